Source: an optimization exercise on an open RTL-to-GDS flow (aim: small area, a short achievable clock period and few clock cycles). Production flows keep margins and buffers that such runs may drop.
In this exercise RTL edits were held to simulation tests only and were not proved equivalent to the original.
Runs are listed by start time; runs that overlapped did not see each other's results, and the first one shown may already differ from the original design.
Some runs may be left out. An edit can pass the tests and still lose a function that they never use.
Power figures rest on the tool's default switching activity, not on a simulated workload.

==> flow/design.v <==
package sat_pkg;
    localparam int SEGMENT_SLOTS = 64;
    localparam int CACHE_DEPTH   = 8;
    localparam int ORD_W   = 6;
    localparam int ADDR_W  = 32;
    localparam int HOST_W  = 64;
    localparam int SLOT_W  = (SEGMENT_SLOTS > 1) ? $clog2(SEGMENT_SLOTS) : 1;
    localparam int CACHE_W = (CACHE_DEPTH > 1) ? $clog2(CACHE_DEPTH) : 1;
    localparam int CNT_W   = $clog2(CACHE_DEPTH + 1);
    localparam int SCAN_W  = (SLOT_W + 1 > CNT_W) ? SLOT_W + 1 : CNT_W;
    localparam logic [1:0] OP_LOAD       = 2'd0;
    localparam logic [1:0] OP_XLATE_ADDR = 2'd1;
    localparam logic [1:0] OP_XLATE_OFS  = 2'd2;
    localparam logic [1:0] ST_OK        = 2'd0;
    localparam logic [1:0] ST_DUPLICATE = 2'd1;
    localparam logic [1:0] ST_NOT_FOUND = 2'd2;
    typedef struct packed {
        logic [ADDR_W-1:0] base;
        logic [ADDR_W-1:0] size;
        logic [HOST_W-1:0] mapped;
    } seg_entry_t;
    typedef enum logic [2:0] {
        S_IDLE,
        S_CACHE,
        S_TABLE,
        S_MAP,
        S_DONE
    } state_t;
endpackage
module segment_address_translator_top (
    input  logic                       clk,
    input  logic                       rst_n,
    input  logic                       cmd_valid,
    output logic                       cmd_ready,
    input  logic [1:0]                 cmd_opcode,
    input  logic [sat_pkg::ORD_W-1:0]  cmd_ordinal,
    input  logic [sat_pkg::ADDR_W-1:0] cmd_segment_base,
    input  logic [sat_pkg::ADDR_W-1:0] cmd_segment_size,
    input  logic [sat_pkg::HOST_W-1:0] cmd_mapped_base,
    input  logic [sat_pkg::ADDR_W-1:0] cmd_address,
    input  logic [sat_pkg::ADDR_W-1:0] cmd_offset,
    output logic                       res_valid,
    input  logic                       res_ready,
    output logic [1:0]                 res_status,
    output logic [sat_pkg::HOST_W-1:0] res_translated,
    output logic                       res_cache_hit,
    input  logic                       cfg_write,
    input  logic [sat_pkg::ADDR_W-1:0] cfg_data
);
    sat_pkg::state_t                     state_reg, state_next;
    logic [sat_pkg::ADDR_W-1:0]          image_base_reg;
    logic [sat_pkg::SEGMENT_SLOTS-1:0]   valid_reg, valid_next;
    logic [sat_pkg::CACHE_DEPTH-1:0][sat_pkg::SLOT_W-1:0] recent_reg;
    logic [sat_pkg::CACHE_DEPTH-1:0][sat_pkg::SLOT_W-1:0] recent_next;
    logic [sat_pkg::CNT_W-1:0]           count_reg, count_next;
    logic [sat_pkg::SCAN_W-1:0]          scan_reg, scan_next;
    logic                                rd_cand_reg, rd_cand_next;
    logic [sat_pkg::SLOT_W-1:0]          rd_ord_reg, rd_ord_next;
    logic [sat_pkg::ADDR_W-1:0]          addr_reg, addr_next;
    logic [sat_pkg::ADDR_W-1:0]          diff_reg, diff_next;
    logic [sat_pkg::HOST_W-1:0]          mapped_reg, mapped_next;
    logic [1:0]                          status_reg, status_next;
    logic [sat_pkg::HOST_W-1:0]          translated_reg, translated_next;
    logic                                cache_hit_reg, cache_hit_next;
    logic [2*sat_pkg::ADDR_W+sat_pkg::HOST_W-1:0] mem [sat_pkg::SEGMENT_SLOTS];
    logic [2*sat_pkg::ADDR_W+sat_pkg::HOST_W-1:0] mem_rdata_reg;
    logic [2*sat_pkg::ADDR_W+sat_pkg::HOST_W-1:0] mem_wdata;
    logic [sat_pkg::ADDR_W-1:0]          rd_base;
    logic [sat_pkg::ADDR_W-1:0]          rd_size;
    logic [sat_pkg::HOST_W-1:0]          rd_mapped;
    logic                                mem_we;
    logic [sat_pkg::SLOT_W-1:0]          mem_waddr;
    logic [sat_pkg::SLOT_W-1:0]          mem_raddr;
    logic                                accept;
    logic                                ord_ok;
    logic                                issue;
    logic                                in_range;
    logic                                hit;
    logic [sat_pkg::ADDR_W:0]            range_end;
    logic [sat_pkg::CNT_W-1:0]           clamp_count;
    assign accept    = cmd_valid && cmd_ready;
    assign ord_ok    = 32'(cmd_ordinal) < sat_pkg::SEGMENT_SLOTS;
    assign mem_waddr = sat_pkg::SLOT_W'(cmd_ordinal);
    assign mem_wdata = {cmd_segment_base, cmd_segment_size, cmd_mapped_base};
    assign {rd_base, rd_size, rd_mapped} = mem_rdata_reg;
    assign mem_we    = accept && (cmd_opcode == sat_pkg::OP_LOAD) && ord_ok
                       && !valid_reg[mem_waddr];
    assign range_end = {1'b0, rd_base} + {1'b0, rd_size};
    assign in_range  = (addr_reg >= rd_base) && ({1'b0, addr_reg} < range_end);
    assign hit       = rd_cand_reg && in_range;
    always_comb
    begin
        issue     = 1'b0;
        mem_raddr = scan_reg[sat_pkg::SLOT_W-1:0];
        case (state_reg)
            sat_pkg::S_CACHE:
            begin
                issue     = scan_reg < sat_pkg::SCAN_W'(count_reg);
                mem_raddr = recent_reg[scan_reg[sat_pkg::CACHE_W-1:0]];
            end
            sat_pkg::S_TABLE:
            begin
                issue = 32'(scan_reg) < sat_pkg::SEGMENT_SLOTS;
            end
            default:
            begin
                issue = 1'b0;
            end
        endcase
    end
    always_comb
    begin
        state_next = state_reg;
        case (state_reg)
            sat_pkg::S_IDLE:
            begin
                if (cmd_valid)
                begin
                    if (cmd_opcode == sat_pkg::OP_XLATE_ADDR || cmd_opcode == sat_pkg::OP_XLATE_OFS)
                    begin
                        state_next = sat_pkg::S_CACHE;
                    end
                    else
                    begin
                        state_next = sat_pkg::S_DONE;
                    end
                end
            end
            sat_pkg::S_CACHE:
            begin
                if (hit)
                begin
                    state_next = sat_pkg::S_MAP;
                end
                else if (!issue)
                begin
                    state_next = sat_pkg::S_TABLE;
                end
            end
            sat_pkg::S_TABLE:
            begin
                if (hit)
                begin
                    state_next = sat_pkg::S_MAP;
                end
                else if (!issue)
                begin
                    state_next = sat_pkg::S_DONE;
                end
            end
            sat_pkg::S_MAP:
            begin
                state_next = sat_pkg::S_DONE;
            end
            sat_pkg::S_DONE:
            begin
                if (res_ready)
                begin
                    state_next = sat_pkg::S_IDLE;
                end
            end
            default:
            begin
                state_next = sat_pkg::S_IDLE;
            end
        endcase
    end
    always_comb
    begin
        valid_next      = valid_reg;
        recent_next     = recent_reg;
        count_next      = count_reg;
        scan_next       = scan_reg;
        rd_cand_next    = 1'b0;
        rd_ord_next     = rd_ord_reg;
        addr_next       = addr_reg;
        diff_next       = diff_reg;
        mapped_next     = mapped_reg;
        status_next     = status_reg;
        translated_next = translated_reg;
        cache_hit_next  = cache_hit_reg;
        clamp_count     = (32'(count_reg) >= sat_pkg::CACHE_DEPTH)
                          ? sat_pkg::CNT_W'(sat_pkg::CACHE_DEPTH - 1) : count_reg;
        case (state_reg)
            sat_pkg::S_IDLE:
            begin
                if (accept)
                begin
                    scan_next       = '0;
                    status_next     = sat_pkg::ST_OK;
                    translated_next = '0;
                    cache_hit_next  = 1'b0;
                    if (cmd_opcode == sat_pkg::OP_XLATE_OFS)
                    begin
                        addr_next = image_base_reg + cmd_offset;
                    end
                    else
                    begin
                        addr_next = cmd_address;
                    end
                    if (cmd_opcode == sat_pkg::OP_LOAD && ord_ok)
                    begin
                        if (valid_reg[mem_waddr])
                        begin
                            status_next = sat_pkg::ST_DUPLICATE;
                        end
                        else
                        begin
                            valid_next[mem_waddr] = 1'b1;
                        end
                    end
                end
            end
            sat_pkg::S_CACHE, sat_pkg::S_TABLE:
            begin
                if (hit)
                begin
                    diff_next      = addr_reg - rd_base;
                    mapped_next    = rd_mapped;
                    cache_hit_next = (state_reg == sat_pkg::S_CACHE);
                    if (state_reg == sat_pkg::S_TABLE)
                    begin
                        count_next = clamp_count;
                        if (clamp_count == '0 || recent_reg[0] != rd_ord_reg)
                        begin
                            for (int k = 1; k < sat_pkg::CACHE_DEPTH; k++)
                            begin
                                recent_next[k] = recent_reg[k-1];
                            end
                            recent_next[0] = rd_ord_reg;
                            count_next     = clamp_count + 1'b1;
                        end
                    end
                end
                else if (issue)
                begin
                    scan_next    = scan_reg + 1'b1;
                    rd_cand_next = valid_reg[mem_raddr];
                    rd_ord_next  = mem_raddr;
                end
                else if (state_reg == sat_pkg::S_CACHE)
                begin
                    scan_next = '0;
                end
                else
                begin
                    status_next = sat_pkg::ST_NOT_FOUND;
                end
            end
            sat_pkg::S_MAP:
            begin
                translated_next = mapped_reg + sat_pkg::HOST_W'(diff_reg);
            end
            default:
            begin
                rd_cand_next = 1'b0;
            end
        endcase
    end
    assign cmd_ready      = (state_reg == sat_pkg::S_IDLE);
    assign res_valid      = (state_reg == sat_pkg::S_DONE);
    assign res_status     = status_reg;
    assign res_translated = translated_reg;
    assign res_cache_hit  = cache_hit_reg;
    always_ff @(posedge clk or negedge rst_n)
    begin
        if (!rst_n)
        begin
            state_reg      <= sat_pkg::S_IDLE;
            image_base_reg <= '0;
            valid_reg      <= '0;
            count_reg      <= '0;
            rd_cand_reg    <= 1'b0;
        end
        else
        begin
            state_reg   <= state_next;
            valid_reg   <= valid_next;
            count_reg   <= count_next;
            rd_cand_reg <= rd_cand_next;
            if (cfg_write)
            begin
                image_base_reg <= cfg_data;
            end
        end
    end
    always_ff @(posedge clk)
    begin
        recent_reg     <= recent_next;
        scan_reg       <= scan_next;
        rd_ord_reg     <= rd_ord_next;
        addr_reg       <= addr_next;
        diff_reg       <= diff_next;
        mapped_reg     <= mapped_next;
        status_reg     <= status_next;
        translated_reg <= translated_next;
        cache_hit_reg  <= cache_hit_next;
    end
    always_ff @(posedge clk)
    begin
        if (mem_we)
        begin
            mem[mem_waddr] <= mem_wdata;
        end
        mem_rdata_reg <= mem[mem_raddr];
    end
endmodule
==> flow/run.sh <==
#!/bin/bash
# synth_recipe.tcl (not shown) runs the flow's synth.tcl, then flattens the netlist and writes it again
# the make line also repeats each setting of config.mk as NAME=value (left out here)
make -C /OpenROAD-flow-scripts/flow DESIGN_CONFIG=/design/flow/config.mk WORK_HOME=/design/flow/orfs CLKGATE_MAP_FILE= SYNTH_SCRIPT=/design/flow/synth_recipe.tcl finish
==> flow/config.mk <==
export PLATFORM = sky130hd
export DESIGN_NAME = segment_address_translator_top
export DESIGN_NICKNAME = segment_address_translator_top
export VERILOG_FILES = /design/flow/design.v
export SDC_FILE = /design/flow/constraint.sdc
export NUM_CORES = 8
export LEC_CHECK = 0
export CAP_MARGIN = 20
export CORE_MARGIN = 2
export CORE_UTILIZATION = 35
export PLACE_DENSITY = 0.5
export SLEW_MARGIN = 20
export SYNTH_MEMORY_MAX_BITS = 16384
==> flow/constraint.sdc <==
create_clock -name core_clock -period 8.0 [get_ports {clk}]
set_input_delay 1.6000 -clock core_clock [delete_from_list [all_inputs] [get_ports {clk}]]
set_output_delay 1.6000 -clock core_clock [all_outputs]
set_load 0.01 [all_outputs]
==> results of run 1 <==
-- per-layer routing --
layer,vias up,global-route usage,part of all wire
met2,9666,0.3764,0.47
met3,1633,0.03548,0.075
met1,117600,0.3342,0.43
met4,28,0.06951,0.032
met5,-,0,0.00014
li1,99100,-,-
-- power groups by stage --
| stage | clock network [uW] | logic, uW | registers [uW] |
|---|---|---|---|
| 6_report | 42100 | 63700 | 51700 |
| 5_1_grt | 44400 | 67500 | 51700 |
| 4_1_cts | 42700 | 63500 | 51700 |
| 3_5_place_dp | 0 | 63300 | 52700 |
| 3_3_place_gp | 0 | 63400 | 52700 |
| 2_1_floorplan | 0 | 35400 | 52000 |
-- cell families (layout without fill, tap and decap cells) --
group           Yosys count  count (layout)
simple gates          12210           12210
other cells               0              78
xor+xnor                117             117
compound gates         3247            3247
mux                     101             101
fa+ha+maj               174             174
buf+inv                1962            2898
flops                  8680            8680
-- cell type report --
class | instances | area, um^2 | area share
Inverter | 102 | 424.2 | 0.001062
Timing Repair Buffer | 1105 | 12290 | 0.03077
Tap cell | 13250 | 16580 | 0.04151
Antenna cell | 78 | 195.2 | 0.0004888
Clock buffer | 1139 | 24020 | 0.06014
Clock inverter | 552 | 5165 | 0.01293
Multi-Input combinational cell | 15850 | 81820 | 0.2049
Sequential cell | 8680 | 258900 | 0.6482
-- synthesized netlist by cell type (128+ instances only) --
cell type / number / area share
a211oi_1: 141 / 0.0030
a21oi_1: 667 / 0.0096
a311oi_1: 1806 / 0.045
a31oi_1: 272 / 0.0049
and3_1: 1058 / 0.019
buf_2: 739 / 0.011
clkbuf_1: 968 / 0.010
dfxtp_1: 128 / 0.0074
edfxtp_1: 8448 / 0.73
ha_1: 170 / 0.0061
nand2_1: 8381 / 0.090
nand3_1: 2119 / 0.030
nor2_1: 192 / 0.0021
nor3_1: 285 / 0.0041
-- cell usage in the layout, fill, tap and decap left out, drive strengths merged, types with 67 or more instances in the layout --
master,count
edfxtp,8448
nand2,8381
nand3,2119
a311oi,1807
clkbuf,1139
and3,1058
buf,930
a21oi,667
clkinv,445
nor3,285
a31oi,272
nor2,192
clkdlybuf4s50,175
ha,170
a211oi,142
dfxtp,128
inv,117
dfrtp,104
o21ai,102
diode,78
bufinv,77
a21o,67
-- how the worst min path moves through the flow --
stage / start / end / slack (ns)
after CTS: mem_rdata_reg[6] / mapped_reg[6] / 0.36
after global routing: mem_rdata_reg[6] / mapped_reg[6] / 0.36
final: mem_rdata_reg[6] / mapped_reg[6] / 0.38
after detailed placement: mem_rdata_reg[6] / mapped_reg[6] / 0.39
after global placement: mem_rdata_reg[28] / mapped_reg[28] / 0.39
after floorplan: mem_rdata_reg[0] / mapped_reg[0] / 0.39
-- per-stage QoR --
| stage | util | setup slack (ns) |
|---|---|---|
| after detailed placement | 0.3726 | 0.9620 |
| after floorplan | - | -1.572 |
| final | 0.4022 | 1.563 |
| after global routing | 0.4021 | 1.284 |
| after CTS | 0.4020 | 1.508 |
| after global placement | 0.3724 | 0.2346 |
==> out/qor.yml, run 1 <==
p_leak_uw: 0.1347
cts_resized: 0
synthMuxAreaShare: 0.003959
grt_max_degree: 151
nets: 27060
crit_path_max_fanout: 57
netlist_instances: 26490
wirelength_um: 1225000
clkTransAtPathRegs_ns: 0.06
yosysWarnings: 1
switching_power_uw: 66000
io_pins: 306
yosysSeqAreaShare: 0.7426
r2r_cells: 12
cp-start-kind: "flop"
min_period_ns: 6.437
vias_per_cell: 5.597
vdd_drop_max_v: 0.0004037
critPathCapture: "mem_rdata_reg[61]"
synth_fa_ha_area_frac: 0.006332
clock_latency_ns: 1.19
design_area_mm2: 0.3993
cpMostUsedCell: "buf_4"
final_max_slew_viol_count: 0
synth_cell_types: 80
finalHoldViolCount: 0
pwr-share-comb: 0.405
cts-root-buf: "clkbuf_16"
fin_skew_ns: 0.1644
p_per_area_mw_per_mm2: 394.4
reg2reg_to: "mem_rdata_reg[61]"
die_w_um: 1002
antenna_found_initial: 150
hpwl_um: 706600
cp-startpoint: "state_reg[1]"
internal_power_uw: 91510
rows: 366
worstSetupPathType: "reg -> reg"
cp.required_ns: 9.07
wire_per_inst_um: 30.07
grt_pass1_wl_um: 1713000
drtPass1Iterations: 6
hold_buffers: 0
largest_reg_flops: 8192
ys.flop_type: "edfxtp_1"
power_frac_clock: 0.267
syn_area_per_cell_um2: 13.16
port_buffers: 305
critPathBufInv: 4
synth_comb_area_leader: "simple AND/OR/NAND/NOR gates"
synth-edff-count: 8448
floorplan.initialDensity: 0.3511
cts_buffers: 916
ant_nets: 0
gp_congestion: 0.8710
placed_cell_area_mm2: 0.3699
rsz0062_at_grt: "false"
drc: 0
path_cells: "or3b_1 > o21ai_0 > o21a_4 > clkinv_8 > buf_4 > buf_4 > a311oi_1 > a31oi_1 > a21oi_1 > a21oi_1 > a21oi_2 > buf_4"
grt_usage: 0.2356
reg2reg_from: "state_reg[1]"
fillCellCount: 92460
setup_violations: 0
swShare: 0.4190
timing.hold.ws_ns: 0.3823
dp.cells: 38980
route.vias.total: 228100
synth-compound-area-share: 0.07026
cts_tree: "done"
area_growth_pct: 14.56
tightest_slew_ns: 1.377
crit_slowest_cell: "o21a_4"
cp_num_cells: 12
core-area_mm2: 0.9928
htree_levels: 6
ys_seq_elements: 8680
synthSimpleGateAreaFrac: 0.1491
end_kind: "flop"
die_y_um: 1002
path_delay_family: "compound AO/OA/AOI/OAI gates"
cts_setup_buffers: 0
cts.path.max_buffers: 5
cts.sinks: 8680
grt-ovfl-total: 0
fin_tns_setup_ns: 0
dr.first_iter.drc_count: 27990
cpPeakStageDelay_ns: 0.74
maxSlewHeadroom: 0.07564
grt_pass1_vias: 214500
drive_above_1_share: 0.08777
async_flop_share: 0.01198
finalPower_uw: 157500
fmax_mhz: 155.3
reg2reg_slack_ns: 1.56
power_frac_seq: 0.328
min_period_over_period: 0.8046
status: "complete, no violations"
hold_depth: 0
hold_path_class: "reg -> reg"
syn_area_mm2: 0.3486
die_area_mm2: 1.004
maxCapViolations: 0
fin_cells: 40750
arrival_ns: 7.50
synth_xor_xnor_area_share: 0.002940
Testbench counts, summed over its fixed seeds: cycles 144,522.
==> inputs of run 2 (changes only) <==
==> flow/design.v (replaced) <==
package sat_pkg;
    localparam int SEGMENT_SLOTS = 64;
    localparam int CACHE_DEPTH   = 8;
    localparam int ORD_W   = 6;
    localparam int ADDR_W  = 32;
    localparam int HOST_W  = 64;
    localparam logic [1:0] OP_LOAD       = 2'd0;
    localparam logic [1:0] OP_XLATE_ADDR = 2'd1;
    localparam logic [1:0] OP_XLATE_OFS  = 2'd2;
    localparam logic [1:0] ST_OK        = 2'd0;
    localparam logic [1:0] ST_DUPLICATE = 2'd1;
    localparam logic [1:0] ST_NOT_FOUND = 2'd2;
endpackage
module segment_address_translator_top (
    input  logic                       clk,
    input  logic                       rst_n,
    input  logic                       cmd_valid,
    output logic                       cmd_ready,
    input  logic [1:0]                 cmd_opcode,
    input  logic [sat_pkg::ORD_W-1:0]  cmd_ordinal,
    input  logic [sat_pkg::ADDR_W-1:0] cmd_segment_base,
    input  logic [sat_pkg::ADDR_W-1:0] cmd_segment_size,
    input  logic [sat_pkg::HOST_W-1:0] cmd_mapped_base,
    input  logic [sat_pkg::ADDR_W-1:0] cmd_address,
    input  logic [sat_pkg::ADDR_W-1:0] cmd_offset,
    output logic                       res_valid,
    input  logic                       res_ready,
    output logic [1:0]                 res_status,
    output logic [sat_pkg::HOST_W-1:0] res_translated,
    output logic                       res_cache_hit,
    input  logic                       cfg_write,
    input  logic [sat_pkg::ADDR_W-1:0] cfg_data
);
    localparam int N = sat_pkg::SEGMENT_SLOTS;
    localparam int D = sat_pkg::CACHE_DEPTH;
    logic        adv;
    logic [31:0] image_base_reg;
    logic        p1;
    logic [1:0]  op1;
    logic [5:0]  ord1;
    logic [31:0] base1;
    logic [32:0] end1;      
    logic [63:0] delta1;
    logic [31:0] in_a;
    logic [31:0] in_b;
    assign in_a = (cmd_opcode == sat_pkg::OP_LOAD) ? cmd_segment_base :
                  (cmd_opcode == sat_pkg::OP_XLATE_ADDR) ? cmd_address : cmd_offset;
    assign in_b = (cmd_opcode == sat_pkg::OP_LOAD) ? cmd_segment_size :
                  (cmd_opcode == sat_pkg::OP_XLATE_OFS) ? image_base_reg : 32'd0;
    always_ff @(posedge clk or negedge rst_n)
    begin
        if (!rst_n)
        begin
            p1             <= 1'b0;
            image_base_reg <= '0;
        end
        else
        begin
            if (adv)
            begin
                p1 <= cmd_valid;
            end
            if (cfg_write)
            begin
                image_base_reg <= cfg_data;
            end
        end
    end
    always_ff @(posedge clk)
    begin
        if (adv)
        begin
            op1    <= cmd_opcode;
            ord1   <= cmd_ordinal;
            base1  <= cmd_segment_base;
            end1   <= {1'b0, in_a} + {1'b0, in_b};
            delta1 <= cmd_mapped_base - {32'd0, cmd_segment_base};
        end
    end
    logic [N-1:0]         valid_reg;
    logic [N-1:0]         covers;
    logic [N-1:0][63:0]   delta_tab;
    logic                 ld1;
    logic                 dup1;
    logic [31:0]          a1;
    assign a1   = end1[31:0];
    assign ld1  = p1 && (op1 == sat_pkg::OP_LOAD);
    assign dup1 = valid_reg[ord1];
    always_ff @(posedge clk or negedge rst_n)
    begin
        if (!rst_n)
        begin
            valid_reg <= '0;
        end
        else if (adv && ld1)
        begin
            valid_reg[ord1] <= 1'b1;
        end
    end
    for (genvar i = 0; i < N; i++)
    begin : g_ent
        logic [31:0] base_q;
        logic [32:0] end_q;
        logic [63:0] delta_q;
        logic        we;
        assign we = adv && ld1 && !dup1 && (ord1 == 6'(i));
        always_ff @(posedge clk)
        begin
            if (we)
            begin
                base_q  <= base1;
                end_q   <= end1;
                delta_q <= delta1;
            end
        end
        assign covers[i]     = valid_reg[i] && (a1 >= base_q) && ({1'b0, a1} < end_q);
        assign delta_tab[i] = delta_q;
    end
    logic        p2;
    logic [1:0]  op2;
    logic        dup2;
    logic [31:0] a2;
    logic [N-1:0] c2;
    always_ff @(posedge clk or negedge rst_n)
    begin
        if (!rst_n)
            p2 <= 1'b0;
        else if (adv)
            p2 <= p1;
    end
    always_ff @(posedge clk)
    begin
        if (adv)
        begin
            op2  <= op1;
            dup2 <= dup1;
            a2   <= a1;
            c2   <= covers;
        end
    end
    logic [D-1:0][5:0] rec;
    logic [D-1:0]      rec_v;
    logic [D-1:0]      lh;
    logic              lhit;
    logic [5:0]        lord;
    logic              tany;
    logic [N-1:0]      tlow;
    logic [5:0]        tord;
    logic              xl2;
    logic              found2;
    logic [N-1:0]      win2;
    logic [1:0]        st2;
    assign xl2 = (op2 == sat_pkg::OP_XLATE_ADDR) || (op2 == sat_pkg::OP_XLATE_OFS);
    always_comb
    begin
        for (int k = 0; k < D; k++)
        begin
            lh[k] = rec_v[k] && c2[rec[k]];
        end
        lhit = |lh;
        lord = rec[D-1];
        for (int k = D - 1; k >= 0; k--)
        begin
            if (lh[k])
            begin
                lord = rec[k];
            end
        end
        tany = |c2;
        for (int i = 0; i < N; i++)
        begin
            tlow[i] = c2[i] && !(|(c2 & ((N'(1) << i) - N'(1))));
        end
        tord = '0;
        for (int i = 0; i < N; i++)
        begin
            if (tlow[i])
            begin
                tord = tord | 6'(i);
            end
        end
        found2 = xl2 && (lhit || tany);
        if (!found2)
            win2 = '0;
        else if (lhit)
            win2 = N'(1) << lord;
        else
            win2 = tlow;
        if (op2 == sat_pkg::OP_LOAD && dup2)
            st2 = sat_pkg::ST_DUPLICATE;
        else if (xl2 && !found2)
            st2 = sat_pkg::ST_NOT_FOUND;
        else
            st2 = sat_pkg::ST_OK;
    end
    always_ff @(posedge clk or negedge rst_n)
    begin
        if (!rst_n)
        begin
            rec_v <= '0;
        end
        else if (adv && p2 && xl2 && !lhit && tany)
        begin
            rec_v <= {rec_v[D-2:0], 1'b1};
        end
    end
    always_ff @(posedge clk)
    begin
        if (adv && p2 && xl2 && !lhit && tany)
        begin
            rec <= {rec[D-2:0], tord};
        end
    end
    logic         p3;
    logic [N-1:0] win3;
    logic [31:0]  a3;
    logic [1:0]   st3;
    logic         hit3;
    always_ff @(posedge clk or negedge rst_n)
    begin
        if (!rst_n)
            p3 <= 1'b0;
        else if (adv)
            p3 <= p2;
    end
    always_ff @(posedge clk)
    begin
        if (adv)
        begin
            win3 <= win2;
            a3   <= found2 ? a2 : 32'd0;
            st3  <= st2;
            hit3 <= found2 && lhit;
        end
    end
    logic [63:0] dsel;
    always_comb
    begin
        dsel = '0;
        for (int i = 0; i < N; i++)
        begin
            dsel = dsel | ({64{win3[i]}} & delta_tab[i]);
        end
    end
    logic        p4;
    logic [63:0] d4;
    logic [31:0] a4;
    logic [1:0]  st4;
    logic        hit4;
    always_ff @(posedge clk or negedge rst_n)
    begin
        if (!rst_n)
            p4 <= 1'b0;
        else if (adv)
            p4 <= p3;
    end
    always_ff @(posedge clk)
    begin
        if (adv)
        begin
            d4   <= dsel;
            a4   <= a3;
            st4  <= st3;
            hit4 <= hit3;
        end
    end
    logic [66:0] res4;
    assign res4 = {st4, hit4, d4 + {32'd0, a4}};
    logic        r_v;
    logic        b_v;
    logic [66:0] r_d;
    logic [66:0] b_d;
    logic        take;
    logic        in_v;
    assign adv  = !b_v;
    assign take = r_v && res_ready;
    assign in_v = adv && p4;
    always_ff @(posedge clk or negedge rst_n)
    begin
        if (!rst_n)
        begin
            r_v <= 1'b0;
            b_v <= 1'b0;
        end
        else
        begin
            r_v <= (r_v && !take) || b_v || in_v;
            b_v <= r_v && !take && (b_v || in_v);
        end
    end
    always_ff @(posedge clk)
    begin
        if (!r_v || take)
        begin
            r_d <= b_v ? b_d : res4;
        end
        if (adv)
        begin
            b_d <= res4;
        end
    end
    assign cmd_ready      = adv;
    assign res_valid      = r_v;
    assign res_status     = r_d[66:65];
    assign res_cache_hit  = r_d[64];
    assign res_translated = r_d[63:0];
endmodule
==> out/qor.yml, run 2 <==
clkTransAtPathRegs_ns: 0.06
cts_buffers: 1108
finalWorstSetupSlack_ns: 1.968
yosysSeqAreaShare: 0.6593
async_flop_share: 0.01225
cts.path.max_buffers: 6
area_growth_pct: 15.97
worstSetupPathType: "reg -> reg"
crit_path_max_fanout: 20
yosys-top-cells-count: "8,805 x edfxtp_1, 4,134 x ha_1, 4,089 x inv_1"
synth_area_leader_cell: "edfxtp_1"
ant_nets: 0
cts_tree: "done"
drive_above_1_share: 0.09113
hpwl_um: 949300
status: "complete, no violations"
min_period_over_period: 0.7540
cts-root-buf: "clkbuf_16"
nets: 33860
core-area_mm2: 1.161
syn_area_per_cell_um2: 14.69
vias_per_cell: 5.786
cts_setup_buffers: 0
route.vias.total: 265500
synth_xor_xnor_area_share: 0.003290
ys.flop_type: "edfxtp_1"
p_per_area_mw_per_mm2: 352.7
arrival_ns: 6.84
synth_comb_area_leader: "adder cells"
yosysWarnings: 1
layout_commonest_cell: "edfxtp_1"
grt_usage: 0.2742
grt_max_degree: 111
gp_congestion: 0.8661
dr.first_iter.drc_count: 40600
floorplan.initialDensity: 0.3507
antenna_found_initial: 197
cp-start-kind: "flop"
finalHoldViolCount: 0
synth_top_area_frac: 0.6492
synthSimpleGateAreaFrac: 0.04646
layout_common_cells: "8,805 x edfxtp_1, 4,134 x ha_1, 4,088 x inv_1, 1,392 x a21o_1, 1,129 x clkbuf_16"
netlist_instances: 27720
rsz0062_at_grt: "false"
cts.sinks: 8982
die_w_um: 1083
final_max_slew_viol_count: 0
ys_seq_elements: 8982
fin_skew_ns: 0.1332
timing.hold.ws_ns: 0.3564
grt-ovfl-total: 0
clock_latency_ns: 1.32
largest_reg_flops: 4096
regMostFlops: "g_ent.delta_q"
cp.required_ns: 8.81
wirelength_um: 1650000
p_leak_uw: 0.1869
cts_resized: 0
min_period_ns: 6.032
hold_path_class: "in -> async"
synth-compound-area-share: 0.1080
hold_buffers: 0
end_kind: "flop"
die_y_um: 1083
synth-edff-count: 8805
htree_levels: 7
grt_pass1_vias: 252300
setup_violations: 0
synth_cell_types: 95
tightest_slew_ns: 1.428
port_buffers: 305
wire_per_inst_um: 35.96
die_area_mm2: 1.172
fmax_mhz: 165.8
synth_fa_ha_area_frac: 0.1271
drtPass1Iterations: 8
synthMuxAreaShare: 0.01223
synth_most_common_cell: "edfxtp_1"
io_pins: 306
synth_area_leaders: "edfxtp_1 65%, ha_1 13%, inv_1 3.8%"
fillCellCount: 106400
vdd_drop_max_v: 0.0003157
dpl_worst_slack_ns: 1.013
syn_area_mm2: 0.4073
maxSlewHeadroom: 0.04445
maxCapViolations: 0
rows: 396
grt_pass1_wl_um: 2199000
drc: 0
## run 2: changes by cell type after synthesis, sizes merged, moves of 1325 or more
cell,before,now
a21o,67,1392
a311oi,1807,10
ha,170,4134
inv,101,4092
nand2,8381,403
nand3,2119,170
## run 2: critical path: stages (launching register included)
cell and delay, ns:
edfxtp_1 1.00, buf_4 0.34, mux4_2 0.54, mux4_2 0.48
mux4_2 0.55, nor2_1 0.34, nand3_2 0.46, buf_12 0.35
nor2_4 0.83, buf_4 0.65
## run 2: worst paths after layout
kind / from / endpoint / slack (ns) / depth (start not counted)
worst max-delay path: ord1[0] / g_ent[51].delta_q[58] / 1.97 / 9
worst min-delay path: rst_n / image_base_reg[26] / 0.36 / 1
worst max register to register: ord1[0] / g_ent[51].delta_q[58] / 1.97 / 9
worst min register to register: a3[3] / a4[3] / 0.41 / 0
max in group asynchronous: rst_n / b_v / 5.97 / 3
min in group core_clock: a3[3] / a4[3] / 0.41 / 0
## run 2: power breakdown
part | leakage [uW] | internal [uW] | switching (uW) | total [uW]
Clock | 0.0161 | 27600 | 19800 | 47400
Combinational | 0.0890 | 17300 | 42000 | 59300
Sequential | 0.0818 | 57700 | 2210 | 59900
Total | 0.187 | 103000 | 64000 | 167000
## run 2: metrics by stage
step           instances  power (uW)    util  setup TNS, ns  cell area (um^2)
2_1_floorplan      27720       88200       -       -7838.11            407300
3_3_place_gp       43860      118000  0.3773              0            438200
3_5_place_dp       43890      118800  0.3779              0            438900
4_1_cts            45730      166000  0.4063              0            471800
5_1_grt            45820      171500  0.4066              0            472200
6_report           45890      166600  0.4067              0            472300
## run 2: kinds of logic (layout without fill, tap and decap cells)
group | count (synthesis) | count (layout)
flops | 8982 | 8982
other cells | 0 | 157
fa+ha+maj | 4137 | 4137
xor+xnor | 153 | 153
simple gates | 3352 | 3352
buf+inv | 4720 | 7211
compound gates | 6058 | 6058
mux | 315 | 315
## run 2: area by class of cell
cell class / instances / area, um^2 / share of cell area
repair buffers: 1284 / 13660 / 0.02891
clock inverters: 437 / 3530 / 0.007473
multi-input cells: 14020 / 122000 / 0.2583
flip-flops and latches: 8982 / 268500 / 0.5685
well taps: 15520 / 19420 / 0.04112
inverters: 4093 / 15380 / 0.03257
diodes: 157 / 392.9 / 0.0008318
clock buffers: 1397 / 29460 / 0.06237
## run 2: per-layer routing
layer	wire length [um]	vias up	track usage
met5	224	-	0
met4	80630	34	0.1151
met3	160700	3229	0.04506
met2	750300	15730	0.4395
met1	658100	136700	0.3703
li1	-	109900	-
Testbench counts for the RTL of run 2, summed over its fixed seeds: cycles 4,840.
==> inputs of run 3 (changes only) <==
==> flow/design.v (replaced) <==
package sat_pkg;
    localparam int SEGMENT_SLOTS = 64;
    localparam int CACHE_DEPTH   = 8;
    localparam int ORD_W   = 6;
    localparam int ADDR_W  = 32;
    localparam int HOST_W  = 64;
    localparam logic [1:0] OP_LOAD       = 2'd0;
    localparam logic [1:0] OP_XLATE_ADDR = 2'd1;
    localparam logic [1:0] OP_XLATE_OFS  = 2'd2;
    localparam logic [1:0] ST_OK        = 2'd0;
    localparam logic [1:0] ST_DUPLICATE = 2'd1;
    localparam logic [1:0] ST_NOT_FOUND = 2'd2;
endpackage
module segment_address_translator_top (
    input  logic                       clk,
    input  logic                       rst_n,
    input  logic                       cmd_valid,
    output logic                       cmd_ready,
    input  logic [1:0]                 cmd_opcode,
    input  logic [sat_pkg::ORD_W-1:0]  cmd_ordinal,
    input  logic [sat_pkg::ADDR_W-1:0] cmd_segment_base,
    input  logic [sat_pkg::ADDR_W-1:0] cmd_segment_size,
    input  logic [sat_pkg::HOST_W-1:0] cmd_mapped_base,
    input  logic [sat_pkg::ADDR_W-1:0] cmd_address,
    input  logic [sat_pkg::ADDR_W-1:0] cmd_offset,
    output logic                       res_valid,
    input  logic                       res_ready,
    output logic [1:0]                 res_status,
    output logic [sat_pkg::HOST_W-1:0] res_translated,
    output logic                       res_cache_hit,
    input  logic                       cfg_write,
    input  logic [sat_pkg::ADDR_W-1:0] cfg_data
);
    localparam int N = sat_pkg::SEGMENT_SLOTS;
    localparam int D = sat_pkg::CACHE_DEPTH;
    function automatic logic ge_n(input logic [32:0] a, input logic [32:0] nb);
        logic [32:0] g;
        logic [32:0] p;
        logic [16:0] g1, p1;
        logic [8:0]  g2, p2;
        logic [4:0]  g3, p3;
        logic [2:0]  g4, p4;
        logic [1:0]  g5, p5;
        g = a & nb;
        p = a | nb;
        for (int j = 0; j < 16; j++) begin
            g1[j] = g[2*j+1] | (p[2*j+1] & g[2*j]);
            p1[j] = p[2*j+1] & p[2*j];
        end
        g1[16] = g[32]; p1[16] = p[32];
        for (int j = 0; j < 8; j++) begin
            g2[j] = g1[2*j+1] | (p1[2*j+1] & g1[2*j]);
            p2[j] = p1[2*j+1] & p1[2*j];
        end
        g2[8] = g1[16]; p2[8] = p1[16];
        for (int j = 0; j < 4; j++) begin
            g3[j] = g2[2*j+1] | (p2[2*j+1] & g2[2*j]);
            p3[j] = p2[2*j+1] & p2[2*j];
        end
        g3[4] = g2[8]; p3[4] = p2[8];
        for (int j = 0; j < 2; j++) begin
            g4[j] = g3[2*j+1] | (p3[2*j+1] & g3[2*j]);
            p4[j] = p3[2*j+1] & p3[2*j];
        end
        g4[2] = g3[4]; p4[2] = p3[4];
        g5[0] = g4[1] | (p4[1] & g4[0]);
        p5[0] = p4[1] & p4[0];
        g5[1] = g4[2]; p5[1] = p4[2];
        ge_n = g5[1] | (p5[1] & (g5[0] | p5[0]));
    endfunction
    function automatic logic [N-1:0] lowbit(input logic [N-1:0] x);
        logic [N-1:0] s;
        s = x;
        for (int d = 1; d < N; d = d * 2) begin
            s = s | (s << d);
        end
        lowbit = x & ~(s << 1);
    endfunction
    function automatic logic [5:0] encode(input logic [N-1:0] x);
        encode = '0;
        for (int i = 0; i < N; i++) begin
            if (x[i]) encode = encode | 6'(i);
        end
    endfunction
    function automatic logic [N-1:0] rotl1(input logic [N-1:0] x);
        rotl1 = {x[N-2:0], x[N-1]};
    endfunction
    logic        adv;
    logic [5:0]  phase;
    logic [31:0] image_base_reg;
    logic        p1;
    logic [1:0]  op1;
    logic [5:0]  ord1;
    logic [31:0] base1;
    logic [32:0] end1;      
    logic [63:0] delta1;
    logic [31:0] in_a;
    logic [31:0] in_b;
    assign in_a = (cmd_opcode == sat_pkg::OP_LOAD) ? cmd_segment_base :
                  (cmd_opcode == sat_pkg::OP_XLATE_ADDR) ? cmd_address : cmd_offset;
    assign in_b = (cmd_opcode == sat_pkg::OP_LOAD) ? cmd_segment_size :
                  (cmd_opcode == sat_pkg::OP_XLATE_OFS) ? image_base_reg : 32'd0;
    always_ff @(posedge clk)
    begin
        if (adv)
        begin
            op1    <= cmd_opcode;
            ord1   <= cmd_ordinal;
            base1  <= cmd_segment_base;
            end1   <= {1'b0, in_a} + {1'b0, in_b};
            delta1 <= cmd_mapped_base - {32'd0, cmd_segment_base};
        end
    end
    logic ld1;
    logic aligned1;         
    assign ld1      = p1 && (op1 == sat_pkg::OP_LOAD);
    assign aligned1 = ord1[0] ^ phase[0];
    logic        wv;
    logic [5:0]  word;
    logic [31:0] wbase;
    logic [32:0] wend;
    logic [63:0] wdelta;
    always_ff @(posedge clk)
    begin
        word   <= ord1;
        wbase  <= base1;
        wend   <= end1;
        wdelta <= delta1;
    end
    logic [N-1:0]         rv;
    logic [N-1:0][31:0]   rnb;
    logic [N-1:0][32:0]   rne;
    logic [N-1:0][63:0]   rdl;
    logic        we;
    logic [5:0]  wq;        
    logic [31:0] wd_nb;
    logic [32:0] wd_ne;
    logic [63:0] wd_dl;
    logic [N-1:0] ins;
    assign we    = wv || (adv && ld1 && aligned1);
    assign wq    = (wv ? word : ord1) + phase + 6'd1;
    assign wd_nb = ~(wv ? wbase : base1);
    assign wd_ne = ~(wv ? wend : end1);
    assign wd_dl = wv ? wdelta : delta1;
    for (genvar j = 0; j < N; j++)
    begin : g_pos
        localparam int JP = (j + N - 1) % N;
        if (j % 2 == 0)
        begin : g_ins
            assign ins[j] = we && (wq[5:1] == 5'(j / 2)) && !rv[JP];
        end
        else
        begin : g_pass
            assign ins[j] = 1'b0;
        end
        always_ff @(posedge clk or negedge rst_n)
        begin
            if (!rst_n)
                rv[j] <= 1'b0;
            else
                rv[j] <= ins[j] ? 1'b1 : rv[JP];
        end
        always_ff @(posedge clk)
        begin
            rnb[j] <= ins[j] ? wd_nb : rnb[JP];
            rne[j] <= ins[j] ? wd_ne : rne[JP];
            rdl[j] <= ins[j] ? wd_dl : rdl[JP];
        end
    end
    logic dup1;
    assign dup1 = rv[ord1 + phase] || (wv && (word == ord1));
    logic        p2;
    logic [1:0]  op2;
    logic        dup2;
    logic [31:0] a2;
    logic [N-1:0] cp;
    always_ff @(posedge clk)
    begin
        if (adv)
        begin
            op2  <= op1;
            dup2 <= dup1;
            a2   <= end1[31:0];
        end
    end
    for (genvar j = 0; j < N; j++)
    begin : g_cmp
        assign cp[j] = rv[j] && ge_n({1'b0, a2}, {1'b1, rnb[j]}) && !ge_n({1'b0, a2}, rne[j]);
    end
    logic        p3;
    logic [1:0]  op3;
    logic        dup3;
    logic [31:0] a3;
    logic [N-1:0] c3;
    always_ff @(posedge clk)
    begin
        if (adv)
        begin
            op3  <= op2;
            dup3 <= dup2;
            a3   <= a2;
        end
        c3 <= adv ? rotl1(cp) : rotl1(c3);
    end
    logic [D-1:0][5:0] rec;     
    logic [D-1:0]      rec_v;
    logic [D-1:0]      lh;
    logic              lhit;
    logic [5:0]        lpos;
    logic              tany;
    logic [N-1:0]      zmask;   
    logic [N-1:0]      hi3;
    logic [N-1:0]      tlow;
    logic [5:0]        tpos;
    logic              xl3;
    logic              found3;
    logic [N-1:0]      win3;
    logic [1:0]        st3;
    logic              upd;
    assign xl3 = (op3 == sat_pkg::OP_XLATE_ADDR) || (op3 == sat_pkg::OP_XLATE_OFS);
    always_comb
    begin
        for (int k = 0; k < D; k++)
        begin
            lh[k] = rec_v[k] && c3[rec[k]];
        end
        lhit = |lh;
        lpos = rec[D-1];
        for (int k = D - 1; k >= 0; k--)
        begin
            if (lh[k])
            begin
                lpos = rec[k];
            end
        end
        tany = |c3;
        for (int j = 0; j < N; j++)
        begin
            zmask[j] = (6'(j) >= phase);
        end
        hi3  = c3 & zmask;
        tlow = (|hi3) ? lowbit(hi3) : lowbit(c3);
        tpos = encode(tlow);
        found3 = xl3 && (lhit || tany);
        if (!found3)
            win3 = '0;
        else if (lhit)
            win3 = N'(1) << lpos;
        else
            win3 = tlow;
        if (op3 == sat_pkg::OP_LOAD && dup3)
            st3 = sat_pkg::ST_DUPLICATE;
        else if (xl3 && !found3)
            st3 = sat_pkg::ST_NOT_FOUND;
        else
            st3 = sat_pkg::ST_OK;
    end
    assign upd = adv && p3 && xl3 && !lhit && tany;
    always_ff @(posedge clk or negedge rst_n)
    begin
        if (!rst_n)
        begin
            rec_v <= '0;
        end
        else if (upd)
        begin
            rec_v <= {rec_v[D-2:0], 1'b1};
        end
    end
    always_ff @(posedge clk)
    begin
        for (int k = 0; k < D; k++)
        begin
            if (upd)
                rec[k] <= ((k == 0) ? tpos : rec[k-1]) + 6'd1;
            else
                rec[k] <= rec[k] + 6'd1;
        end
    end
    logic         p4;
    logic [N-1:0] win4;
    logic [31:0]  a4;
    logic [1:0]   st4;
    logic         hit4;
    always_ff @(posedge clk)
    begin
        if (adv)
        begin
            a4   <= found3 ? a3 : 32'd0;
            st4  <= st3;
            hit4 <= found3 && lhit;
        end
        win4 <= adv ? rotl1(win3) : rotl1(win4);
    end
    logic [63:0] dsel;
    always_comb
    begin
        dsel = '0;
        for (int j = 0; j < N; j++)
        begin
            dsel = dsel | ({64{win4[j]}} & rdl[j]);
        end
    end
    logic [66:0] res4;
    assign res4 = {st4, hit4, dsel + {32'd0, a4}};
    logic        r_v;
    logic        b_v;
    logic [66:0] r_d;
    logic [66:0] b_d;
    logic        take;
    logic        in_v;
    assign take = r_v && res_ready;
    assign in_v = adv && p4;
    logic       b_v_next;
    logic       r_v_next;
    logic       wv_next;
    logic       p1_next;
    logic       ld1_next;
    logic       ord1_0_next;
    logic       adv_next;
    always_comb
    begin
        r_v_next    = (r_v && !take) || b_v || in_v;
        b_v_next    = r_v && !take && (b_v || in_v);
        wv_next     = adv && ld1 && !aligned1;
        p1_next     = adv ? cmd_valid : p1;
        ld1_next    = adv ? (cmd_valid && cmd_opcode == sat_pkg::OP_LOAD) : ld1;
        ord1_0_next = adv ? cmd_ordinal[0] : ord1[0];
        adv_next    = !b_v_next && !(wv_next && ld1_next && (ord1_0_next ^ !phase[0]));
    end
    always_ff @(posedge clk or negedge rst_n)
    begin
        if (!rst_n)
        begin
            adv            <= 1'b1;
            phase          <= '0;
            image_base_reg <= '0;
            p1             <= 1'b0;
            p2             <= 1'b0;
            p3             <= 1'b0;
            p4             <= 1'b0;
            wv             <= 1'b0;
            r_v            <= 1'b0;
            b_v            <= 1'b0;
        end
        else
        begin
            adv   <= adv_next;
            phase <= phase + 6'd1;
            if (cfg_write)
            begin
                image_base_reg <= cfg_data;
            end
            p1  <= p1_next;
            if (adv)
            begin
                p2 <= p1;
                p3 <= p2;
                p4 <= p3;
            end
            wv  <= wv_next;
            r_v <= r_v_next;
            b_v <= b_v_next;
        end
    end
    always_ff @(posedge clk)
    begin
        if (!r_v || take)
        begin
            r_d <= b_v ? b_d : res4;
        end
        if (adv)
        begin
            b_d <= res4;
        end
    end
    assign cmd_ready      = adv;
    assign res_valid      = r_v;
    assign res_status     = r_d[66:65];
    assign res_cache_hit  = r_d[64];
    assign res_translated = r_d[63:0];
endmodule
==> out/qor.yml, run 3 <==
status: "complete, no violations"
arrival_ns: 8.54
hpwl_um: 1076000
crit_path_max_fanout: 11
dp.cells: 44150
min_period_over_period: 0.9521
ant_nets: 0
async_flop_share: 0.01302
drive_above_1_share: 0.09538
path_delay_family: "compound AO/OA/AOI/OAI gates"
grt_pass1_vias: 266000
critPathBufInv: 5
multi_input_comb_area_mm2: 0.1297
ys.flop_type: "dfxtp_1"
cpMostUsedCell: "buf_4"
rsz0062_at_grt: "false"
cpPeakStageDelay_ns: 0.74
regMostFlops: "rdl"
cts.path.max_buffers: 5
finalHoldViolCount: 0
fin_skew_ns: 0.1152
cp.required_ns: 8.92
clock_latency_ns: 1.19
dr.first_iter.drc_count: 33300
port_buffers: 305
grt-ovfl-total: 0
maxSlewHeadroom: 0.09828
hold_path_class: "reg -> reg"
layout_common_cells: "8,500 x dfxtp_1, 5,142 x o21ai_0, 4,948 x nand2_1, 1,402 x a21oi_1, 1,278 x nor2_1"
netlist_instances: 33620
yosys-top-cells-count: "8,567 x dfxtp_1, 5,163 x o21ai_0, 4,949 x nand2_1"
synth_most_common_cell: "dfxtp_1"
end_kind: "flop"
final_max_slew_viol_count: 0
cts-root-buf: "clkbuf_16"
grt_pass1_wl_um: 2205000
maxCapViolations: 0
path_cells: "a22o_1 > a221oi_1 > nand4_1 > or4_1 > ha_1 > a21oi_1 > o21ai_0 > a21oi_1 > o21ai_0 > a21oi_1 > o21ai_0 > a2111oi_1 > buf_4 > o41ai_2 > buf_4 > a311oi_1 > buf_4 > nor3_1 > buf_4 > o31ai_1 > a2111oi_0 > buf_4 > xnor2_1 > mux2_2"
antenna_found_initial: 151
finalPower_uw: 160700
largest_reg_flops: 4096
dpl_worst_slack_ns: 0.4390
die_y_um: 969.9
cts_resized: 0
fin_cells: 45990
synth_cell_types: 99
cts.sinks: 9061
postLayoutCoreUtil: 0.4039
layout_commonest_cell: "dfxtp_1"
cts_tree: "done"
route.vias.total: 279000
cp-start-kind: "flop"
hp-start: "rnb[138]"
reg2reg_from: "win4[1]"
synth-edff-count: 376
yosysWarnings: 1
final-seq-area_mm2: 0.1860
syn_area_per_cell_um2: 9.712
drc: 0
ys_seq_elements: 9061
syn_area_mm2: 0.3266
area_growth_pct: 14.98
reg2reg_slack_ns: 0.38
htree_levels: 6
yosysSeqAreaShare: 0.5688
vias_per_cell: 6.067
fmax_mhz: 131.3
synth_top_area_frac: 0.5252
rows: 354
nets: 33180
synth_area_leaders: "dfxtp_1 53%, o21ai_0 7.9%, nand2_1 5.7%"
reg2reg_to: "r_d[63]"
worstSetupPathType: "reg -> reg"
wirelength_um: 1633000
io_pins: 306
min_to: "rnb[170]"
cts_buffers: 953
drtPass1Iterations: 14
finalWorstSetupSlack_ns: 0.3832
p_per_area_mw_per_mm2: 428.1
cts_setup_buffers: 0
clkTransAtPathRegs_ns: 0.06
synth_area_leader_cell: "dfxtp_1"
gp_congestion: 0.9515
core-area_mm2: 0.9297
die_w_um: 969.9
floorplan.initialDensity: 0.3513
tightest_slew_ns: 1.344
fin_tns_setup_ns: 0
grt_usage: 0.3322
r2r_cells: 24
setup_violations: 0
p_leak_uw: 0.1353
vdd_drop_max_v: 0.0002968
crit_slowest_cell: "or4_1"
wire_per_inst_um: 35.51
min_period_ns: 7.617
hold_buffers: 0
fillCellCount: 90540
die_area_mm2: 0.9408
grt_max_degree: 155
hold_depth: 0
-- run 3: how the worst max path moves through the flow --
stage	slack, ns	end	start	depth (start not counted)
after global placement	-0.54	end1[31]	cmd_opcode[0]	20
after floorplan	1.38	end1[32]	cmd_opcode[0]	21
after CTS	0.38	r_d[63]	win4[22]	26
after detailed placement	0.44	r_d[63]	win4[22]	26
final	0.38	r_d[63]	win4[1]	24
after global routing	0.12	r_d[47]	win4[22]	26
-- run 3: kinds of logic after synthesis --
kind of cell | synth area share
mux | 0.02463
compound gates | 0.2315
simple gates | 0.09729
flops | 0.5688
buf+inv | 0.03658
fa+ha+maj | 0.03604
xor+xnor | 0.005203
-- run 3: area by class of cell --
class,count,area share
Sequential cell,9061,0.4954
Multi-Input combinational cell,21440,0.3455
Clock buffer,1402,0.07542
Tap cell,12280,0.04093
Timing Repair Buffer,1191,0.02987
Clock inverter,352,0.01050
Inverter,180,0.001806
Antenna cell,88,0.0005865
-- run 3: worst register-to-register path, stage by stage (launching register included) --
cell and delay, ns:
dfxtp_4 0.51, a22o_1 0.28, a221oi_1 0.34, nand4_1 0.20, or4_1 0.74, ha_1 0.43
a21oi_1 0.13, o21ai_0 0.18, a21oi_1 0.12, o21ai_0 0.19, a21oi_1 0.13, o21ai_0 0.58
a2111oi_1 0.21, buf_4 0.19, o41ai_2 0.64, buf_4 0.28, a311oi_1 0.11, buf_4 0.17
nor3_1 0.43, buf_4 0.21, o31ai_1 0.22, a2111oi_0 0.54, buf_4 0.19, xnor2_1 0.07
mux2_2 0.29
-- run 3: power breakdown --
part	switching, uW	total (uW)	internal [uW]
Sequential	12000	70700	58600
Combinational	30700	43800	13100
Clock	19600	46300	26700
Total	62300	161000	98400
-- run 3: routing by layer --
layer  share of wire  up-vias  global-route usage
li1                -   121200                   -
met1            0.39   138900              0.4034
met2            0.45    14600              0.5382
met3           0.080     4240             0.06466
met4           0.079       46              0.2183
met5         0.00019        -                   0
-- run 3: stage by stage --
stage	hold WS [ns]	area [um^2]
floorplan	0.3243	326600
global placement	0.3322	342800
detailed placement	0.3354	343000
CTS	0.3131	375200
global route	0.3241	375300
finish	0.3102	375500
Testbench counts for the RTL of run 3, summed over its fixed seeds: cycles 4,993.
==> inputs of run 4 (changes only) <==
--- a/flow/design.v
+++ b/flow/design.v
@@ -11,6 +11,88 @@
     localparam logic [1:0] ST_DUPLICATE = 2'd1;
     localparam logic [1:0] ST_NOT_FOUND = 2'd2;
 endpackage
+module sat_range (
+    input  logic        v,
+    input  logic [31:0] a,
+    input  logic [31:0] nbase,
+    input  logic [32:0] nend,
+    output logic        hit
+);
+function automatic logic ge_n(input logic [32:0] a, input logic [32:0] nb);
+    logic [32:0] g;
+    logic [32:0] p;
+    logic [16:0] g1, p1;
+    logic [8:0]  g2, p2;
+    logic [4:0]  g3, p3;
+    logic [2:0]  g4, p4;
+    logic [1:0]  g5, p5;
+    g = a & nb;
+    p = a | nb;
+    for (int j = 0; j < 16; j++) begin
+        g1[j] = g[2*j+1] | (p[2*j+1] & g[2*j]);
+        p1[j] = p[2*j+1] & p[2*j];
+    end
+    g1[16] = g[32]; p1[16] = p[32];
+    for (int j = 0; j < 8; j++) begin
+        g2[j] = g1[2*j+1] | (p1[2*j+1] & g1[2*j]);
+        p2[j] = p1[2*j+1] & p1[2*j];
+    end
+    g2[8] = g1[16]; p2[8] = p1[16];
+    for (int j = 0; j < 4; j++) begin
+        g3[j] = g2[2*j+1] | (p2[2*j+1] & g2[2*j]);
+        p3[j] = p2[2*j+1] & p2[2*j];
+    end
+    g3[4] = g2[8]; p3[4] = p2[8];
+    for (int j = 0; j < 2; j++) begin
+        g4[j] = g3[2*j+1] | (p3[2*j+1] & g3[2*j]);
+        p4[j] = p3[2*j+1] & p3[2*j];
+    end
+    g4[2] = g3[4]; p4[2] = p3[4];
+    g5[0] = g4[1] | (p4[1] & g4[0]);
+    p5[0] = p4[1] & p4[0];
+    g5[1] = g4[2]; p5[1] = p4[2];
+    ge_n = g5[1] | (p5[1] & (g5[0] | p5[0]));
+endfunction
+    assign hit = v && ge_n({1'b0, a}, {1'b1, nbase}) && !ge_n({1'b0, a}, nend);
+endmodule
+module sat_add64 (
+    input  logic [63:0] a,
+    input  logic [63:0] b,
+    input  logic        cin,
+    output logic [63:0] s
+);
+function automatic logic [63:0] add64(input logic [63:0] a, input logic [63:0] b,
+                                      input logic cin);
+    logic [63:0] g;
+    logic [63:0] p;
+    logic [63:0] x;
+    int          j;
+    g = a & b;
+    p = a | b;
+    x = a ^ b;
+    g[0] = g[0] | (p[0] & cin);
+    for (int l = 0; l < 6; l++) begin
+        for (int i = 0; i < 64; i++) begin
+            if (((i >> l) & 1) == 1) begin
+                j = ((i >> l) << l) - 1;
+                g[i] = g[i] | (p[i] & g[j]);
+                p[i] = p[i] & p[j];
+            end
+        end
+    end
+    add64 = x ^ {g[62:0], cin};
+endfunction
+    assign s = add64(a, b, cin);
+endmodule
+module sat_add32 (
+    input  logic [31:0] a,
+    input  logic [31:0] b,
+    output logic [32:0] s
+);
+    logic [63:0] s64;
+    sat_add64 u_add (.a({32'd0, a}), .b({32'd0, b}), .cin(1'b0), .s(s64));
+    assign s = s64[32:0];
+endmodule
 module segment_address_translator_top (
     input  logic                       clk,
     input  logic                       rst_n,
@@ -33,41 +115,6 @@
 );
     localparam int N = sat_pkg::SEGMENT_SLOTS;
     localparam int D = sat_pkg::CACHE_DEPTH;
-    function automatic logic ge_n(input logic [32:0] a, input logic [32:0] nb);
-        logic [32:0] g;
-        logic [32:0] p;
-        logic [16:0] g1, p1;
-        logic [8:0]  g2, p2;
-        logic [4:0]  g3, p3;
-        logic [2:0]  g4, p4;
-        logic [1:0]  g5, p5;
-        g = a & nb;
-        p = a | nb;
-        for (int j = 0; j < 16; j++) begin
-            g1[j] = g[2*j+1] | (p[2*j+1] & g[2*j]);
-            p1[j] = p[2*j+1] & p[2*j];
-        end
-        g1[16] = g[32]; p1[16] = p[32];
-        for (int j = 0; j < 8; j++) begin
-            g2[j] = g1[2*j+1] | (p1[2*j+1] & g1[2*j]);
-            p2[j] = p1[2*j+1] & p1[2*j];
-        end
-        g2[8] = g1[16]; p2[8] = p1[16];
-        for (int j = 0; j < 4; j++) begin
-            g3[j] = g2[2*j+1] | (p2[2*j+1] & g2[2*j]);
-            p3[j] = p2[2*j+1] & p2[2*j];
-        end
-        g3[4] = g2[8]; p3[4] = p2[8];
-        for (int j = 0; j < 2; j++) begin
-            g4[j] = g3[2*j+1] | (p3[2*j+1] & g3[2*j]);
-            p4[j] = p3[2*j+1] & p3[2*j];
-        end
-        g4[2] = g3[4]; p4[2] = p3[4];
-        g5[0] = g4[1] | (p4[1] & g4[0]);
-        p5[0] = p4[1] & p4[0];
-        g5[1] = g4[2]; p5[1] = p4[2];
-        ge_n = g5[1] | (p5[1] & (g5[0] | p5[0]));
-    endfunction
     function automatic logic [N-1:0] lowbit(input logic [N-1:0] x);
         logic [N-1:0] s;
         s = x;
@@ -90,39 +137,47 @@
     logic [31:0] image_base_reg;
     logic        p1;
     logic [1:0]  op1;
-    logic [5:0]  ord1;
+    logic [5:0]  pos1;      
     logic [31:0] base1;
     logic [32:0] end1;      
     logic [63:0] delta1;
-    logic [31:0] in_a;
-    logic [31:0] in_b;
-    assign in_a = (cmd_opcode == sat_pkg::OP_LOAD) ? cmd_segment_base :
-                  (cmd_opcode == sat_pkg::OP_XLATE_ADDR) ? cmd_address : cmd_offset;
-    assign in_b = (cmd_opcode == sat_pkg::OP_LOAD) ? cmd_segment_size :
-                  (cmd_opcode == sat_pkg::OP_XLATE_OFS) ? image_base_reg : 32'd0;
+    logic [32:0] in_end;    
+    logic [32:0] in_ofs;    
+    logic [32:0] in_sum;
+    sat_add32 u_add_end (.a(cmd_segment_base), .b(cmd_segment_size), .s(in_end));
+    sat_add32 u_add_ofs (.a(image_base_reg), .b(cmd_offset), .s(in_ofs));
+    assign in_sum = (cmd_opcode == sat_pkg::OP_LOAD) ? in_end :
+                    (cmd_opcode == sat_pkg::OP_XLATE_OFS) ? {1'b0, in_ofs[31:0]} :
+                    {1'b0, cmd_address};
+    logic [63:0] in_delta;
+    sat_add64 u_add_delta (.a(cmd_mapped_base), .b({32'hffff_ffff, ~cmd_segment_base}),
+                           .cin(1'b1), .s(in_delta));
     always_ff @(posedge clk)
     begin
         if (adv)
         begin
             op1    <= cmd_opcode;
-            ord1   <= cmd_ordinal;
             base1  <= cmd_segment_base;
-            end1   <= {1'b0, in_a} + {1'b0, in_b};
-            delta1 <= cmd_mapped_base - {32'd0, cmd_segment_base};
+            end1   <= in_sum[32:0];
+            delta1 <= in_delta;
         end
     end
     logic ld1;
     logic aligned1;         
     assign ld1      = p1 && (op1 == sat_pkg::OP_LOAD);
-    assign aligned1 = ord1[0] ^ phase[0];
+    assign aligned1 = pos1[0];
+    always_ff @(posedge clk)
+    begin
+        pos1 <= adv ? (cmd_ordinal + phase + 6'd1) : (pos1 + 6'd1);
+    end
     logic        wv;
-    logic [5:0]  word;
+    logic [5:0]  wpos;      
     logic [31:0] wbase;
     logic [32:0] wend;
     logic [63:0] wdelta;
     always_ff @(posedge clk)
     begin
-        word   <= ord1;
+        wpos   <= pos1 + 6'd1;
         wbase  <= base1;
         wend   <= end1;
         wdelta <= delta1;
@@ -132,13 +187,13 @@
     logic [N-1:0][32:0]   rne;
     logic [N-1:0][63:0]   rdl;
     logic        we;
-    logic [5:0]  wq;        
+    logic [N-1:0] wsel;     
     logic [31:0] wd_nb;
     logic [32:0] wd_ne;
     logic [63:0] wd_dl;
     logic [N-1:0] ins;
     assign we    = wv || (adv && ld1 && aligned1);
-    assign wq    = (wv ? word : ord1) + phase + 6'd1;
+    assign wsel  = N'(1) << (wv ? wpos : pos1);
     assign wd_nb = ~(wv ? wbase : base1);
     assign wd_ne = ~(wv ? wend : end1);
     assign wd_dl = wv ? wdelta : delta1;
@@ -147,7 +202,7 @@
         localparam int JP = (j + N - 1) % N;
         if (j % 2 == 0)
         begin : g_ins
-            assign ins[j] = we && (wq[5:1] == 5'(j / 2)) && !rv[JP];
+            assign ins[j] = we && wsel[JP] && !rv[JP];
         end
         else
         begin : g_pass
@@ -168,7 +223,7 @@
         end
     end
     logic dup1;
-    assign dup1 = rv[ord1 + phase] || (wv && (word == ord1));
+    assign dup1 = rv[pos1] || (wv && (wpos == pos1));
     logic        p2;
     logic [1:0]  op2;
     logic        dup2;
@@ -185,7 +240,7 @@
     end
     for (genvar j = 0; j < N; j++)
     begin : g_cmp
-        assign cp[j] = rv[j] && ge_n({1'b0, a2}, {1'b1, rnb[j]}) && !ge_n({1'b0, a2}, rne[j]);
+        sat_range u_range (.v(rv[j]), .a(a2), .nbase(rnb[j]), .nend(rne[j]), .hit(cp[j]));
     end
     logic        p3;
     logic [1:0]  op3;
@@ -211,7 +266,7 @@
     logic [N-1:0]      zmask;   
     logic [N-1:0]      hi3;
     logic [N-1:0]      tlow;
-    logic [5:0]        tpos;
+    logic [5:0]        tpos1;   
     logic              xl3;
     logic              found3;
     logic [N-1:0]      win3;
@@ -234,13 +289,10 @@
             end
         end
         tany = |c3;
-        for (int j = 0; j < N; j++)
-        begin
-            zmask[j] = (6'(j) >= phase);
-        end
+        zmask = {N{1'b1}} << phase;
         hi3  = c3 & zmask;
         tlow = (|hi3) ? lowbit(hi3) : lowbit(c3);
-        tpos = encode(tlow);
+        tpos1 = encode(rotl1(tlow));
         found3 = xl3 && (lhit || tany);
         if (!found3)
             win3 = '0;
@@ -256,6 +308,14 @@
             st3 = sat_pkg::ST_OK;
     end
     assign upd = adv && p3 && xl3 && !lhit && tany;
+    logic [D-1:0][5:0] rec_inc;
+    always_comb
+    begin
+        for (int k = 0; k < D; k++)
+        begin
+            rec_inc[k] = rec[k] + 6'd1;
+        end
+    end
     always_ff @(posedge clk or negedge rst_n)
     begin
         if (!rst_n)
@@ -272,9 +332,9 @@
         for (int k = 0; k < D; k++)
         begin
             if (upd)
-                rec[k] <= ((k == 0) ? tpos : rec[k-1]) + 6'd1;
+                rec[k] <= (k == 0) ? tpos1 : rec_inc[k-1];
             else
-                rec[k] <= rec[k] + 6'd1;
+                rec[k] <= rec_inc[k];
         end
     end
     logic         p4;
@@ -301,8 +361,25 @@
             dsel = dsel | ({64{win4[j]}} & rdl[j]);
         end
     end
-    logic [66:0] res4;
-    assign res4 = {st4, hit4, dsel + {32'd0, a4}};
+    logic        p5;
+    logic [63:0] d5;
+    logic [31:0] a5;
+    logic [1:0]  st5;
+    logic        hit5;
+    always_ff @(posedge clk)
+    begin
+        if (adv)
+        begin
+            d5   <= dsel;
+            a5   <= a4;
+            st5  <= st4;
+            hit5 <= hit4;
+        end
+    end
+    logic [63:0] sum5;
+    logic [66:0] res5;
+    sat_add64 u_add_res (.a(d5), .b({32'd0, a5}), .cin(1'b0), .s(sum5));
+    assign res5 = {st5, hit5, sum5};
     logic        r_v;
     logic        b_v;
     logic [66:0] r_d;
@@ -310,13 +387,13 @@
     logic        take;
     logic        in_v;
     assign take = r_v && res_ready;
-    assign in_v = adv && p4;
+    assign in_v = adv && p5;
     logic       b_v_next;
     logic       r_v_next;
     logic       wv_next;
     logic       p1_next;
     logic       ld1_next;
-    logic       ord1_0_next;
+    logic       pos1_0_next;
     logic       adv_next;
     always_comb
     begin
@@ -325,8 +402,8 @@
         wv_next     = adv && ld1 && !aligned1;
         p1_next     = adv ? cmd_valid : p1;
         ld1_next    = adv ? (cmd_valid && cmd_opcode == sat_pkg::OP_LOAD) : ld1;
-        ord1_0_next = adv ? cmd_ordinal[0] : ord1[0];
-        adv_next    = !b_v_next && !(wv_next && ld1_next && (ord1_0_next ^ !phase[0]));
+        pos1_0_next = adv ? (cmd_ordinal[0] ^ phase[0] ^ 1'b1) : !pos1[0];
+        adv_next    = !b_v_next && !(wv_next && ld1_next && pos1_0_next);
     end
     always_ff @(posedge clk or negedge rst_n)
     begin
@@ -339,6 +416,7 @@
             p2             <= 1'b0;
             p3             <= 1'b0;
             p4             <= 1'b0;
+            p5             <= 1'b0;
             wv             <= 1'b0;
             r_v            <= 1'b0;
             b_v            <= 1'b0;
@@ -357,6 +435,7 @@
                 p2 <= p1;
                 p3 <= p2;
                 p4 <= p3;
+                p5 <= p4;
             end
             wv  <= wv_next;
             r_v <= r_v_next;
@@ -367,15 +446,30 @@
     begin
         if (!r_v || take)
         begin
-            r_d <= b_v ? b_d : res4;
+            r_d <= b_v ? b_d : res5;
         end
         if (adv)
         begin
-            b_d <= res4;
+            b_d <= res5;
+        end
+    end
+    logic nrdy_q;
+    logic nrv_q;
+    always_ff @(posedge clk or negedge rst_n)
+    begin
+        if (!rst_n)
+        begin
+            nrdy_q <= 1'b0;
+            nrv_q  <= 1'b1;
+        end
+        else
+        begin
+            nrdy_q <= !adv_next;
+            nrv_q  <= !r_v_next;
         end
     end
-    assign cmd_ready      = adv;
-    assign res_valid      = r_v;
+    assign cmd_ready      = !nrdy_q;
+    assign res_valid      = !nrv_q;
     assign res_status     = r_d[66:65];
     assign res_cache_hit  = r_d[64];
     assign res_translated = r_d[63:0];
==> flow/flow/run.sh (new file) <==
#!/bin/bash
# Layout flow: the standard layout (standard.sh), with two changes.
#  1. Synthesis maps logic with abc_speed.script (delay-driven ABC mapping with a
#     delay target) in place of ORFS's own abc_speed.script; everything else in
#     synthesis, registers included, is the standard synthesis.
#  2. Timing repair aims below the clock period (SETUP_SLACK_MARGIN) only after
#     placement (CTS and global route stages), not at floorplan.
# Each step's full output goes to a log file of its own in this folder.
set -euo pipefail
W=$(pwd)
rm -rf "$W/scripts"
cp -r "$FLOW_HOME/scripts" "$W/scripts"
cp "$W/flow/abc_speed.script" "$W/scripts/abc_speed.script"
export SCRIPTS_DIR="$W/scripts"

MARGIN=$(cat "$W/flow/setup_margin.txt")

bash standard.sh synth > "$W/log_synth.txt" 2>&1
bash standard.sh floorplan > "$W/log_floorplan.txt" 2>&1
bash standard.sh place > "$W/log_place.txt" 2>&1
SETUP_SLACK_MARGIN=$MARGIN bash standard.sh cts > "$W/log_cts.txt" 2>&1
SETUP_SLACK_MARGIN=$MARGIN bash standard.sh route > "$W/log_route.txt" 2>&1
bash standard.sh finish > "$W/log_finish.txt" 2>&1
test -f "$W/out/final.def"
==> flow/flow/abc_speed.script (new file) <==
strash
dch -f
map -D 2500
buffer -c
topo
upsize -D 2500
dnsize -D 2500
stime -c
==> flow/flow/setup_margin.txt (new file) <==
3.5
==> flow/standard.sh (new file) <==
#!/bin/bash
# synth_recipe.tcl (not shown) runs the flow's synth.tcl, then flattens the netlist and writes it again
# the make line also repeats each setting of config.mk as NAME=value (left out here)
make -C /OpenROAD-flow-scripts/flow DESIGN_CONFIG=/design/flow/config.mk WORK_HOME=/design/flow/orfs CLKGATE_MAP_FILE= SYNTH_SCRIPT=/design/flow/synth_recipe.tcl "${@:-finish}"
--- a/flow/config.mk
+++ b/flow/config.mk
@@ -7,7 +7,8 @@
 export LEC_CHECK = 0
 export CAP_MARGIN = 20
 export CORE_MARGIN = 2
-export CORE_UTILIZATION = 35
-export PLACE_DENSITY = 0.5
+export CORE_UTILIZATION = 50
+export PLACE_DENSITY = 0.62
 export SLEW_MARGIN = 20
+export SYNTH_HIERARCHICAL = 1
 export SYNTH_MEMORY_MAX_BITS = 16384
removed: flow/run.sh
==> out/qor.yml, run 4 <==
final_max_slew_viol_count: 0
tightest_slew_ns: 1.354
cts_buffers: 895
finalHoldViolCount: 0
nets: 40560
cts.sinks: 9163
grt_pass1_wl_um: 2053000
maxSlewHeadroom: 0.09534
end_kind: "flop"
top_layer: "met5"
p_per_area_mw_per_mm2: 397.5
cp-start-kind: "flop"
dr.first_iter.drc_count: 51770
die_w_um: 833.2
design_area_mm2: 0.3917
vdd_drop_max_v: 0.0005461
status: "complete, no violations"
area_growth_pct: 13.95
drtPass1Iterations: 9
route.vias.total: 315800
hpwl_um: 950400
setup_violations: 0
internal_power_uw: 95510
clkTransAtPathRegs_ns: 0.07
syn_area_mm2: 0.3438
grt_usage: 0.4046
grt-ovfl-total: 0
wire_per_inst_um: 29.62
io_pins: 306
placed_cell_area_mm2: 0.3586
netlist_instances: 39850
p_leak_uw: 0.1524
crit_path_max_fanout: 165
cp.required_ns: 9.02
rsz0062_at_grt: "true"
htree_levels: 6
die_y_um: 833.2
syn_area_per_cell_um2: 8.626
ant_nets: 0
min_period_over_period: 0.5751
rows: 304
wirelength_um: 1479000
fin_cells: 49940
power_frac_clock: 0.286
arrival_ns: 5.62
grt_max_degree: 179
cts.path.max_buffers: 4
dp.cells: 48110
finalPower_uw: 155700
cts_tree: "done"
pwr-share-comb: 0.283
dr_wl_met3_um: 217200
drive_above_1_share: 0.07093
grt_pass1_vias: 286000
port_buffers: 305
clock_latency_ns: 1.27
power_frac_seq: 0.431
core-area_mm2: 0.6850
gp_congestion: 1.021
maxCapViolations: 0
fin_tns_setup_ns: 0
vias_per_cell: 6.324
largest_reg_flops: 4096
min_period_ns: 4.601
floorplan.initialDensity: 0.5018
drc: 0
die_area_mm2: 0.6942
fmax_mhz: 217.4
cts-root-buf: "clkbuf_16"
regMostFlops: "rdl"
swShare: 0.3867
antenna_found_initial: 119
layout_common_cells: "8,480 x dfxtp_1, 7,906 x nor2_1, 4,938 x a21oi_1, 2,899 x a22oi_1, 2,710 x inv_1"
yosysWarnings: 9
worstSetupPathType: "reg -> reg"
dr_wl_met2_um: 555700
layout_commonest_cell: "dfxtp_1"
switching_power_uw: 60210
hold_path_class: "reg -> reg"
wl_met1_um: 604400
fin_skew_ns: 0.1338
## run 4: layout make-up
type                    instances  area (um^2)
multi-input cells           25980       138500
repair inverters                5        37.54
clock buffers                1328        26790
flip-flops and latches       9163       189000
clock inverters               346         4412
well taps                    9180        11490
diodes                         71        177.7
fillers                     60800       293300
repair buffers               1041        10520
inverters                    2829        10750
## run 4: timing repair
action                     in CTS  in global routing
pin swaps                      13                 17
setup endpoints to repair    1624                669
hold buffers                    0                  0
cloned                          5                  2
setup buffers                  37                 36
resized for setup              89                159
## run 4: power groups by stage
stage               clock network, uW  logic (uW)  registers, uW
CTS                             44500       41600          66500
detailed placement                  0       41100          67200
finish                          44500       44000          67100
floorplan                           0       23900          67300
global route                    46400       47000          67900
global placement                    0       40000          67300
## run 4: worst paths after layout
kind | startpoint | to | slack [ns] | cells after the start
min | rne[1544] | rne[1577] | 0.30 | 0
min reg2reg | rne[1544] | rne[1577] | 0.30 | 0
max in group asynchronous | rst_n | p5 | 6.43 | 2
min in group asynchronous | rst_n | image_base_reg[25] | 0.41 | 1
max | adv | rdl[2733] | 3.40 | 9
max reg2reg | adv | rdl[2733] | 3.40 | 9
## run 4: stage by stage
step	setup slack (ns)	utilization	hold slack (ns)
4_1_cts	3.493	0.5700	0.3057
6_report	3.399	0.5718	0.2992
3_5_place_dp	2.332	0.5234	0.3338
3_3_place_gp	2.196	0.5233	0.3322
2_1_floorplan	0.5928	-	0.3249
5_1_grt	3.479	0.5716	0.3136
## run 4: critical path, cell delays in order (launching register included)
cell and delay (ns):
dfstp_4 0.84, nand2_1 0.31, nor3_1 0.48, a21oi_1 0.21
nor2_4 0.40, inv_2 0.27, nor3_2 0.32, clkbuf_16 0.57
buf_12 0.52, a21oi_1 0.18
## run 4: routing by layer
metal	global-route usage	up-vias
met5	0.008198	-
met4	0.2285	80
met3	0.1302	4337
met2	0.5367	22780
met1	0.5732	149900
li1	-	138700
Testbench counts for the RTL of run 4, summed over its fixed seeds: cycles 5,001.
==> inputs of run 5 (changes only) <==
--- a/flow/design.v
+++ b/flow/design.v
@@ -11,88 +11,6 @@
     localparam logic [1:0] ST_DUPLICATE = 2'd1;
     localparam logic [1:0] ST_NOT_FOUND = 2'd2;
 endpackage
-module sat_range (
-    input  logic        v,
-    input  logic [31:0] a,
-    input  logic [31:0] nbase,
-    input  logic [32:0] nend,
-    output logic        hit
-);
-function automatic logic ge_n(input logic [32:0] a, input logic [32:0] nb);
-    logic [32:0] g;
-    logic [32:0] p;
-    logic [16:0] g1, p1;
-    logic [8:0]  g2, p2;
-    logic [4:0]  g3, p3;
-    logic [2:0]  g4, p4;
-    logic [1:0]  g5, p5;
-    g = a & nb;
-    p = a | nb;
-    for (int j = 0; j < 16; j++) begin
-        g1[j] = g[2*j+1] | (p[2*j+1] & g[2*j]);
-        p1[j] = p[2*j+1] & p[2*j];
-    end
-    g1[16] = g[32]; p1[16] = p[32];
-    for (int j = 0; j < 8; j++) begin
-        g2[j] = g1[2*j+1] | (p1[2*j+1] & g1[2*j]);
-        p2[j] = p1[2*j+1] & p1[2*j];
-    end
-    g2[8] = g1[16]; p2[8] = p1[16];
-    for (int j = 0; j < 4; j++) begin
-        g3[j] = g2[2*j+1] | (p2[2*j+1] & g2[2*j]);
-        p3[j] = p2[2*j+1] & p2[2*j];
-    end
-    g3[4] = g2[8]; p3[4] = p2[8];
-    for (int j = 0; j < 2; j++) begin
-        g4[j] = g3[2*j+1] | (p3[2*j+1] & g3[2*j]);
-        p4[j] = p3[2*j+1] & p3[2*j];
-    end
-    g4[2] = g3[4]; p4[2] = p3[4];
-    g5[0] = g4[1] | (p4[1] & g4[0]);
-    p5[0] = p4[1] & p4[0];
-    g5[1] = g4[2]; p5[1] = p4[2];
-    ge_n = g5[1] | (p5[1] & (g5[0] | p5[0]));
-endfunction
-    assign hit = v && ge_n({1'b0, a}, {1'b1, nbase}) && !ge_n({1'b0, a}, nend);
-endmodule
-module sat_add64 (
-    input  logic [63:0] a,
-    input  logic [63:0] b,
-    input  logic        cin,
-    output logic [63:0] s
-);
-function automatic logic [63:0] add64(input logic [63:0] a, input logic [63:0] b,
-                                      input logic cin);
-    logic [63:0] g;
-    logic [63:0] p;
-    logic [63:0] x;
-    int          j;
-    g = a & b;
-    p = a | b;
-    x = a ^ b;
-    g[0] = g[0] | (p[0] & cin);
-    for (int l = 0; l < 6; l++) begin
-        for (int i = 0; i < 64; i++) begin
-            if (((i >> l) & 1) == 1) begin
-                j = ((i >> l) << l) - 1;
-                g[i] = g[i] | (p[i] & g[j]);
-                p[i] = p[i] & p[j];
-            end
-        end
-    end
-    add64 = x ^ {g[62:0], cin};
-endfunction
-    assign s = add64(a, b, cin);
-endmodule
-module sat_add32 (
-    input  logic [31:0] a,
-    input  logic [31:0] b,
-    output logic [32:0] s
-);
-    logic [63:0] s64;
-    sat_add64 u_add (.a({32'd0, a}), .b({32'd0, b}), .cin(1'b0), .s(s64));
-    assign s = s64[32:0];
-endmodule
 module segment_address_translator_top (
     input  logic                       clk,
     input  logic                       rst_n,
@@ -115,6 +33,62 @@
 );
     localparam int N = sat_pkg::SEGMENT_SLOTS;
     localparam int D = sat_pkg::CACHE_DEPTH;
+    function automatic logic ge_n(input logic [32:0] a, input logic [32:0] nb);
+        logic [32:0] g;
+        logic [32:0] p;
+        logic [16:0] g1, p1;
+        logic [8:0]  g2, p2;
+        logic [4:0]  g3, p3;
+        logic [2:0]  g4, p4;
+        logic [1:0]  g5, p5;
+        g = a & nb;
+        p = a | nb;
+        for (int j = 0; j < 16; j++) begin
+            g1[j] = g[2*j+1] | (p[2*j+1] & g[2*j]);
+            p1[j] = p[2*j+1] & p[2*j];
+        end
+        g1[16] = g[32]; p1[16] = p[32];
+        for (int j = 0; j < 8; j++) begin
+            g2[j] = g1[2*j+1] | (p1[2*j+1] & g1[2*j]);
+            p2[j] = p1[2*j+1] & p1[2*j];
+        end
+        g2[8] = g1[16]; p2[8] = p1[16];
+        for (int j = 0; j < 4; j++) begin
+            g3[j] = g2[2*j+1] | (p2[2*j+1] & g2[2*j]);
+            p3[j] = p2[2*j+1] & p2[2*j];
+        end
+        g3[4] = g2[8]; p3[4] = p2[8];
+        for (int j = 0; j < 2; j++) begin
+            g4[j] = g3[2*j+1] | (p3[2*j+1] & g3[2*j]);
+            p4[j] = p3[2*j+1] & p3[2*j];
+        end
+        g4[2] = g3[4]; p4[2] = p3[4];
+        g5[0] = g4[1] | (p4[1] & g4[0]);
+        p5[0] = p4[1] & p4[0];
+        g5[1] = g4[2]; p5[1] = p4[2];
+        ge_n = g5[1] | (p5[1] & (g5[0] | p5[0]));
+    endfunction
+    function automatic logic [63:0] add64(input logic [63:0] a, input logic [63:0] b,
+                                          input logic cin);
+        logic [63:0] g;
+        logic [63:0] p;
+        logic [63:0] x;
+        int          j;
+        g = a & b;
+        p = a | b;
+        x = a ^ b;
+        g[0] = g[0] | (p[0] & cin);
+        for (int l = 0; l < 6; l++) begin
+            for (int i = 0; i < 64; i++) begin
+                if (((i >> l) & 1) == 1) begin
+                    j = ((i >> l) << l) - 1;
+                    g[i] = g[i] | (p[i] & g[j]);
+                    p[i] = p[i] & p[j];
+                end
+            end
+        end
+        add64 = x ^ {g[62:0], cin};
+    endfunction
     function automatic logic [N-1:0] lowbit(input logic [N-1:0] x);
         logic [N-1:0] s;
         s = x;
@@ -123,6 +97,30 @@
         end
         lowbit = x & ~(s << 1);
     endfunction
+    function automatic logic [31:0] pand32(input logic [31:0] x);
+        logic [31:0] t;
+        int          j;
+        t = x;
+        for (int l = 0; l < 5; l++) begin
+            for (int i = 0; i < 32; i++) begin
+                if (((i >> l) & 1) == 1) begin
+                    j = ((i >> l) << l) - 1;
+                    t[i] = t[i] & t[j];
+                end
+            end
+        end
+        pand32 = t;
+    endfunction
+    function automatic logic [31:0] inc32(input logic [31:0] x);
+        logic [31:0] t;
+        t = pand32(x);
+        inc32 = x ^ {t[30:0], 1'b1};
+    endfunction
+    function automatic logic [31:0] dec32(input logic [31:0] x);
+        logic [31:0] t;
+        t = pand32(~x);
+        dec32 = x ^ {t[30:0], 1'b1};
+    endfunction
     function automatic logic [5:0] encode(input logic [N-1:0] x);
         encode = '0;
         for (int i = 0; i < N; i++) begin
@@ -138,20 +136,27 @@
     logic        p1;
     logic [1:0]  op1;
     logic [5:0]  pos1;      
+    logic [N-1:0] s1oh;     
     logic [31:0] base1;
     logic [32:0] end1;      
-    logic [63:0] delta1;
+    logic [63:0] delta1;    
+    logic        bw1;       
     logic [32:0] in_end;    
     logic [32:0] in_ofs;    
     logic [32:0] in_sum;
-    sat_add32 u_add_end (.a(cmd_segment_base), .b(cmd_segment_size), .s(in_end));
-    sat_add32 u_add_ofs (.a(image_base_reg), .b(cmd_offset), .s(in_ofs));
+    logic [63:0] in_end64;
+    logic [63:0] in_ofs64;
+    assign in_end64 = add64({32'd0, cmd_segment_base}, {32'd0, cmd_segment_size}, 1'b0);
+    assign in_ofs64 = add64({32'd0, image_base_reg}, {32'd0, cmd_offset}, 1'b0);
+    assign in_end   = in_end64[32:0];
+    assign in_ofs   = in_ofs64[32:0];
     assign in_sum = (cmd_opcode == sat_pkg::OP_LOAD) ? in_end :
                     (cmd_opcode == sat_pkg::OP_XLATE_OFS) ? {1'b0, in_ofs[31:0]} :
                     {1'b0, cmd_address};
-    logic [63:0] in_delta;
-    sat_add64 u_add_delta (.a(cmd_mapped_base), .b({32'hffff_ffff, ~cmd_segment_base}),
-                           .cin(1'b1), .s(in_delta));
+    logic [32:0] in_dlo;    
+    logic [63:0] in_dlo64;
+    assign in_dlo64 = add64({32'd0, cmd_mapped_base[31:0]}, {32'd0, ~cmd_segment_base}, 1'b1);
+    assign in_dlo   = in_dlo64[32:0];
     always_ff @(posedge clk)
     begin
         if (adv)
@@ -159,7 +164,8 @@
             op1    <= cmd_opcode;
             base1  <= cmd_segment_base;
             end1   <= in_sum[32:0];
-            delta1 <= in_delta;
+            delta1 <= {cmd_mapped_base[63:32], in_dlo[31:0]};
+            bw1    <= !in_dlo[32];
         end
     end
     logic ld1;
@@ -169,40 +175,43 @@
     always_ff @(posedge clk)
     begin
         pos1 <= adv ? (cmd_ordinal + phase + 6'd1) : (pos1 + 6'd1);
+        s1oh <= adv ? (N'(1) << (cmd_ordinal + phase + 6'd1)) : rotl1(s1oh);
     end
+    logic [63:0] delta1f;
+    assign delta1f = {bw1 ? dec32(delta1[63:32]) : delta1[63:32], delta1[31:0]};
     logic        wv;
-    logic [5:0]  wpos;      
+    logic [N-1:0] woh;      
     logic [31:0] wbase;
     logic [32:0] wend;
     logic [63:0] wdelta;
     always_ff @(posedge clk)
     begin
-        wpos   <= pos1 + 6'd1;
+        woh    <= rotl1(s1oh);
         wbase  <= base1;
         wend   <= end1;
-        wdelta <= delta1;
+        wdelta <= delta1f;
     end
     logic [N-1:0]         rv;
     logic [N-1:0][31:0]   rnb;
     logic [N-1:0][32:0]   rne;
     logic [N-1:0][63:0]   rdl;
     logic        we;
-    logic [N-1:0] wsel;     
+    logic         we1;      
     logic [31:0] wd_nb;
     logic [32:0] wd_ne;
     logic [63:0] wd_dl;
     logic [N-1:0] ins;
-    assign we    = wv || (adv && ld1 && aligned1);
-    assign wsel  = N'(1) << (wv ? wpos : pos1);
+    assign we    = wv || we1;
+    assign we1   = adv && ld1 && aligned1;
     assign wd_nb = ~(wv ? wbase : base1);
     assign wd_ne = ~(wv ? wend : end1);
-    assign wd_dl = wv ? wdelta : delta1;
+    assign wd_dl = wv ? wdelta : delta1f;
     for (genvar j = 0; j < N; j++)
     begin : g_pos
         localparam int JP = (j + N - 1) % N;
         if (j % 2 == 0)
         begin : g_ins
-            assign ins[j] = we && wsel[JP] && !rv[JP];
+            assign ins[j] = ((wv && woh[JP]) || (!wv && we1 && s1oh[JP])) && !rv[JP];
         end
         else
         begin : g_pass
@@ -223,7 +232,7 @@
         end
     end
     logic dup1;
-    assign dup1 = rv[pos1] || (wv && (wpos == pos1));
+    assign dup1 = (|(rv & s1oh)) || (wv && (|(woh & s1oh)));
     logic        p2;
     logic [1:0]  op2;
     logic        dup2;
@@ -240,7 +249,7 @@
     end
     for (genvar j = 0; j < N; j++)
     begin : g_cmp
-        sat_range u_range (.v(rv[j]), .a(a2), .nbase(rnb[j]), .nend(rne[j]), .hit(cp[j]));
+        assign cp[j] = rv[j] && ge_n({1'b0, a2}, {1'b1, rnb[j]}) && !ge_n({1'b0, a2}, rne[j]);
     end
     logic        p3;
     logic [1:0]  op3;
@@ -261,7 +270,15 @@
     logic [D-1:0]      rec_v;
     logic [D-1:0]      lh;
     logic              lhit;
-    logic [5:0]        lpos;
+    logic [N-1:0]      lwin;
+    logic [D-1:0][N-1:0] rec_oh;    
+    always_comb
+    begin
+        for (int k = 0; k < D; k++)
+        begin
+            rec_oh[k] = N'(1) << rec[k];
+        end
+    end
     logic              tany;
     logic [N-1:0]      zmask;   
     logic [N-1:0]      hi3;
@@ -280,12 +297,12 @@
             lh[k] = rec_v[k] && c3[rec[k]];
         end
         lhit = |lh;
-        lpos = rec[D-1];
+        lwin = '0;
         for (int k = D - 1; k >= 0; k--)
         begin
             if (lh[k])
             begin
-                lpos = rec[k];
+                lwin = rec_oh[k];
             end
         end
         tany = |c3;
@@ -297,7 +314,7 @@
         if (!found3)
             win3 = '0;
         else if (lhit)
-            win3 = N'(1) << lpos;
+            win3 = lwin;
         else
             win3 = tlow;
         if (op3 == sat_pkg::OP_LOAD && dup3)
@@ -376,10 +393,12 @@
             hit5 <= hit4;
         end
     end
-    logic [63:0] sum5;
+    logic [32:0] lo5;
     logic [66:0] res5;
-    sat_add64 u_add_res (.a(d5), .b({32'd0, a5}), .cin(1'b0), .s(sum5));
-    assign res5 = {st5, hit5, sum5};
+    logic [63:0] lo5_64;
+    assign lo5_64 = add64({32'd0, d5[31:0]}, {32'd0, a5}, 1'b0);
+    assign lo5    = lo5_64[32:0];
+    assign res5 = {st5, hit5, lo5[32] ? inc32(d5[63:32]) : d5[63:32], lo5[31:0]};
     logic        r_v;
     logic        b_v;
     logic [66:0] r_d;
==> flow/flow/run.sh (replaced) <==
#!/bin/bash
# Layout flow: the standard layout (standard.sh), with these changes.
#  1. Synthesis maps logic with abc_speed.script (delay-driven ABC mapping with a
#     delay target) in place of ORFS's own abc_speed.script, and without the
#     full/half-adder cell extraction; everything else in synthesis, registers
#     included, is the standard synthesis.
#  2. Timing repair aims below the clock period (SETUP_SLACK_MARGIN) only after
#     placement (CTS and global route stages), not at floorplan, and may resize
#     cells to other footprints there.
# Each step's full output goes to a log file of its own in this folder.
set -euo pipefail
W=$(pwd)
rm -rf "$W/scripts"
cp -r "$FLOW_HOME/scripts" "$W/scripts"
cp "$W/flow/abc_speed.script" "$W/scripts/abc_speed.script"
export SCRIPTS_DIR="$W/scripts"

MARGIN=$(cat "$W/flow/setup_margin.txt")

bash standard.sh ADDER_MAP_FILE= synth > "$W/log_synth.txt" 2>&1
bash standard.sh floorplan > "$W/log_floorplan.txt" 2>&1
bash standard.sh place > "$W/log_place.txt" 2>&1
bash standard.sh SETUP_SLACK_MARGIN=$MARGIN MATCH_CELL_FOOTPRINT=0 cts > "$W/log_cts.txt" 2>&1
bash standard.sh SETUP_SLACK_MARGIN=$MARGIN MATCH_CELL_FOOTPRINT=0 route > "$W/log_route.txt" 2>&1
bash standard.sh finish > "$W/log_finish.txt" 2>&1
test -f "$W/out/final.def"
==> flow/flow/abc_speed.script (replaced) <==
&get -n
&st
&synch2
&if -g -K 6
&synch2
&put
dch -f
map -D 2500
buffer -c
topo
upsize -D 2500
dnsize -D 2500
stime -c
==> flow/flow/setup_margin.txt (replaced) <==
4.5
--- a/flow/config.mk
+++ b/flow/config.mk
@@ -7,8 +7,10 @@
 export LEC_CHECK = 0
 export CAP_MARGIN = 20
 export CORE_MARGIN = 2
-export CORE_UTILIZATION = 50
-export PLACE_DENSITY = 0.62
+export CORE_UTILIZATION = 55
+export CTS_CLUSTER_DIAMETER = 60
+export CTS_CLUSTER_SIZE = 24
+export PLACE_DENSITY = 0.65
 export SLEW_MARGIN = 20
 export SYNTH_HIERARCHICAL = 1
 export SYNTH_MEMORY_MAX_BITS = 16384
==> out/qor.yml, run 5 <==
vias_per_cell: 6.816
cts_tree: "done"
p_per_area_mw_per_mm2: 434.9
cp-startpoint: "a2[2]"
path_cells: "buf_6 > clkbuf_16 > buf_12 > buf_12 > o22ai_1 > o21ai_0 > o221ai_1 > o221ai_1 > a21oi_1 > a221oi_1 > o21ai_2 > o221ai_2 > a31oi_4 > o22ai_2 > a21oi_4 > o22ai_2 > a21oi_4 > o32ai_4"
syn_area_mm2: 0.3387
wire_per_inst_um: 34.92
maxSlewHeadroom: 0.09846
power_frac_seq: 0.386
fin_tns_setup_ns: 0
maxCapViolations: 0
synth_top_area_frac: 0.5136
swShare: 0.4430
clkTransAtPathRegs_ns: 0.09
fmax_mhz: 235.2
dp.cells: 44930
layout_common_cells: "8,554 x dfxtp_1, 6,176 x nand2_1, 3,345 x a22oi_1, 2,983 x nor2_1, 2,936 x o21ai_0"
die_area_mm2: 0.6221
rsz0062_at_grt: "true"
layout_commonest_cell: "dfxtp_1"
ys_seq_elements: 9281
yosysWarnings: 7
hp-start: "rdl[3988]"
synth_area_leader_cell: "dfxtp_1"
p_leak_uw: 0.1615
syn_area_per_cell_um2: 8.752
drc: 0
status: "complete, no violations"
grt-ovfl-total: 0
cts_buffers: 584
timing.hold.ws_ns: 0.3288
pwr-share-comb: 0.419
clock_latency_ns: 1.21
port_buffers: 305
grt_pass1_wl_um: 2216000
core-area_mm2: 0.6144
dr.first_iter.drc_count: 52560
postLayoutCoreUtil: 0.6505
synth-edff-count: 470
crit_path_max_fanout: 13
end_kind: "flop"
switching_power_uw: 77000
drive_above_1_share: 0.1387
synth_cell_types: 90
wirelength_um: 1649000
cts.path.max_buffers: 4
hpwl_um: 1010000
io_pins: 306
worstSetupPathType: "reg -> reg"
synth_most_common_cell: "dfxtp_1"
arrival_ns: 5.22
cts-root-buf: "clkbuf_16"
regMostFlops: "rdl"
setup_violations: 0
grt_usage: 0.4958
grt_pass1_vias: 290200
ant_nets: 0
die_w_um: 788.7
htree_levels: 6
async_flop_share: 0.01304
area_growth_pct: 17.99
grt_max_degree: 158
cpPeakStageDelay_ns: 0.50
nets: 38710
reg2reg_from: "a2[2]"
cts.sinks: 9281
floorplan.initialDensity: 0.5513
finalPower_uw: 173800
yosys-top-cells-count: "8,690 x dfxtp_1, 6,320 x nand2_1, 3,492 x o21ai_0"
fin_cells: 47230
yosysSeqAreaShare: 0.5643
hold_path_class: "reg -> reg"
crit_slowest_cell: "a21oi_4"
finalHoldViolCount: 0
tightest_slew_ns: 1.346
min_period_over_period: 0.5315
ys.flop_type: "dfxtp_1"
largest_reg_flops: 4096
die_y_um: 788.7
fin_skew_ns: 0.06523
netlist_instances: 38700
vdd_drop_max_v: 0.0004576
cp-start-kind: "flop"
drtPass1Iterations: 11
internal_power_uw: 96800
power_frac_clock: 0.195
min_period_ns: 4.252
rows: 288
final_max_slew_viol_count: 0
gp_congestion: 1.094
fillCellCount: 50210
antenna_found_initial: 114
synth_area_leaders: "dfxtp_1 51%, a22oi_1 7.6%, nand2_1 7.0%"
route.vias.total: 321900
cp.required_ns: 8.96
## run 5: worst max-delay path: cells and delay by family, from the launching register on
kind,cells,cell delay [ns]
compound gates,14,2.86
buf+inv,4,0.70
flops,1,0.44
## run 5: area by class of cell
cell class | instances | area (um^2) | area share
multi-input cells | 23470 | 141800 | 0.3549
flip-flops and latches | 9281 | 191600 | 0.4794
diodes | 169 | 422.9 | 0.001058
clock buffers | 703 | 15930 | 0.03985
repair buffers | 2075 | 23110 | 0.05783
well taps | 8120 | 10160 | 0.02542
clock inverters | 348 | 4129 | 0.01033
repair inverters | 16 | 201.4 | 0.0005041
inverters | 3042 | 12290 | 0.03075
## run 5: repair_timing
| action | in CTS | in global routing |
|---|---|---|
| hold buffers | 0 | 0 |
| endpoints found under the setup margin | 4613 | 1215 |
| gates cloned | 129 | 42 |
| pin swaps | 577 | 1004 |
| setup buffers | 580 | 320 |
| gates resized for setup | 2668 | 1831 |
## run 5: stage by stage
step | cell area [um^2] | setup slack, ns
floorplan | 338700 | 0.06507
global placement | 349000 | -0.2786
detailed placement | 349500 | 1.739
CTS | 388100 | 3.859
global route | 399400 | 3.713
finish | 399600 | 3.748
## run 5: final timing paths
check / endpoint / slack (ns) / cells after the start
hold reg to reg: rdl[4052] / 0.33 / 0
max in group asynchronous: rv[11] / 5.89 / 3
min in group asynchronous: rec_v[7] / 0.37 / 1
setup reg to reg: c3[8] / 3.75 / 18
hold / removal: rdl[4052] / 0.33 / 0
setup / recovery: c3[8] / 3.75 / 18
## run 5: cell families after synthesis
| family | Yosys count | synth area share |
|---|---|---|
| buf+inv | 5957 | 0.06614 |
| mux | 86 | 0.002616 |
| flops | 9281 | 0.5643 |
| fa+ha+maj | 6 | 0.0001773 |
| xor+xnor | 131 | 0.003388 |
| compound gates | 12380 | 0.2345 |
| simple gates | 10860 | 0.1289 |
## run 5: power by group through the flow
stage	Clock, uW	Sequential, uW	Combinational, uW
after CTS	33600	66200	63500
final	33900	67100	72800
after global routing	35300	67500	74100
after detailed placement	0	67100	53000
after floorplan	0	63000	30900
after global placement	0	67000	52400
## run 5: routing by layer
| layer | up-vias | global-route usage | routed length, um |
|---|---|---|---|
| li1 | 135300 | - | - |
| met1 | 153800 | 0.6046 | 575900 |
| met2 | 25640 | 0.6988 | 658300 |
| met3 | 7130 | 0.1529 | 227200 |
| met4 | 56 | 0.4546 | 187300 |
| met5 | - | 0.003204 | 594 |
Testbench counts for the RTL of run 5, summed over its fixed seeds: cycles 5,001.
==> inputs of run 6 (changes only) <==
--- a/flow/design.v
+++ b/flow/design.v
@@ -89,10 +89,10 @@
         end
         add64 = x ^ {g[62:0], cin};
     endfunction
-    function automatic logic [N-1:0] lowbit(input logic [N-1:0] x);
-        logic [N-1:0] s;
+    function automatic logic [31:0] lowbit(input logic [31:0] x);
+        logic [31:0] s;
         s = x;
-        for (int d = 1; d < N; d = d * 2) begin
+        for (int d = 1; d < 32; d = d * 2) begin
             s = s | (s << d);
         end
         lowbit = x & ~(s << 1);
@@ -127,30 +127,31 @@
             if (x[i]) encode = encode | 6'(i);
         end
     endfunction
-    function automatic logic [N-1:0] rotl1(input logic [N-1:0] x);
-        rotl1 = {x[N-2:0], x[N-1]};
+    function automatic logic [N-1:0] rot2(input logic [N-1:0] x);
+        rot2 = {x[62:32], x[63], x[30:0], x[31]};
     endfunction
     logic        adv;
-    logic [5:0]  phase;
+    logic [4:0]  phase;
     logic [31:0] image_base_reg;
     logic        p1;
     logic [1:0]  op1;
     logic [5:0]  pos1;      
     logic [N-1:0] s1oh;     
     logic [31:0] base1;
-    logic [32:0] end1;      
+    logic [31:0] end1;      
+    logic        z1;        
     logic [63:0] delta1;    
-    logic        bw1;       
-    logic [32:0] in_end;    
+    logic [31:0] in_last;   
     logic [32:0] in_ofs;    
     logic [32:0] in_sum;
     logic [63:0] in_end64;
     logic [63:0] in_ofs64;
-    assign in_end64 = add64({32'd0, cmd_segment_base}, {32'd0, cmd_segment_size}, 1'b0);
+    assign in_end64 = add64({32'd0, ~(cmd_segment_base ^ cmd_segment_size)},
+                            {31'd0, cmd_segment_base | cmd_segment_size, 1'b0}, 1'b0);
     assign in_ofs64 = add64({32'd0, image_base_reg}, {32'd0, cmd_offset}, 1'b0);
-    assign in_end   = in_end64[32:0];
+    assign in_last  = in_end64[33] ? 32'hffff_ffff : in_end64[31:0];
     assign in_ofs   = in_ofs64[32:0];
-    assign in_sum = (cmd_opcode == sat_pkg::OP_LOAD) ? in_end :
+    assign in_sum = (cmd_opcode == sat_pkg::OP_LOAD) ? {1'b0, in_last} :
                     (cmd_opcode == sat_pkg::OP_XLATE_OFS) ? {1'b0, in_ofs[31:0]} :
                     {1'b0, cmd_address};
     logic [32:0] in_dlo;    
@@ -163,55 +164,68 @@
         begin
             op1    <= cmd_opcode;
             base1  <= cmd_segment_base;
-            end1   <= in_sum[32:0];
-            delta1 <= {cmd_mapped_base[63:32], in_dlo[31:0]};
-            bw1    <= !in_dlo[32];
+            end1   <= in_sum[31:0];
+            z1     <= (cmd_segment_size == 32'd0);
+            delta1 <= {in_dlo[32] ? cmd_mapped_base[63:32] : dec32(cmd_mapped_base[63:32]),
+                       in_dlo[31:0]};
         end
     end
+    logic [5:0] pos_in;     
+    assign pos_in = {cmd_ordinal[5], cmd_ordinal[4:0] + phase + 5'd1};
     logic ld1;
     logic aligned1;         
     assign ld1      = p1 && (op1 == sat_pkg::OP_LOAD);
     assign aligned1 = pos1[0];
     always_ff @(posedge clk)
     begin
-        pos1 <= adv ? (cmd_ordinal + phase + 6'd1) : (pos1 + 6'd1);
-        s1oh <= adv ? (N'(1) << (cmd_ordinal + phase + 6'd1)) : rotl1(s1oh);
+        pos1 <= adv ? pos_in : {pos1[5], pos1[4:0] + 5'd1};
+        s1oh <= adv ? (N'(1) << pos_in) : rot2(s1oh);
     end
-    logic [63:0] delta1f;
-    assign delta1f = {bw1 ? dec32(delta1[63:32]) : delta1[63:32], delta1[31:0]};
+    logic [31:0] sb1;
+    logic [31:0] sl1;
+    assign sb1 = z1 ? 32'hffff_ffff : base1;
+    assign sl1 = z1 ? 32'd0 : end1;
     logic        wv;
     logic [N-1:0] woh;      
+    logic        wring;     
     logic [31:0] wbase;
-    logic [32:0] wend;
+    logic [31:0] wlast;
     logic [63:0] wdelta;
     always_ff @(posedge clk)
     begin
-        woh    <= rotl1(s1oh);
-        wbase  <= base1;
-        wend   <= end1;
-        wdelta <= delta1f;
+        woh    <= rot2(s1oh);
+        wring  <= pos1[5];
+        wbase  <= sb1;
+        wlast  <= sl1;
+        wdelta <= delta1;
     end
     logic [N-1:0]         rv;
     logic [N-1:0][31:0]   rnb;
-    logic [N-1:0][32:0]   rne;
+    logic [N-1:0][31:0]   rnl;
     logic [N-1:0][63:0]   rdl;
     logic        we;
     logic         we1;      
-    logic [31:0] wd_nb;
-    logic [32:0] wd_ne;
-    logic [63:0] wd_dl;
+    logic [1:0][31:0] wd_nb;    
+    logic [1:0][31:0] wd_nl;
+    logic [1:0][63:0] wd_dl;
+    logic [1:0]       wsel;     
     logic [N-1:0] ins;
     assign we    = wv || we1;
     assign we1   = adv && ld1 && aligned1;
-    assign wd_nb = ~(wv ? wbase : base1);
-    assign wd_ne = ~(wv ? wend : end1);
-    assign wd_dl = wv ? wdelta : delta1f;
+    assign wsel  = {wv && wring, wv && !wring};
+    for (genvar r = 0; r < 2; r++)
+    begin : g_bus
+        assign wd_nb[r] = ~(wsel[r] ? wbase : sb1);
+        assign wd_nl[r] = wsel[r] ? wlast : sl1;
+        assign wd_dl[r] = wsel[r] ? wdelta : delta1;
+    end
     for (genvar j = 0; j < N; j++)
     begin : g_pos
-        localparam int JP = (j + N - 1) % N;
+        localparam int JP = (j & 32) | ((j + 31) & 31);    
+        localparam int R  = j / 32;
         if (j % 2 == 0)
         begin : g_ins
-            assign ins[j] = ((wv && woh[JP]) || (!wv && we1 && s1oh[JP])) && !rv[JP];
+            assign ins[j] = ((wv && woh[JP]) || (we1 && s1oh[JP])) && !rv[JP];
         end
         else
         begin : g_pass
@@ -226,9 +240,9 @@
         end
         always_ff @(posedge clk)
         begin
-            rnb[j] <= ins[j] ? wd_nb : rnb[JP];
-            rne[j] <= ins[j] ? wd_ne : rne[JP];
-            rdl[j] <= ins[j] ? wd_dl : rdl[JP];
+            rnb[j] <= ins[j] ? wd_nb[R] : rnb[JP];
+            rnl[j] <= ins[j] ? wd_nl[R] : rnl[JP];
+            rdl[j] <= ins[j] ? wd_dl[R] : rdl[JP];
         end
     end
     logic dup1;
@@ -237,6 +251,9 @@
     logic [1:0]  op2;
     logic        dup2;
     logic [31:0] a2;
+    logic [31:0] a2n;       
+    logic [31:0] a2r;       
+    logic [31:0] a2rn;
     logic [N-1:0] cp;
     always_ff @(posedge clk)
     begin
@@ -244,12 +261,29 @@
         begin
             op2  <= op1;
             dup2 <= dup1;
-            a2   <= end1[31:0];
+            a2   <= end1;
+            a2n  <= ~end1;
+        end
+    end
+    always_ff @(posedge clk or negedge rst_n)
+    begin
+        if (!rst_n)
+        begin
+            a2r  <= '0;
+            a2rn <= '0;
+        end
+        else if (adv)
+        begin
+            a2r  <= end1;
+            a2rn <= ~end1;
         end
     end
     for (genvar j = 0; j < N; j++)
     begin : g_cmp
-        assign cp[j] = rv[j] && ge_n({1'b0, a2}, {1'b1, rnb[j]}) && !ge_n({1'b0, a2}, rne[j]);
+        logic [31:0] aj;
+        assign aj    = (j < 16) ? a2 : (j < 32) ? ~a2n : (j < 48) ? a2r : ~a2rn;
+        assign cp[j] = rv[j] && ge_n({1'b0, aj}, {1'b1, rnb[j]})
+                       && ge_n({1'b0, rnl[j]}, {1'b1, ~aj});
     end
     logic        p3;
     logic [1:0]  op3;
@@ -264,7 +298,7 @@
             dup3 <= dup2;
             a3   <= a2;
         end
-        c3 <= adv ? rotl1(cp) : rotl1(c3);
+        c3 <= adv ? rot2(cp) : rot2(c3);
     end
     logic [D-1:0][5:0] rec;     
     logic [D-1:0]      rec_v;
@@ -280,7 +314,9 @@
         end
     end
     logic              tany;
-    logic [N-1:0]      zmask;   
+    logic [31:0]       zmask;   
+    logic [31:0]       tl0;
+    logic [31:0]       tl1;
     logic [N-1:0]      hi3;
     logic [N-1:0]      tlow;
     logic [5:0]        tpos1;   
@@ -306,10 +342,12 @@
             end
         end
         tany = |c3;
-        zmask = {N{1'b1}} << phase;
-        hi3  = c3 & zmask;
-        tlow = (|hi3) ? lowbit(hi3) : lowbit(c3);
-        tpos1 = encode(rotl1(tlow));
+        zmask = {32{1'b1}} << phase;
+        hi3  = {c3[63:32] & zmask, c3[31:0] & zmask};
+        tl0  = (|hi3[31:0]) ? lowbit(hi3[31:0]) : lowbit(c3[31:0]);
+        tl1  = (|hi3[63:32]) ? lowbit(hi3[63:32]) : lowbit(c3[63:32]);
+        tlow = (|c3[31:0]) ? {32'd0, tl0} : {tl1, 32'd0};
+        tpos1 = encode(rot2(tlow));
         found3 = xl3 && (lhit || tany);
         if (!found3)
             win3 = '0;
@@ -330,7 +368,7 @@
     begin
         for (int k = 0; k < D; k++)
         begin
-            rec_inc[k] = rec[k] + 6'd1;
+            rec_inc[k] = {rec[k][5], rec[k][4:0] + 5'd1};
         end
     end
     always_ff @(posedge clk or negedge rst_n)
@@ -367,7 +405,7 @@
             st4  <= st3;
             hit4 <= found3 && lhit;
         end
-        win4 <= adv ? rotl1(win3) : rotl1(win4);
+        win4 <= adv ? rot2(win3) : rot2(win4);
     end
     logic [63:0] dsel;
     always_comb
@@ -394,11 +432,28 @@
         end
     end
     logic [32:0] lo5;
-    logic [66:0] res5;
     logic [63:0] lo5_64;
     assign lo5_64 = add64({32'd0, d5[31:0]}, {32'd0, a5}, 1'b0);
     assign lo5    = lo5_64[32:0];
-    assign res5 = {st5, hit5, lo5[32] ? inc32(d5[63:32]) : d5[63:32], lo5[31:0]};
+    logic        p6;
+    logic [31:0] lo6;
+    logic        c6;
+    logic [31:0] hi6;
+    logic [1:0]  st6;
+    logic        hit6;
+    always_ff @(posedge clk)
+    begin
+        if (adv)
+        begin
+            lo6  <= lo5[31:0];
+            c6   <= lo5[32];
+            hi6  <= d5[63:32];
+            st6  <= st5;
+            hit6 <= hit5;
+        end
+    end
+    logic [66:0] res6;
+    assign res6 = {st6, hit6, c6 ? inc32(hi6) : hi6, lo6};
     logic        r_v;
     logic        b_v;
     logic [66:0] r_d;
@@ -406,7 +461,7 @@
     logic        take;
     logic        in_v;
     assign take = r_v && res_ready;
-    assign in_v = adv && p5;
+    assign in_v = adv && p6;
     logic       b_v_next;
     logic       r_v_next;
     logic       wv_next;
@@ -422,7 +477,8 @@
         p1_next     = adv ? cmd_valid : p1;
         ld1_next    = adv ? (cmd_valid && cmd_opcode == sat_pkg::OP_LOAD) : ld1;
         pos1_0_next = adv ? (cmd_ordinal[0] ^ phase[0] ^ 1'b1) : !pos1[0];
-        adv_next    = !b_v_next && !(wv_next && ld1_next && pos1_0_next);
+        adv_next    = !b_v_next && !(wv_next && ld1_next && pos1_0_next
+                                     && (pos1[5] == cmd_ordinal[5]));
     end
     always_ff @(posedge clk or negedge rst_n)
     begin
@@ -436,6 +492,7 @@
             p3             <= 1'b0;
             p4             <= 1'b0;
             p5             <= 1'b0;
+            p6             <= 1'b0;
             wv             <= 1'b0;
             r_v            <= 1'b0;
             b_v            <= 1'b0;
@@ -443,7 +500,7 @@
         else
         begin
             adv   <= adv_next;
-            phase <= phase + 6'd1;
+            phase <= phase + 5'd1;
             if (cfg_write)
             begin
                 image_base_reg <= cfg_data;
@@ -455,6 +512,7 @@
                 p3 <= p2;
                 p4 <= p3;
                 p5 <= p4;
+                p6 <= p5;
             end
             wv  <= wv_next;
             r_v <= r_v_next;
@@ -465,11 +523,11 @@
     begin
         if (!r_v || take)
         begin
-            r_d <= b_v ? b_d : res5;
+            r_d <= b_v ? b_d : res6;
         end
         if (adv)
         begin
-            b_d <= res5;
+            b_d <= res6;
         end
     end
     logic nrdy_q;
--- a/flow/flow/run.sh
+++ b/flow/flow/run.sh
@@ -6,7 +6,8 @@
 #     included, is the standard synthesis.
 #  2. Timing repair aims below the clock period (SETUP_SLACK_MARGIN) only after
 #     placement (CTS and global route stages), not at floorplan, and may resize
-#     cells to other footprints there.
+#     cells to other footprints there; it works on the worst half of the
+#     failing endpoints only (TNS_END_PERCENT), since only the worst slack counts.
 # Each step's full output goes to a log file of its own in this folder.
 set -euo pipefail
 W=$(pwd)
@@ -20,7 +21,7 @@
 bash standard.sh ADDER_MAP_FILE= synth > "$W/log_synth.txt" 2>&1
 bash standard.sh floorplan > "$W/log_floorplan.txt" 2>&1
 bash standard.sh place > "$W/log_place.txt" 2>&1
-bash standard.sh SETUP_SLACK_MARGIN=$MARGIN MATCH_CELL_FOOTPRINT=0 cts > "$W/log_cts.txt" 2>&1
-bash standard.sh SETUP_SLACK_MARGIN=$MARGIN MATCH_CELL_FOOTPRINT=0 route > "$W/log_route.txt" 2>&1
+bash standard.sh SETUP_SLACK_MARGIN=$MARGIN TNS_END_PERCENT=50 MATCH_CELL_FOOTPRINT=0 cts > "$W/log_cts.txt" 2>&1
+bash standard.sh SETUP_SLACK_MARGIN=$MARGIN TNS_END_PERCENT=50 MATCH_CELL_FOOTPRINT=0 route > "$W/log_route.txt" 2>&1
 bash standard.sh finish > "$W/log_finish.txt" 2>&1
 test -f "$W/out/final.def"
==> flow/flow/abc_speed.script (replaced) <==
&get -n
&st
&synch2
&if -g -K 6
&synch2
&put
dch -f
map -D 1800
buffer -c
topo
upsize -D 1800
dnsize -D 1800
stime -c
--- a/flow/config.mk
+++ b/flow/config.mk
@@ -5,12 +5,12 @@
 export SDC_FILE = /design/flow/constraint.sdc
 export NUM_CORES = 8
 export LEC_CHECK = 0
-export CAP_MARGIN = 20
+export CAP_MARGIN = 35
 export CORE_MARGIN = 2
 export CORE_UTILIZATION = 55
 export CTS_CLUSTER_DIAMETER = 60
 export CTS_CLUSTER_SIZE = 24
 export PLACE_DENSITY = 0.65
-export SLEW_MARGIN = 20
+export SLEW_MARGIN = 35
 export SYNTH_HIERARCHICAL = 1
 export SYNTH_MEMORY_MAX_BITS = 16384
==> out/qor.yml, run 6 <==
core-area_mm2: 0.6324
gp_congestion: 1.032
design_area_mm2: 0.4053
floorplan.initialDensity: 0.5518
io_pins: 306
tightest_slew_ns: 1.116
synth_cell_types: 86
syn_area_per_cell_um2: 9.221
layout_common_cells: "8,473 x dfxtp_1, 4,144 x nand2_1, 3,750 x inv_1, 3,235 x o21ai_0, 2,985 x a22oi_1"
end_kind: "flop"
maxSlewHeadroom: 0.2558
cts_tree: "done"
grt_pass1_vias: 287500
min_period_ns: 3.905
hpwl_um: 1015000
crit_slowest_cell: "nor3_1"
arrival_ns: 4.98
min_period_over_period: 0.4881
route.vias.total: 317000
internal_power_uw: 95790
drive_above_1_share: 0.1739
final_max_slew_viol_count: 0
port_buffers: 305
finalHoldViolCount: 0
yosysSeqAreaShare: 0.5574
layout_commonest_cell: "dfxtp_1"
placed_cell_area_mm2: 0.3617
setup_violations: 0
cts_buffers: 590
rows: 292
cts-root-buf: "clkbuf_16"
cp.required_ns: 9.07
cp-start-kind: "flop"
grt_usage: 0.4665
largest_reg_flops: 4096
p_per_area_mw_per_mm2: 421.9
syn_area_mm2: 0.3490
crit_path_max_fanout: 20
yosysWarnings: 7
yosys-top-cells-count: "8,618 x dfxtp_1, 4,259 x nand2_1, 3,887 x inv_1"
status: "complete, no violations"
fin_skew_ns: 0.1478
die_w_um: 800.6
netlist_instances: 37850
regMostFlops: "rdl"
synth_area_leader_cell: "dfxtp_1"
grt_pass1_wl_um: 2164000
ant_nets: 0
ys.flop_type: "dfxtp_1"
cts.sinks: 9381
htree_levels: 6
pwr-share-comb: 0.417
power_frac_seq: 0.383
ys_seq_elements: 9381
wire_per_inst_um: 34.14
path_delay_family: "compound AO/OA/AOI/OAI gates"
die_area_mm2: 0.6409
hold_path_class: "reg -> reg"
nets: 38150
maxCapViolations: 0
power_frac_clock: 0.200
vias_per_cell: 6.750
wirelength_um: 1603000
path_cells: "nand2_1 > buf_8 > o22ai_1 > a221oi_2 > nand2_1 > a311oi_4 > nand2_1 > nor3_2 > buf_4 > inv_1 > nor3_1 > o21ai_0 > o21ai_1 > a41oi_1 > o22ai_1"
synth_area_leaders: "dfxtp_1 49%, a22oi_1 6.5%, mux2_2 5.9%"
synth-edff-count: 578
drtPass1Iterations: 12
swShare: 0.4399
cpMostUsedCell: "nand2_1"
worstSetupPathType: "reg -> reg"
vdd_drop_max_v: 0.0004069
grt_max_degree: 132
synth_most_common_cell: "dfxtp_1"
fmax_mhz: 256.1
area_growth_pct: 16.15
p_leak_uw: 0.1628
clkTransAtPathRegs_ns: 0.09
cpPeakStageDelay_ns: 0.46
rsz0062_at_grt: "true"
grt-ovfl-total: 0
critPathBufInv: 3
antenna_found_initial: 205
fin_tns_setup_ns: 0
clock_latency_ns: 1.22
hold_buffers: 0
cts.path.max_buffers: 4
die_y_um: 800.6
dr.first_iter.drc_count: 53620
async_flop_share: 0.01972
drc: 0
synth_top_area_frac: 0.4944
switching_power_uw: 75230
-- run 6: cell type report --
| class | instances | area, um^2 |
|---|---|---|
| timing repair buffer | 1966 | 21600 |
| fill | 51560 | 227100 |
| inverter | 3996 | 15690 |
| clock inverter | 331 | 4138 |
| tap | 8379 | 10480 |
| antenna | 221 | 553.0 |
| sequential | 9381 | 195000 |
| multi-input combinational | 21960 | 141400 |
| timing repair inverter | 20 | 175.2 |
| clock buffer | 708 | 16240 |
-- run 6: through the flow --
step,hold slack [ns],power [uW],cells,setup slack (ns),util
final,0.3228,171000,46960,4.095,0.6409
after floorplan,0.3267,94380,37850,1.325,-
after global placement,0.3307,120600,44740,1.747,0.5701
after CTS,0.3253,162400,46380,4.183,0.6270
after detailed placement,0.3323,121800,44770,1.766,0.5720
after global routing,0.3324,174600,46780,4.200,0.6402
-- run 6: final timing paths --
check	to	cells past startpoint	slack, ns	from
worst max-delay path	win4[36]	15	4.10	rec[6]
worst min-delay path	rdl[1755]	0	0.32	rdl[1691]
worst max register to register	win4[36]	15	4.10	rec[6]
worst min register to register	rdl[1755]	0	0.32	rdl[1691]
max in group asynchronous	phase[4]	2	6.20	rst_n
min in group asynchronous	p4	1	0.48	rst_n
-- run 6: timing repair --
item | 4_1_cts | 5_1_grt
pin swaps | 341 | 452
setup buffers | 487 | 294
gates cloned | 77 | 49
endpoints found under the setup margin | 2553 | 1939
gates resized for setup | 1997 | 1093
-- run 6: routing by layer --
layer  wire length, um  part of all wire  vias up  global-route usage
li1                  -                 -   132800                   -
met1            612700              0.38   152900              0.6298
met2            628400              0.39    25660              0.6381
met3            243100              0.15     5516              0.1657
met4            117800             0.073       92              0.2792
met5              1293           0.00081        -            0.005054
-- run 6: logic make-up after synthesis --
| logic type | after synthesis | share of synthesized area |
|---|---|---|
| xor gates and xnor gates | 130 | 0.003263 |
| AOI/OAI and AO/OA | 11900 | 0.2146 |
| buffers and inverters | 6533 | 0.07062 |
| and+or+nand+nor | 8069 | 0.09503 |
| muxes | 1828 | 0.05898 |
| adders and majority gates | 4 | 0.0001147 |
| DFF | 9381 | 0.5574 |
-- run 6: power by group through the flow --
stage | clock network, uW | registers (uW) | logic [uW]
floorplan | 0 | 61400 | 32900
global placement | 0 | 65700 | 54900
detailed placement | 0 | 65700 | 56100
CTS | 34000 | 64800 | 63500
global route | 35700 | 65900 | 73000
finish | 34200 | 65600 | 71200
Testbench counts for the RTL of run 6, summed over its fixed seeds: cycles 4,907.
==> inputs of run 7 (changes only) <==
--- a/flow/design.v
+++ b/flow/design.v
@@ -432,28 +432,11 @@
         end
     end
     logic [32:0] lo5;
+    logic [66:0] res5;
     logic [63:0] lo5_64;
     assign lo5_64 = add64({32'd0, d5[31:0]}, {32'd0, a5}, 1'b0);
     assign lo5    = lo5_64[32:0];
-    logic        p6;
-    logic [31:0] lo6;
-    logic        c6;
-    logic [31:0] hi6;
-    logic [1:0]  st6;
-    logic        hit6;
-    always_ff @(posedge clk)
-    begin
-        if (adv)
-        begin
-            lo6  <= lo5[31:0];
-            c6   <= lo5[32];
-            hi6  <= d5[63:32];
-            st6  <= st5;
-            hit6 <= hit5;
-        end
-    end
-    logic [66:0] res6;
-    assign res6 = {st6, hit6, c6 ? inc32(hi6) : hi6, lo6};
+    assign res5 = {st5, hit5, lo5[32] ? inc32(d5[63:32]) : d5[63:32], lo5[31:0]};
     logic        r_v;
     logic        b_v;
     logic [66:0] r_d;
@@ -461,7 +444,7 @@
     logic        take;
     logic        in_v;
     assign take = r_v && res_ready;
-    assign in_v = adv && p6;
+    assign in_v = adv && p5;
     logic       b_v_next;
     logic       r_v_next;
     logic       wv_next;
@@ -492,7 +475,6 @@
             p3             <= 1'b0;
             p4             <= 1'b0;
             p5             <= 1'b0;
-            p6             <= 1'b0;
             wv             <= 1'b0;
             r_v            <= 1'b0;
             b_v            <= 1'b0;
@@ -512,7 +494,6 @@
                 p3 <= p2;
                 p4 <= p3;
                 p5 <= p4;
-                p6 <= p5;
             end
             wv  <= wv_next;
             r_v <= r_v_next;
@@ -523,11 +504,11 @@
     begin
         if (!r_v || take)
         begin
-            r_d <= b_v ? b_d : res6;
+            r_d <= b_v ? b_d : res5;
         end
         if (adv)
         begin
-            b_d <= res6;
+            b_d <= res5;
         end
     end
     logic nrdy_q;
==> out/qor.yml, run 7 <==
synth_area_leader_cell: "dfxtp_1"
port_buffers: 305
route.vias.total: 318000
synth_top_area_frac: 0.4963
grt_pass1_wl_um: 2168000
drtPass1Iterations: 14
finalHoldViolCount: 0
largest_reg_flops: 4096
cpPeakStageDelay_ns: 1.09
ant_nets: 0
hold_path_class: "reg -> reg"
fmax_mhz: 250.8
grt_usage: 0.4727
timing.hold.ws_ns: 0.2973
htree_levels: 6
setup_violations: 0
maxSlewHeadroom: 0.2342
yosysWarnings: 7
postLayoutCoreUtil: 0.6411
drc: 0
cts_tree: "done"
die_w_um: 799.0
die_y_um: 799.0
rows: 292
critPathBufInv: 4
end_kind: "flop"
hold_buffers: 0
yosys-top-cells-count: "8,618 x dfxtp_1, 4,190 x nand2_1, 3,883 x inv_1"
top_usage_layer: "met2"
synth_most_common_cell: "dfxtp_1"
layout_common_cells: "8,470 x dfxtp_1, 4,016 x nand2_1, 3,731 x inv_1, 3,176 x o21ai_0, 2,998 x a22oi_1"
area_growth_pct: 16.38
cp-start-kind: "flop"
gp_congestion: 1.043
placed_cell_area_mm2: 0.3601
use_met2: 0.6386
clock_latency_ns: 1.24
worstSetupPathType: "reg -> reg"
min_period_ns: 3.988
grtUsageMet3: 0.1844
hpwl_um: 1012000
grt-ovfl-total: 0
crit_path_max_fanout: 8
p_per_area_mw_per_mm2: 425.0
fin_skew_ns: 0.1185
path_cells: "inv_2 > nand2_2 > nand2_2 > o211ai_1 > nand3_1 > nand3_2 > o21ai_4 > nor3_4 > a2bb2oi_2 > buf_12 > a31o_4 > nand3_4 > buf_12 > nand2_8 > buf_16 > nand3_2 > nand2_2 > a31oi_4"
cpMostUsedCell: "nand2_2"
status: "complete, no violations"
synth_area_leaders: "dfxtp_1 50%, a22oi_1 6.6%, mux2_2 6.0%"
ys_seq_elements: 9312
finalPower_uw: 171900
path_delay_family: "simple AND/OR/NAND/NOR gates"
ys.flop_type: "dfxtp_1"
design_area_mm2: 0.4045
vdd_drop_max_v: 0.0003230
async_flop_share: 0.01976
final_max_slew_viol_count: 0
maxCapViolations: 0
vias_per_cell: 6.772
arrival_ns: 4.94
nets: 38130
syn_area_mm2: 0.3476
grt_max_degree: 141
cts_buffers: 588
grt_pass1_vias: 285800
wirelength_um: 1605000
synth-edff-count: 510
wire_per_inst_um: 34.18
gr-usage-met1: 0.6341
yosysSeqAreaShare: 0.5537
drive_above_1_share: 0.1802
fillCellCount: 51340
crit_slowest_cell: "edfxtp_1"
io_pins: 306
tightest_slew_ns: 1.149
floorplan.initialDensity: 0.5509
core-area_mm2: 0.6310
regMostFlops: "rdl"
rsz0062_at_grt: "true"
die_area_mm2: 0.6384
fin_tns_setup_ns: 0
cts.sinks: 9312
antenna_found_initial: 195
cp.required_ns: 8.95
synth_cell_types: 93
layout_commonest_cell: "dfxtp_1"
syn_area_per_cell_um2: 9.196
cts-root-buf: "clkbuf_16"
min_period_over_period: 0.4985
dr.first_iter.drc_count: 52280
p_leak_uw: 0.1625
netlist_instances: 37800
cts.path.max_buffers: 4
clkTransAtPathRegs_ns: 0.09
[run 7: final cells by class]
| class | instances | area [um^2] | share of cell area |
|---|---|---|---|
| Timing Repair Buffer | 2036 | 22000 | 0.05438 |
| Multi-Input combinational cell | 21970 | 142500 | 0.3522 |
| Inverter | 3975 | 15640 | 0.03866 |
| Clock buffer | 684 | 15760 | 0.03897 |
| Antenna cell | 211 | 528.0 | 0.001305 |
| Sequential cell | 9312 | 193000 | 0.4770 |
| Timing Repair inverter | 13 | 115.1 | 0.0002846 |
| Clock inverter | 373 | 4552 | 0.01125 |
| Tap cell | 8379 | 10480 | 0.02592 |
[run 7: cell families (layout without fill, tap and decap cells)]
kind of cell	after synthesis	after routing	share of synthesized area
fa+ha+maj	2	2	0.00005760
flops	9312	9312	0.5537
buf+inv	6543	7081	0.07121
other cells	0	211	0
compound gates	11930	11930	0.2163
simple gates	8051	8075	0.09610
mux	1845	1845	0.05977
xor+xnor	115	115	0.002898
[run 7: report_power, final]
group	total (uW)	switching, uW	internal (uW)
logic	72800	49600	23200
clock network	34100	18100	15900
registers	65100	8410	56700
total	172000	76100	95800
[run 7: repair_timing]
item,4_1_cts,5_1_grt
setup endpoints to repair,3043,2262
pin swaps,375,527
setup buffers,588,269
gates cloned,80,38
gates resized for setup,2049,1174
[run 7: path summary, 6_finish.rpt]
kind	startpoint	to	slack (ns)	cells past startpoint
min reg2reg	rdl[2623]	rdl[2687]	0.30	0
min	rdl[2623]	rdl[2687]	0.30	0
max in group asynchronous	rst_n	a2rn[1]	6.29	2
max reg2reg	d5[5]	r_d[40]	4.01	18
min in group asynchronous	rst_n	image_base_reg[22]	0.37	1
max	d5[5]	r_d[40]	4.01	18
[run 7: worst register-to-register path: stages (launching register included)]
cell,delay (ns)
edfxtp_1,1.09
inv_2,0.19
nand2_2,0.15
nand2_2,0.06
o211ai_1,0.15
nand3_1,0.11
nand3_2,0.10
o21ai_4,0.09
nor3_4,0.16
a2bb2oi_2,0.20
buf_12,0.14
a31o_4,0.18
nand3_4,0.15
buf_12,0.20
nand2_8,0.14
buf_16,0.22
nand3_2,0.12
nand2_2,0.15
a31oi_4,0.11
[run 7: layer usage]
metal | part of all wire | routed length [um]
met5 | 0.00082 | 1319
met4 | 0.074 | 118100
met3 | 0.15 | 248100
met2 | 0.39 | 624000
met1 | 0.38 | 613400
[run 7: metrics by stage]
stage	setup slack (ns)	instances
finish	4.012	46950
global route	4.023	46770
CTS	4.159	46420
detailed placement	2.072	44690
global placement	1.542	44660
floorplan	2.420	37800
Testbench counts for the RTL of run 7, summed over its fixed seeds: cycles 4,899.
==> inputs of run 8 (changes only) <==
--- a/flow/design.v
+++ b/flow/design.v
@@ -432,11 +432,28 @@
         end
     end
     logic [32:0] lo5;
-    logic [66:0] res5;
     logic [63:0] lo5_64;
     assign lo5_64 = add64({32'd0, d5[31:0]}, {32'd0, a5}, 1'b0);
     assign lo5    = lo5_64[32:0];
-    assign res5 = {st5, hit5, lo5[32] ? inc32(d5[63:32]) : d5[63:32], lo5[31:0]};
+    logic        p6;
+    logic [31:0] lo6;
+    logic        c6;
+    logic [31:0] hi6;
+    logic [1:0]  st6;
+    logic        hit6;
+    always_ff @(posedge clk)
+    begin
+        if (adv)
+        begin
+            lo6  <= lo5[31:0];
+            c6   <= lo5[32];
+            hi6  <= d5[63:32];
+            st6  <= st5;
+            hit6 <= hit5;
+        end
+    end
+    logic [66:0] res6;
+    assign res6 = {st6, hit6, c6 ? inc32(hi6) : hi6, lo6};
     logic        r_v;
     logic        b_v;
     logic [66:0] r_d;
@@ -444,7 +461,7 @@
     logic        take;
     logic        in_v;
     assign take = r_v && res_ready;
-    assign in_v = adv && p5;
+    assign in_v = adv && p6;
     logic       b_v_next;
     logic       r_v_next;
     logic       wv_next;
@@ -475,6 +492,7 @@
             p3             <= 1'b0;
             p4             <= 1'b0;
             p5             <= 1'b0;
+            p6             <= 1'b0;
             wv             <= 1'b0;
             r_v            <= 1'b0;
             b_v            <= 1'b0;
@@ -494,6 +512,7 @@
                 p3 <= p2;
                 p4 <= p3;
                 p5 <= p4;
+                p6 <= p5;
             end
             wv  <= wv_next;
             r_v <= r_v_next;
@@ -504,11 +523,11 @@
     begin
         if (!r_v || take)
         begin
-            r_d <= b_v ? b_d : res5;
+            r_d <= b_v ? b_d : res6;
         end
         if (adv)
         begin
-            b_d <= res5;
+            b_d <= res6;
         end
     end
     logic nrdy_q;
==> flow/flow/abc_speed.script (replaced) <==
&get -n
&st
&synch2
&if -g -K 6
&synch2
&put
dch -f
map -D 1500
buffer -c
topo
upsize -D 1500
dnsize -D 1500
stime -c
==> out/qor.yml, run 8 <==
p_per_area_mw_per_mm2: 422.3
clkTransAtPathRegs_ns: 0.09
min_period_over_period: 0.4858
grt_pass1_wl_um: 2135000
nets: 38620
dr.first_iter.drc_count: 52300
setup_violations: 0
core-area_mm2: 0.6397
drtPass1Iterations: 16
reg2reg_slack_ns: 4.11
min_period_ns: 3.886
rows: 294
grt_usage: 0.4564
internal_power_uw: 94110
drc: 0
cts-root-buf: "clkbuf_16"
end_kind: "flop"
dr_wl_met3_um: 236600
layout_commonest_cell: "dfxtp_1"
dr_wl_met2_um: 614400
synth_cell_types: 95
crit_path_max_fanout: 25
die_w_um: 804.4
reg2reg_from: "win4[26]"
ys.flop_type: "dfxtp_1"
floorplan.initialDensity: 0.5509
cts_tree: "done"
status: "complete, no violations"
crit_slowest_cell: "dfxtp_4"
synth_top_area_frac: 0.4896
tightest_slew_ns: 1.122
yosysSeqAreaShare: 0.5520
fin_skew_ns: 0.09422
min_to: "rnb[1277]"
cp-start-kind: "flop"
antenna_found_initial: 179
cpPeakStageDelay_ns: 0.84
p_leak_uw: 0.1621
final_max_slew_viol_count: 0
grt-ovfl-total: 0
gp_congestion: 1.040
cp_num_cells: 6
maxSlewHeadroom: 0.2520
synth_most_common_cell: "dfxtp_1"
cts.sinks: 9381
hold_path_class: "reg -> reg"
hpwl_um: 1012000
die_area_mm2: 0.6471
maxCapViolations: 0
hold_depth: 0
path_delay_family: "buffers and inverters"
cpMostUsedCell: "buf_4"
port_buffers: 305
rsz0062_at_grt: "true"
cts.path.max_buffers: 4
htree_levels: 6
finalHoldViolCount: 0
layout_common_cells: "8,503 x dfxtp_1, 4,500 x nand2_1, 3,736 x inv_1, 3,228 x o21ai_0, 2,899 x a22oi_1"
pwr-share-comb: 0.408
top_layer: "met5"
dpl_worst_slack_ns: 2.213
reg2reg_to: "d5[54]"
cts_buffers: 592
syn_area_per_cell_um2: 9.115
finalPower_uw: 168900
netlist_instances: 38660
vias_per_cell: 6.673
power_frac_clock: 0.203
fmax_mhz: 257.3
grt_max_degree: 140
finalWorstSetupSlack_ns: 4.114
ys_seq_elements: 9381
route.vias.total: 317100
fin_cells: 47520
path_cells: "buf_4 > buf_4 > a22oi_1 > nand4_1 > nor4_1 > nand2_1"
wire_per_inst_um: 32.91
drive_above_1_share: 0.1482
power_frac_seq: 0.389
synth_area_leaders: "dfxtp_1 49%, a22oi_1 6.2%, mux2_2 6.0%"
wl_met1_um: 607300
ant_nets: 0
wirelength_um: 1564000
worstSetupPathType: "reg -> reg"
hold_buffers: 0
switching_power_uw: 74790
critPathBufInv: 2
fin_tns_setup_ns: 0
area_growth_pct: 13.50
regMostFlops: "rdl"
synth-edff-count: 578
yosys-top-cells-count: "8,618 x dfxtp_1, 4,552 x nand2_1, 3,832 x inv_1"
dp.cells: 45600
clock_latency_ns: 1.23
io_pins: 306
synth_area_leader_cell: "dfxtp_1"
largest_reg_flops: 4096
r2r_cells: 6
die_y_um: 804.4
async_flop_share: 0.01972
vdd_drop_max_v: 0.0003396
cp.required_ns: 8.83
hp-start: "rnb[1245]"
syn_area_mm2: 0.3524
swShare: 0.4428
yosysWarnings: 7
grt_pass1_vias: 285000
arrival_ns: 4.72
## run 8: power groups by stage
stage | clock network (uW) | registers [uW] | logic, uW
floorplan | 0 | 61800 | 34700
global placement | 0 | 65900 | 57100
detailed placement | 0 | 65800 | 58600
CTS | 34200 | 65000 | 62800
global route | 35900 | 66100 | 71100
finish | 34300 | 65700 | 68900
## run 8: worst reg2reg max path, cell delays in order (launching register included)
cell     delay [ns]
dfxtp_4        0.84
buf_4          0.52
buf_4          0.77
a22oi_1        0.31
nand4_1        0.17
nor4_1         0.09
nand2_1        0.80
## run 8: metrics by stage
stage	hold WS [ns]	area (um^2)	utilization
after floorplan	0.3267	352400	-
after global placement	0.3302	363600	0.5684
after detailed placement	0.3330	365200	0.5708
after CTS	0.3234	394200	0.6162
after global routing	0.3250	399500	0.6245
final	0.3141	400000	0.6253
## run 8: what timing repair did
action / 4_1_cts / 5_1_grt
cloned: 58 / 25
gates resized for setup: 1166 / 692
endpoints found under the hold margin: 0 / 0
setup endpoints to repair: 3050 / 832
setup buffers: 327 / 189
pin swaps: 113 / 174
## run 8: final cells by class
cell class / count / area, um^2
fillers: 53260 / 239700
flip-flops and latches: 9381 / 194900
multi-input cells: 22800 / 140000
repair buffers: 1637 / 17910
clock buffers: 689 / 15780
inverters: 3955 / 15380
well taps: 8436 / 10560
clock inverters: 380 / 4753
diodes: 223 / 558.0
repair inverters: 19 / 122.6
## run 8: kinds of logic (layout without fill, tap and decap cells)
group	after synthesis	after routing	synth area share
buffers and inverters	6505	6680	0.07002
XOR/XNOR	119	119	0.002958
adder cells (fa/ha/maj)	30	30	0.0008522
AND/OR/NAND/NOR	9019	9042	0.1058
AO/OA/AOI/OAI	11720	11720	0.2081
multiplexers	1885	1885	0.06023
other	0	223	0
flip-flops	9381	9381	0.5520
## run 8: layer usage
metal,global-route usage,vias up
met3,0.1752,5118
met2,0.6255,24650
met5,0.002137,-
met1,0.6163,152700
li1,-,134500
met4,0.2487,111
## run 8: worst max-delay path by stage
stage,slack [ns],to,start
after floorplan,1.88,rdl[3254],adv
after global placement,1.91,delta1[45],cmd_segment_base[2]
after detailed placement,2.21,delta1[59],cmd_segment_base[0]
after CTS,4.24,res_translated[31],r_d[31]
after global routing,4.21,c3[33],a2r[2]
final,4.11,d5[54],win4[26]
Testbench counts for the RTL of run 8, summed over its fixed seeds: cycles 4,907.

## static timing again, ports no longer ideal
How much do the figures lean on ideal ports? The routed layouts below were timed once more, with nothing changed but the port constraints.
Step 1, drivers: a clkbuf_16 drives clk and a buf_2 each remaining input, both assumed.
Step 2 also shifts input and output timing later by t, the mid clock arrival at the registers, as if the neighbouring blocks saw the same clock.
Slacks: no drivers / after step 1 / after step 2; pairs: no drivers / after step 1.
run	t (ns)	setup WS [ns]	clock arrival spread, ns	worst slew at a driven data input, ns	cell pins on the clock port's net
run 1	1.270	1.563 / 1.563 / 0.944	0.180 / 0.180	0.40	1
run 2	1.392	1.968 / 1.968 / 1.043	0.168 / 0.168	0.21	1
run 3	1.297	0.383 / 0.383 / 0.383	0.116 / 0.116	0.17	1
run 4	1.350	3.399 / 3.399 / 2.603	0.134 / 0.135	0.47	1
run 5	1.325	3.748 / 3.748 / 3.290	0.073 / 0.073	0.14	1
run 6	1.304	4.095 / 4.095 / 3.304	0.151 / 0.151	0.17	1
run 7	1.323	4.012 / 4.012 / 3.311	0.122 / 0.121	0.44	1
run 8	1.319	4.114 / 4.114 / 3.331	0.108 / 0.108	0.38	1
After both steps every run listed still meets setup and hold. For run 2, which loses most, drivers alone change the setup slack by 0.000 ns; drivers and shift together by -0.925 ns.
